This is an optimization exercise on Yosys and OpenROAD, whose aim is a short achievable clock period and few clock cycles per item, not a production implementation. Function was checked by simulation only, so behaviour that the tests miss may differ from the original. Runs are listed by start time; runs that overlapped did not see each other's results, and the first one shown may already differ from the original design. Some runs may be left out. An edit can pass the tests and still lose a function that they never use. Power and IR drop assume default switching activity.

File: design.v
module cache_ctrl_fsm #(
  parameter int ADDR_W   = 32,
  parameter int INDEX_W  = 4,
  parameter int OFFSET_W = 4
) (
  input  logic                clk_i,
  input  logic                rst_i,
  input  logic                cpu_req_i,
  input  logic                cpu_we_i,
  input  logic [ADDR_W-1:0]   cpu_addr_i,
  output logic                cpu_ready_o,
  output logic                cpu_hit_o,
  output logic                busy_o,
  input  logic [1:0]          lru_way_i,
  output logic                lru_update_o,
  output logic [INDEX_W-1:0]  lru_set_o,
  output logic [1:0]          lru_access_way_o,
  output logic                mem_req_o,
  output logic                mem_we_o,
  output logic [ADDR_W-1:0]   mem_addr_o,
  input  logic                mem_ack_i,
  output logic                fill_pulse_o,
  output logic [15:0]         hit_count_o,
  output logic [15:0]         miss_count_o
);
  localparam int TAG_W = ADDR_W - INDEX_W - OFFSET_W;
  localparam int SETS  = 1 << INDEX_W;
  localparam int QW    = 3;             
  localparam int QD    = 1 << QW;       
  logic [TAG_W-1:0]   tag_mem_q [SETS][4];
  logic [3:0]         valid_q   [SETS];
  logic [3:0]         dirty_q   [SETS];
  logic [5:0]         lru_q     [SETS];    
  logic               r_valid_q, r_we_q;
  logic [TAG_W-1:0]   r_tag_q;
  logic [INDEX_W-1:0] r_set_q;
  logic               u_valid_q, u_hit_q, u_we_q;
  logic [INDEX_W-1:0] u_set_q;
  logic [1:0]         u_way_q;
  logic [TAG_W-1:0]   u_tag_q;
  logic               cq_hit_q [QD];
  logic [INDEX_W-1:0] cq_set_q [QD];
  logic [1:0]         cq_way_q [QD];
  logic [QW:0]        cq_wr_q, cq_rd_q;
  logic               mq_wb_q   [QD];
  logic [TAG_W-1:0]   mq_vtag_q [QD];
  logic [TAG_W-1:0]   mq_tag_q  [QD];
  logic [INDEX_W-1:0] mq_set_q  [QD];
  logic [QW:0]        mq_wr_q, mq_st_q;
  logic               mem_req_q, mem_we_q;
  logic [ADDR_W-1:0]  mem_addr_q;
  logic [ADDR_W-1:0]  pend_addr_q;
  logic [QW:0]        rd_done_q;
  logic [QW:0]        inflight_q;
  logic               busy_q;
  logic               cpu_ready_q, cpu_hit_q, fill_pulse_q;
  logic [INDEX_W-1:0] out_set_q;
  logic [1:0]         out_way_q;
  logic               unused_s;
  assign unused_s = ^{cpu_addr_i[OFFSET_W-1:0], lru_way_i};
  logic               fwd_s;
  logic [3:0]         fw_s, valid_s, dirty_s, match_s;
  logic [TAG_W-1:0]   tag_s [4];
  logic [5:0]         lru_s;
  logic               hit_s, full_s, vdirty_s, u_tag_eq_s;
  logic [1:0]         hit_way_s, inv_way_s, old_way_s, victim_s, way_s;
  logic [TAG_W-1:0]   vtag_s;
  always_comb begin
    fwd_s      = u_valid_q && (u_set_q == r_set_q);
    u_tag_eq_s = (u_tag_q == r_tag_q);
    for (int w = 0; w < 4; w++) begin
      fw_s[w]    = fwd_s && (u_way_q == 2'(w));
      tag_s[w]   = fw_s[w] ? u_tag_q : tag_mem_q[r_set_q][w];
      valid_s[w] = valid_q[r_set_q][w] | fw_s[w];
      dirty_s[w] = fw_s[w] ? ((u_hit_q & dirty_q[r_set_q][w]) | u_we_q) : dirty_q[r_set_q][w];
      match_s[w] = fw_s[w] ? u_tag_eq_s
                           : (valid_q[r_set_q][w] && (tag_mem_q[r_set_q][w] == r_tag_q));
    end
    lru_s = lru_q[r_set_q];
    if (fwd_s) begin
      case (u_way_q)
        2'd0: begin lru_s[0] = 1'b0; lru_s[1] = 1'b0; lru_s[2] = 1'b0; end
        2'd1: begin lru_s[0] = 1'b1; lru_s[3] = 1'b0; lru_s[4] = 1'b0; end
        2'd2: begin lru_s[1] = 1'b1; lru_s[3] = 1'b1; lru_s[5] = 1'b0; end
        default: begin lru_s[2] = 1'b1; lru_s[4] = 1'b1; lru_s[5] = 1'b1; end
      endcase
    end
    if (lru_s[0] & lru_s[1] & lru_s[2])        old_way_s = 2'd0;
    else if (!lru_s[0] & lru_s[3] & lru_s[4])  old_way_s = 2'd1;
    else if (!lru_s[1] & !lru_s[3] & lru_s[5]) old_way_s = 2'd2;
    else                                       old_way_s = 2'd3;
    hit_s     = |match_s;
    hit_way_s = {match_s[2] | match_s[3], match_s[1] | match_s[3]};
    casez (valid_s)
      4'b???0: inv_way_s = 2'd0;
      4'b??01: inv_way_s = 2'd1;
      4'b?011: inv_way_s = 2'd2;
      default: inv_way_s = 2'd3;
    endcase
    full_s   = &valid_s;
    victim_s = full_s ? old_way_s : inv_way_s;
    vdirty_s = valid_s[victim_s] & dirty_s[victim_s];
    vtag_s   = tag_s[victim_s];
    way_s    = hit_s ? hit_way_s : victim_s;
  end
  logic               cq_head_hit_s, can_complete_s, accept_s, mem_free_s, read_ack_s;
  logic               cand_req_s, cand_we_s, take_s, cur_wb_s;
  logic [ADDR_W-1:0]  cand_addr_s, take_rd_addr_s;
  logic [QW:0]        left_s;
  assign cq_head_hit_s  = cq_hit_q[cq_rd_q[QW-1:0]];
  assign can_complete_s = (cq_wr_q != cq_rd_q) && (cq_head_hit_s || (rd_done_q != '0));
  assign accept_s       = cpu_req_i && !busy_q;
  assign left_s         = inflight_q - {{QW{1'b0}}, can_complete_s};
  assign mem_free_s  = !mem_req_q || mem_ack_i;
  assign read_ack_s  = mem_req_q && !mem_we_q && mem_ack_i;
  assign cur_wb_s    = mem_req_q && mem_we_q;
  always_comb begin
    take_rd_addr_s = {mq_tag_q[mq_st_q[QW-1:0]], mq_set_q[mq_st_q[QW-1:0]], {OFFSET_W{1'b0}}};
    take_s         = 1'b0;
    if (cur_wb_s) begin
      cand_req_s  = 1'b1;
      cand_we_s   = 1'b0;
      cand_addr_s = pend_addr_q;
    end else if (mq_wr_q != mq_st_q) begin
      take_s      = 1'b1;
      cand_req_s  = 1'b1;
      cand_we_s   = mq_wb_q[mq_st_q[QW-1:0]];
      cand_addr_s = cand_we_s ? {mq_vtag_q[mq_st_q[QW-1:0]], mq_set_q[mq_st_q[QW-1:0]], {OFFSET_W{1'b0}}}
                              : take_rd_addr_s;
    end else begin
      cand_req_s  = 1'b0;
      cand_we_s   = 1'b0;
      cand_addr_s = mem_addr_q;
    end
  end
  always_ff @(posedge clk_i) begin
    if (rst_i) begin
      for (int s = 0; s < SETS; s++) valid_q[s] <= 4'd0;
    end else if (u_valid_q) begin
      valid_q[u_set_q][u_way_q] <= 1'b1;
      dirty_q[u_set_q][u_way_q] <= (u_hit_q & dirty_q[u_set_q][u_way_q]) | u_we_q;
      if (!u_hit_q) tag_mem_q[u_set_q][u_way_q] <= u_tag_q;
      case (u_way_q)
        2'd0: begin lru_q[u_set_q][0] <= 1'b0; lru_q[u_set_q][1] <= 1'b0; lru_q[u_set_q][2] <= 1'b0; end
        2'd1: begin lru_q[u_set_q][0] <= 1'b1; lru_q[u_set_q][3] <= 1'b0; lru_q[u_set_q][4] <= 1'b0; end
        2'd2: begin lru_q[u_set_q][1] <= 1'b1; lru_q[u_set_q][3] <= 1'b1; lru_q[u_set_q][5] <= 1'b0; end
        default: begin lru_q[u_set_q][2] <= 1'b1; lru_q[u_set_q][4] <= 1'b1; lru_q[u_set_q][5] <= 1'b1; end
      endcase
    end
  end
  always_ff @(posedge clk_i) begin
    r_we_q  <= cpu_we_i;
    r_tag_q <= cpu_addr_i[ADDR_W-1 -: TAG_W];
    r_set_q <= cpu_addr_i[OFFSET_W +: INDEX_W];
    u_hit_q <= hit_s;
    u_we_q  <= r_we_q;
    u_set_q <= r_set_q;
    u_way_q <= way_s;
    u_tag_q <= r_tag_q;
    if (r_valid_q) begin
      cq_hit_q[cq_wr_q[QW-1:0]]  <= hit_s;
      cq_set_q[cq_wr_q[QW-1:0]]  <= r_set_q;
      cq_way_q[cq_wr_q[QW-1:0]]  <= way_s;
      mq_wb_q[mq_wr_q[QW-1:0]]   <= vdirty_s;
      mq_vtag_q[mq_wr_q[QW-1:0]] <= vtag_s;
      mq_tag_q[mq_wr_q[QW-1:0]]  <= r_tag_q;
      mq_set_q[mq_wr_q[QW-1:0]]  <= r_set_q;
    end
    if (take_s && mem_free_s) pend_addr_q <= take_rd_addr_s;
    out_set_q <= cq_set_q[cq_rd_q[QW-1:0]];
    out_way_q <= cq_way_q[cq_rd_q[QW-1:0]];
    if (mem_free_s) begin
      mem_we_q   <= cand_we_s;
      mem_addr_q <= cand_addr_s;
    end
  end
  always_ff @(posedge clk_i) begin
    if (rst_i) begin
      r_valid_q    <= 1'b0;
      u_valid_q    <= 1'b0;
      cq_wr_q      <= '0;
      cq_rd_q      <= '0;
      mq_wr_q      <= '0;
      mq_st_q      <= '0;
      mem_req_q    <= 1'b0;
      rd_done_q    <= '0;
      inflight_q   <= '0;
      busy_q       <= 1'b0;
      cpu_ready_q  <= 1'b0;
      cpu_hit_q    <= 1'b0;
      fill_pulse_q <= 1'b0;
    end else begin
      r_valid_q <= accept_s;
      u_valid_q <= r_valid_q;
      if (r_valid_q) begin
        cq_wr_q <= cq_wr_q + 1'b1;
        if (!hit_s) mq_wr_q <= mq_wr_q + 1'b1;
      end
      if (mem_free_s) begin
        mem_req_q <= cand_req_s;
        if (take_s) mq_st_q <= mq_st_q + 1'b1;
      end
      rd_done_q <= rd_done_q + {{QW{1'b0}}, read_ack_s}
                             - {{QW{1'b0}}, can_complete_s && !cq_head_hit_s};
      if (can_complete_s) cq_rd_q <= cq_rd_q + 1'b1;
      cpu_ready_q  <= can_complete_s;
      cpu_hit_q    <= can_complete_s && cq_head_hit_s;
      fill_pulse_q <= can_complete_s && !cq_head_hit_s;
      inflight_q   <= left_s + {{QW{1'b0}}, accept_s};
      busy_q       <= accept_s ? (left_s >= (QW+1)'(QD - 1)) : (left_s >= (QW+1)'(QD));
    end
  end
  assign cpu_ready_o      = cpu_ready_q;
  assign cpu_hit_o        = cpu_hit_q;
  assign busy_o           = busy_q;
  assign lru_update_o     = cpu_ready_q;
  assign lru_set_o        = out_set_q;
  assign lru_access_way_o = out_way_q;
  assign mem_req_o        = mem_req_q;
  assign mem_we_o         = mem_we_q;
  assign mem_addr_o       = mem_addr_q;
  assign fill_pulse_o     = fill_pulse_q;
  logic [15:0] hit_cnt_q, miss_cnt_q;
  always_ff @(posedge clk_i) begin
    if (rst_i) begin
      hit_cnt_q  <= 16'd0;
      miss_cnt_q <= 16'd0;
    end else if (cpu_ready_q) begin
      if (cpu_hit_q) begin
        if (hit_cnt_q != 16'hFFFF) hit_cnt_q <= hit_cnt_q + 16'd1;
      end else begin
        if (miss_cnt_q != 16'hFFFF) miss_cnt_q <= miss_cnt_q + 16'd1;
      end
    end
  end
  assign hit_count_o  = hit_cnt_q;
  assign miss_count_o = miss_cnt_q;
endmodule
File: run.sh
#!/bin/bash
# synth_recipe.tcl (not shown) runs the flow's synth.tcl, then flattens the netlist and writes it again
# the make line also repeats each setting of config.mk as NAME=value (left out here)
make -C /OpenROAD-flow-scripts/flow DESIGN_CONFIG=/design/flow/config.mk WORK_HOME=/design/flow/orfs CLKGATE_MAP_FILE= SYNTH_SCRIPT=/design/flow/synth_recipe.tcl finish
File: config.mk
export PLATFORM = sky130hd
export DESIGN_NAME = cache_ctrl_fsm
export DESIGN_NICKNAME = cache_ctrl_fsm
export VERILOG_FILES = /design/flow/design.v
export SDC_FILE = /design/flow/constraint.sdc
export NUM_CORES = 4
export LEC_CHECK = 0
export CAP_MARGIN = 20
export CORE_MARGIN = 2
export CORE_UTILIZATION = 40
export SLEW_MARGIN = 20
File: constraint.sdc
create_clock -name core_clock -period 8.0 [get_ports {clk_i}]
set_input_delay 1.6000 -clock core_clock [delete_from_list [all_inputs] [get_ports {clk_i}]]
set_output_delay 1.6000 -clock core_clock [all_outputs]
set_load 0.01 [all_outputs]
==> results by group, run 1 <==
Run status
  • Status: no timing/DRC/antenna violations

Routing
  • Post-DRT Antenna Nets: 0
  • Vias: 52700
  • DR iter-0 viols: about 6600
  • Routed WL: roughly 270 mm
  • Vias per cell: between 5 and 6
  • TritonRoute pass-1 iters: 6
  • Avg WL per Cell: a little under 30 um
  • Detailed-route DRC error count: 0

Place
  • Setup WS pre-CTS: 2.35 ns
  • Post-DP Area: roughly 100000 um2
  • Detailed Place HPWL: between 150 and 200 mm
  • DP Cell Count: between 8000 and 9000
  • Port buffer count: 105
  • GPL Wtd Cong: between 0.9 and 1

Global routing
  • Gr ovfl total: 0
  • GRT Overall Usage: 0.214
  • Initial antenna violation count: 10
  • Vias in the first global route: 51900
  • First-pass GRT wire length: 385 mm
  • Largest net degree at the start of global routing: 94

Synth
  • Adder-Cell Fraction of Synth Area: 0.00273
  • Number of flops mapped to enable cells by yosys: 2297
  • Seq cells post-synth: roughly 2400
  • Compound-cell area share of the yosys netlist: 0.0326
  • Mean Syn Cell Area: about 18 um2
  • Post-synthesis xor/xnor area fraction: 0.0169
  • Simple-Gate Fraction of Synth Area: 0.0457
  • Dominant combinational cell family by area after synthesis: multiplexers
  • Post-synthesis mux area share: 0.157
  • Synth Warn #: 2
  • Sequential fraction of the synthesis area: 0.724
  • Mapped Area: 99100 um2
  • Post-Syn Instances: approximately 5400
  • Fraction of registers with async set/reset: 0
  • Ys flop type: edfxtp_1
  • Unique cell type count in the Yosys netlist: between 80 and 90

Setup path
  • Crit path max-delay family: compound AO/OA/AOI/OAI gates
  • Most used cell, CP: o21ai_0
  • CP bufs+invs: 1
  • Worst EP required: approximately 8.6 ns
  • Crit path max fanout: 37
  • Worst path max stage delay: between 0.8 and 0.9 ns
  • Slowest cell on the critical path: dfxtp_4
  • Type of origin of the critical path: register
  • Crit-path cells: buf_12 > mux4_2 > mux2i_1 > a21oi_1 > o21ai_0 > o21ai_0 > nand2_1 > o221ai_1 > o22a_1
  • CP endpoint kind: register
  • CP arrival: 6.44 ns
  • Crit Path Class: register to register

Timing
  • Achievable frequency: around 170 MHz
  • Final Max Slew Viols: 0
  • TNS Setup: 0 ns
  • Min Clock Period, post-route: about 5.9 ns
  • Worst Skew: 0.0850 ns
  • Slew @ Worst Pin: about 1.2 ns
  • Rel. slew slack: 0.205
  • RSZ-0062 raised after global routing: no
  • Final worst setup slack: between 2 and 2.5 ns
  • Final hold vios: 0
  • Final critical-path share of the clock period: 0.736
  • Setup violations, final: 0

Clock network
  • Clk slew on worst S/H paths: ~0.060 ns
  • Post-CTS Hold Buffers: 0
  • Root Driver: clkbuf_16
  • Clock sink count: around 2400
  • Maximum level of the CTS H-tree: 4
  • Total CTS buffers: ~240
  • CTS tree: done
  • Clk Latency, worst-skew pair: between 0.9 and 1 ns
  • Max clock buf depth: 3
  • Post_cts resized: 0
  • Post-CTS Setup Repair Bufs: 0

Cells and area
  • Final non-filler cell total: around 9100
  • Syn-to-layout area delta: 13.7%
  • Final instance area: ~110000 um2
  • Nets: 5670
  • Share of layout cells above drive strength 1: 0.230

Power and ir drop
  • Static Leakage: ~36 nW
  • PwrDens: 256 nW/um2
  • Power, Total: slightly below 0.03 W
  • Worst VDD drop: 0.203 mV

Hold path
  • Worst Hold Class: register to register

Floorplan
  • Die ar.: between 200000 and 300000 um2
  • Chip width: approximately 500 um
  • Height of the die: 502 um
  • Core area: approximately 250000 um2
  • I/O pin count: between 100 and 150
  • Initial Utilization: 0.403
  • Std-Cell Rows: ~180

Run
  • Max cap viols: 0
## report_power, final
part	switching [W]	internal, W
Combinational	0.00182	0.00125
Sequential	0.000261	0.0144
Clock	0.00486	0.00628
Total	0.00694	0.0219
## logic make-up (layout without fill, tap and decap cells)
group / count (synthesis) / after routing
flops: 2433 / 2433
simple gates: 1005 / 1005
mux: 877 / 877
compound gates: 494 / 494
buf+inv: 390 / 801
xor+xnor: 191 / 191
fa+ha+maj: 21 / 21
other cells: 1 / 6
## worst min-delay path, stage by stage, from the launching register on
cell	delay, ns
dfxtp_1	0.34
nand2_1	0.07
a21oi_1	0.06
## Yosys cell counts, types with 29 or more instances
library cell	number	area [um2]
a21oi_1	164	821
a22oi_1	81	608
buf_1	43	161
buf_2	61	305
buf_4	56	420
buf_6	29	327
clkbuf_1	149	559
dfxtp_1	136	2720
edfxtp_1	2297	69000
inv_1	35	131
mux2_2	45	507
mux2i_1	299	2990
mux4_2	510	11500
nand2_1	240	901
nand3_1	32	160
nor2_1	461	1730
nor3_1	31	155
o21ai_0	82	410
or2_2	73	457
xnor2_1	103	902
xor2_1	88	771
## state kept, by name, summed over array words and instances, names as in the netlist, 32 cells and up, named ones only
signal,count
mq_vtag_q,192
lru_q,96
mq_tag_q,192
tag_mem_q,1536
valid_q,64
mq_set_q,32
dirty_q,64
cq_set_q,32
## final timing paths
path / endpoint / startpoint / slack [ns] / cells past startpoint
worst max-delay path: mq_vtag_q[5][20] / r_set_q[0] / 2.11 / 9
worst min-delay path: hit_cnt_q[1] / hit_cnt_q[1] / 0.51 / 2
worst max register to register: mq_vtag_q[5][20] / r_set_q[0] / 2.11 / 9
worst min register to register: hit_cnt_q[1] / hit_cnt_q[1] / 0.51 / 2
## cells in the final DEF (no fill, tap or decap), drive strengths merged, types with 42 or more instances in the layout
| cell type | n |
|---|---|
| a21oi | 164 |
| a22oi | 81 |
| buf | 202 |
| clkbuf | 302 |
| clkdlybuf4s50 | 104 |
| clkinv | 114 |
| dfxtp | 136 |
| edfxtp | 2297 |
| inv | 42 |
| mux2 | 47 |
| mux2i | 302 |
| mux4 | 528 |
| nand2 | 240 |
| nor2 | 463 |
| o21ai | 84 |
| or2 | 73 |
| xnor2 | 103 |
| xor2 | 88 |
## stage by stage
stage / utilization / hold slack [ns]
after floorplan: - / 0.310
after global placement: 0.424 / 0.486
after detailed placement: 0.425 / 0.505
after CTS: 0.457 / 0.514
after global routing: 0.458 / 0.531
final: 0.458 / 0.514
## layer usage
metal | wire length, um | global-route usage
met1 | 110000 | 0.293
met2 | 126000 | 0.335
met3 | 23000 | 0.0437
met4 | 12100 | 0.0859
met5 | 0 | 0
## area by class of cell
| class | instances | area (um2) |
|---|---|---|
| antenna | 2 | 5.00 |
| clock buffer | 302 | 6380 |
| clock inverter | 154 | 1480 |
| fill | 20700 | 133000 |
| inverter | 39 | 155 |
| multi-input combinational | 2592 | 25800 |
| sequential | 2433 | 71800 |
| tap | 3312 | 4140 |
| timing repair buffer | 306 | 2990 |
Testbench counts, summed over its fixed seeds: cycles 96,160, accesses 48,000.
==> inputs of run 2 (changes only) <==
--- a/design.v
+++ b/design.v
@@ -27,3 +27,3 @@
   localparam int SETS  = 1 << INDEX_W;
-  localparam int QW    = 3;             
+  localparam int QW    = 4;             
   localparam int QD    = 1 << QW;       
@@ -36,2 +36,10 @@
   logic [INDEX_W-1:0] r_set_q;
+  logic [SETS-1:0]    r_soh_q;            
+  logic               b_valid_q, b_we_q;
+  logic [TAG_W-1:0]   b_tag_q;
+  logic [INDEX_W-1:0] b_set_q;
+  logic [3:0]         b_match_q, b_vld_q, b_dty_q;
+  logic [5:0]         b_lru_q;
+  logic [TAG_W-1:0]   b_tags_q [4];
+  logic               b_seq_q, b_teq_q;   
   logic               u_valid_q, u_hit_q, u_we_q;
@@ -60,7 +68,48 @@
   assign unused_s = ^{cpu_addr_i[OFFSET_W-1:0], lru_way_i};
-  logic               fwd_s;
-  logic [3:0]         fw_s, valid_s, dirty_s, match_s;
+  logic [3:0]         am_s, rv_s, rd_s;
+  logic [TAG_W-1:0]   rt_s [4];
+  logic [5:0]         rl_s;
+  logic               fa_s;
+  logic [3:0]         faw_s;
+  logic [3:0]         a_match_s, a_vld_s, a_dty_s;
+  logic [TAG_W-1:0]   a_tags_s [4];
+  logic [5:0]         a_lru_s;
+  always_comb begin
+    for (int w = 0; w < 4; w++) begin
+      am_s[w] = 1'b0;
+      rv_s[w] = 1'b0;
+      rd_s[w] = 1'b0;
+      rt_s[w] = '0;
+      for (int s = 0; s < SETS; s++) begin
+        am_s[w] = am_s[w] | (r_soh_q[s] & valid_q[s][w] & (tag_mem_q[s][w] == r_tag_q));
+        rv_s[w] = rv_s[w] | (r_soh_q[s] & valid_q[s][w]);
+        rd_s[w] = rd_s[w] | (r_soh_q[s] & dirty_q[s][w]);
+        rt_s[w] = rt_s[w] | ({TAG_W{r_soh_q[s]}} & tag_mem_q[s][w]);
+      end
+    end
+    rl_s = '0;
+    for (int s = 0; s < SETS; s++) rl_s = rl_s | ({6{r_soh_q[s]}} & lru_q[s]);
+    fa_s = u_valid_q && (u_set_q == r_set_q);
+    for (int w = 0; w < 4; w++) begin
+      faw_s[w]     = fa_s && (u_way_q == 2'(w));
+      a_match_s[w] = faw_s[w] ? (u_tag_q == r_tag_q) : am_s[w];
+      a_vld_s[w]   = rv_s[w] | faw_s[w];
+      a_dty_s[w]   = faw_s[w] ? ((u_hit_q & rd_s[w]) | u_we_q) : rd_s[w];
+      a_tags_s[w]  = faw_s[w] ? u_tag_q : rt_s[w];
+    end
+    a_lru_s = rl_s;
+    if (fa_s) begin
+      case (u_way_q)
+        2'd0: begin a_lru_s[0] = 1'b0; a_lru_s[1] = 1'b0; a_lru_s[2] = 1'b0; end
+        2'd1: begin a_lru_s[0] = 1'b1; a_lru_s[3] = 1'b0; a_lru_s[4] = 1'b0; end
+        2'd2: begin a_lru_s[1] = 1'b1; a_lru_s[3] = 1'b1; a_lru_s[5] = 1'b0; end
+        default: begin a_lru_s[2] = 1'b1; a_lru_s[4] = 1'b1; a_lru_s[5] = 1'b1; end
+      endcase
+    end
+  end
+  logic               fb_s;
+  logic [3:0]         fbw_s, valid_s, dirty_s, match_s;
   logic [TAG_W-1:0]   tag_s [4];
   logic [5:0]         lru_s;
-  logic               hit_s, full_s, vdirty_s, u_tag_eq_s;
+  logic               hit_s, full_s, vdirty_s;
   logic [1:0]         hit_way_s, inv_way_s, old_way_s, victim_s, way_s;
@@ -68,14 +117,12 @@
   always_comb begin
-    fwd_s      = u_valid_q && (u_set_q == r_set_q);
-    u_tag_eq_s = (u_tag_q == r_tag_q);
+    fb_s = u_valid_q && b_seq_q;
     for (int w = 0; w < 4; w++) begin
-      fw_s[w]    = fwd_s && (u_way_q == 2'(w));
-      tag_s[w]   = fw_s[w] ? u_tag_q : tag_mem_q[r_set_q][w];
-      valid_s[w] = valid_q[r_set_q][w] | fw_s[w];
-      dirty_s[w] = fw_s[w] ? ((u_hit_q & dirty_q[r_set_q][w]) | u_we_q) : dirty_q[r_set_q][w];
-      match_s[w] = fw_s[w] ? u_tag_eq_s
-                           : (valid_q[r_set_q][w] && (tag_mem_q[r_set_q][w] == r_tag_q));
-    end
-    lru_s = lru_q[r_set_q];
-    if (fwd_s) begin
+      fbw_s[w]   = fb_s && (u_way_q == 2'(w));
+      tag_s[w]   = fbw_s[w] ? u_tag_q : b_tags_q[w];
+      valid_s[w] = b_vld_q[w] | fbw_s[w];
+      dirty_s[w] = fbw_s[w] ? ((u_hit_q & b_dty_q[w]) | u_we_q) : b_dty_q[w];
+      match_s[w] = fbw_s[w] ? b_teq_q : b_match_q[w];
+    end
+    lru_s = b_lru_q;
+    if (fb_s) begin
       case (u_way_q)
@@ -154,10 +201,21 @@
     r_set_q <= cpu_addr_i[OFFSET_W +: INDEX_W];
+    for (int s = 0; s < SETS; s++) r_soh_q[s] <= (cpu_addr_i[OFFSET_W +: INDEX_W] == INDEX_W'(s));
+    b_we_q    <= r_we_q;
+    b_tag_q   <= r_tag_q;
+    b_set_q   <= r_set_q;
+    b_match_q <= a_match_s;
+    b_vld_q   <= a_vld_s;
+    b_dty_q   <= a_dty_s;
+    b_lru_q   <= a_lru_s;
+    for (int w = 0; w < 4; w++) b_tags_q[w] <= a_tags_s[w];
+    b_seq_q   <= (b_set_q == r_set_q);
+    b_teq_q   <= (b_tag_q == r_tag_q);
     u_hit_q <= hit_s;
-    u_we_q  <= r_we_q;
-    u_set_q <= r_set_q;
+    u_we_q  <= b_we_q;
+    u_set_q <= b_set_q;
     u_way_q <= way_s;
-    u_tag_q <= r_tag_q;
-    if (r_valid_q) begin
+    u_tag_q <= b_tag_q;
+    if (b_valid_q) begin
       cq_hit_q[cq_wr_q[QW-1:0]]  <= hit_s;
-      cq_set_q[cq_wr_q[QW-1:0]]  <= r_set_q;
+      cq_set_q[cq_wr_q[QW-1:0]]  <= b_set_q;
       cq_way_q[cq_wr_q[QW-1:0]]  <= way_s;
@@ -165,4 +223,4 @@
       mq_vtag_q[mq_wr_q[QW-1:0]] <= vtag_s;
-      mq_tag_q[mq_wr_q[QW-1:0]]  <= r_tag_q;
-      mq_set_q[mq_wr_q[QW-1:0]]  <= r_set_q;
+      mq_tag_q[mq_wr_q[QW-1:0]]  <= b_tag_q;
+      mq_set_q[mq_wr_q[QW-1:0]]  <= b_set_q;
     end
@@ -179,2 +237,3 @@
       r_valid_q    <= 1'b0;
+      b_valid_q    <= 1'b0;
       u_valid_q    <= 1'b0;
@@ -193,4 +252,5 @@
       r_valid_q <= accept_s;
-      u_valid_q <= r_valid_q;
-      if (r_valid_q) begin
+      b_valid_q <= r_valid_q;
+      u_valid_q <= b_valid_q;
+      if (b_valid_q) begin
         cq_wr_q <= cq_wr_q + 1'b1;
--- a/config.mk
+++ b/config.mk
@@ -7,2 +7,3 @@
 export LEC_CHECK = 0
+export ABC_CLOCK_PERIOD_IN_PS = 2500
 export CAP_MARGIN = 20
@@ -10,2 +11,3 @@
 export CORE_UTILIZATION = 40
+export SETUP_SLACK_MARGIN = 5
 export SLEW_MARGIN = 20
==> results by group, run 2 <==
Clock network
  • Maximum level of the CTS H-tree: 5
  • Max clock buf depth: 4
  • Total CTS buffers: approximately 330
  • CTS tree: done
  • Clk slew on worst S/H paths: ~0.06 ns
  • Clock sink count: around 3000
  • Clk Latency, worst-skew pair: 0.90 ns
  • Post-CTS Hold Buffers: 0
  • Root Driver: clkbuf_16

Floorplan
  • I/O pin count: about 120
  • Std-Cell Rows: ~210
  • Core area: between 300000 and 400000 um2
  • Die ar.: 338000 um2
  • Height of the die: 581 um
  • Chip width: around 580 um
  • Initial Utilization: 0.403

Routing
  • DR iter-0 viols: about 18000
  • Highest Signal Layer: met5
  • Avg WL per Cell: about 41 um
  • Wire length on met1: 198 mm
  • Metal3 WL: 85.9 mm
  • Vias per cell: between 6 and 7
  • WL met2: 238 mm
  • Routed WL: roughly 570 mm
  • Post-DRT Antenna Nets: 0
  • Vias: just over 90000
  • TritonRoute pass-1 iters: 6
  • Detailed-route DRC error count: 0

Cells and area
  • Syn-to-layout area delta: 18.6%
  • Most frequent cells in the layout: 2777 x edfxtp_1, 1019 x xor2_1, 628 x xnor2_1
  • Register name with the most flops: tag_mem_q
  • Max reg flops: 1536
  • Fill count: around 28000
  • Share of layout cells above drive strength 1: 0.207
  • Nets: about 9300
  • Most common cell after layout, fill and taps aside: edfxtp_1

Timing
  • Min Clock Period, post-route: about 3.4 ns
  • RSZ-0062 raised after global routing: yes
  • Final hold vios: 0
  • Final Max Slew Viols: 0
  • Setup violations, final: 0
  • Fin Hold WS: approximately 0.33 ns
  • Slew @ Worst Pin: roughly 1.3 ns
  • Worst Skew: ~0.065 ns
  • TNS Setup: 0 ns
  • Achievable frequency: 292 MHz
  • Rel. slew slack: 0.132
  • Final critical-path share of the clock period: 0.428
  • Final worst setup slack: approximately 4.6 ns

Power and ir drop
  • Worst VDD drop: around 0.19 mV
  • Sw power: between 0.009 and 0.01 W
  • Clock power share: 0.392
  • PwrDens: 242 nW/um2
  • Power share of the combinational group: 0.123
  • Pint: 0.0285 W
  • Power, Total: ~0.038 W
  • Sequential share of power: 0.485
  • Sw Ratio: 0.257
  • Static Leakage: about 50 nW

Synth
  • Most common cell in the netlist: edfxtp_1
  • Mean Syn Cell Area: around 15 um2
  • Unique cell type count in the Yosys netlist: 68
  • Synth area leader: edfxtp_1
  • Area contributors post-synth: edfxtp_1 63%, xor2_1 6.7%, mux4_2 5.4%
  • Number of flops mapped to enable cells by yosys: 2777
  • Top cell type's share of synthesized area: 0.625
  • Synth Warn #: 5
  • Mapped Area: around 130000 um2
  • Commonest cells in the netlist: 2777 x edfxtp_1, 1023 x xor2_1, 629 x xnor2_1
  • Post-Syn Instances: about 9000
  • Sequential fraction of the synthesis area: 0.671
  • Fraction of registers with async set/reset: 0
  • Seq cells post-synth: ~3000
  • Ys flop type: edfxtp_1

Place
  • GPL Wtd Cong: 0.981
  • Port buffer count: 105
  • Detailed Place HPWL: 326 mm
  • Setup WS pre-CTS: 2.88 ns

Run status
  • Status: no timing/DRC/antenna violations

Hold path
  • Hold-critical path depth: 0
  • Worst Hold Class: register to register
  • Hold EP: b_we_q
  • Min-delay src: r_we_q

Setup path
  • Crit Path Class: register to register
  • Worst R2R End: b_match_q[3]
  • CP arrival: 4.23 ns
  • Reg2reg setup slack: around 4.6 ns
  • CP endpoint kind: register
  • Crit path max fanout: 25
  • RR Startpoint: r_tag_q[4]
  • Type of origin of the critical path: register
  • Worst EP required: around 9 ns
  • Reg2reg path depth: 8

Global routing
  • Vias in the first global route: between 80000 and 90000
  • GRT Overall Usage: 0.323
  • Largest net degree at the start of global routing: between 100 and 150
  • First-pass GRT wire length: around 750 mm
  • Gr ovfl total: 0
  • Initial antenna violation count: 40

Run
  • Max cap viols: 0
run 2: cell types whose count changed after synthesis, moves of 182 or more:
cell / before / now
mux2i_1: 299 / 82
a22o_1: 7 / 208
xor2_1: 88 / 1023
nand4_1: 28 / 294
nor4_1: 15 / 285
xnor2_1: 103 / 629
a22oi_1: 81 / 466
clkbuf_1: 149 / 331
mux4_2: 510 / 320
edfxtp_1: 2297 / 2777
a221oi_1: 17 / 210
run 2: layout make-up:
type,instances,area (um2),area share
Sequential cell,3083,89900,0.568
Multi-Input combinational cell,5125,44100,0.279
Antenna cell,25,62.6,0.000396
Clock inverter,155,1410,0.00891
Timing Repair Buffer,706,8290,0.0524
Tap cell,4366,5460,0.0345
Clock buffer,424,8840,0.0559
Inverter,33,146,0.000925
run 2: power groups by stage:
stage	sequential (W)	combinational, W	clock (W)
after floorplan	0.0187	0.00239	0
after global placement	0.0190	0.00378	0
after detailed placement	0.0190	0.00382	0
after CTS	0.0186	0.00441	0.0151
after global routing	0.0186	0.00485	0.0157
final	0.0186	0.00472	0.0150
run 2: cell families (layout without fill, tap and decap cells):
kind of cell,count (synthesis),count (layout),share of synthesized area
DFF,3083,3083,0.671
muxes,404,404,0.0605
AOI/OAI and AO/OA,1166,1168,0.0671
xor gates and xnor gates,1652,1652,0.109
and+or+nand+nor,1800,1869,0.0680
buffers and inverters,675,1318,0.0217
adders and majority gates,28,28,0.00268
other,1,29,0.0000281
run 2: how the worst max path moves through the flow:
| stage | slack (ns) | cells after the start | from | to |
|---|---|---|---|---|
| 2_1_floorplan | 4.46 | 3 | mq_wr_q[2] | mq_set_q[12][0] |
| 3_3_place_gp | 3.06 | 5 | rst_i | tag_mem_q[14][10] |
| 3_5_place_dp | 2.88 | 9 | u_way_q[1] | mq_vtag_q[3][2] |
| 4_1_cts | 4.72 | 3 | mq_wr_q[3] | mq_set_q[9][0] |
| 5_1_grt | 4.70 | 8 | r_tag_q[4] | b_match_q[3] |
| 6_report | 4.57 | 8 | r_tag_q[4] | b_match_q[3] |
run 2: routing by layer:
layer	vias up	GRT usage
li1	35100	-
met1	47100	0.412
met2	8527	0.469
met3	2239	0.111
met4	30	0.205
met5	-	0.00184
run 2: worst max-delay path: stages, from the launching register on:
cell	delay (ns)
dfxtp_4	0.58
buf_16	0.38
xor2_1	0.13
nor4_1	0.53
nand4_1	0.66
nor4_2	0.49
nor4_1	0.11
and4_1	0.28
mux2i_1	0.16
run 2: through the flow:
step           instance area [um2]  utilization  instances
6_report                    158000        0.478      13900
5_1_grt                     158000        0.478      13900
4_1_cts                     156000        0.471      13800
3_5_place_dp                140000        0.423      12800
3_3_place_gp                140000        0.423      12800
2_1_floorplan               134000            -       8812
run 2: repair_timing:
item | in CTS | in global routing
cloned | 80 | 11
resized for setup | 673 | 109
pin swaps | 142 | 60
setup endpoints to repair | 2640 | 1308
setup buffers | 286 | 112
Testbench counts for the RTL of run 2, summed over its fixed seeds: cycles 93,308, accesses 48,000.
==> inputs of run 3 (changes only) <==
--- a/design.v
+++ b/design.v
@@ -40,3 +40,7 @@
   logic [INDEX_W-1:0] b_set_q;
-  logic [3:0]         b_match_q, b_vld_q, b_dty_q;
+  logic [3:0]         b_vld_q, b_dty_q;
+  logic [3:0]         b_m_q [SETS];       
+  logic [SETS-1:0]    b_soh_q;
+  logic               b_fa_q, b_fa_teq_q;  
+  logic [1:0]         b_fa_way_q;
   logic [5:0]         b_lru_q;
@@ -68,3 +72,3 @@
   assign unused_s = ^{cpu_addr_i[OFFSET_W-1:0], lru_way_i};
-  logic [3:0]         am_s, rv_s, rd_s;
+  logic [3:0]         rv_s, rd_s;
   logic [TAG_W-1:0]   rt_s [4];
@@ -73,3 +77,3 @@
   logic [3:0]         faw_s;
-  logic [3:0]         a_match_s, a_vld_s, a_dty_s;
+  logic [3:0]         a_vld_s, a_dty_s;
   logic [TAG_W-1:0]   a_tags_s [4];
@@ -78,3 +82,2 @@
     for (int w = 0; w < 4; w++) begin
-      am_s[w] = 1'b0;
       rv_s[w] = 1'b0;
@@ -83,3 +86,2 @@
       for (int s = 0; s < SETS; s++) begin
-        am_s[w] = am_s[w] | (r_soh_q[s] & valid_q[s][w] & (tag_mem_q[s][w] == r_tag_q));
         rv_s[w] = rv_s[w] | (r_soh_q[s] & valid_q[s][w]);
@@ -94,3 +96,2 @@
       faw_s[w]     = fa_s && (u_way_q == 2'(w));
-      a_match_s[w] = faw_s[w] ? (u_tag_q == r_tag_q) : am_s[w];
       a_vld_s[w]   = rv_s[w] | faw_s[w];
@@ -110,2 +111,3 @@
   logic               fb_s;
+  logic [3:0]         am_s, a_match_s;
   logic [3:0]         fbw_s, valid_s, dirty_s, match_s;
@@ -117,2 +119,7 @@
   always_comb begin
+    for (int w = 0; w < 4; w++) begin
+      am_s[w] = 1'b0;
+      for (int s = 0; s < SETS; s++) am_s[w] = am_s[w] | (b_soh_q[s] & b_m_q[s][w]);
+      a_match_s[w] = (b_fa_q && (b_fa_way_q == 2'(w))) ? b_fa_teq_q : am_s[w];
+    end
     fb_s = u_valid_q && b_seq_q;
@@ -123,3 +130,3 @@
       dirty_s[w] = fbw_s[w] ? ((u_hit_q & b_dty_q[w]) | u_we_q) : b_dty_q[w];
-      match_s[w] = fbw_s[w] ? b_teq_q : b_match_q[w];
+      match_s[w] = fbw_s[w] ? b_teq_q : a_match_s[w];
     end
@@ -205,3 +212,9 @@
     b_set_q   <= r_set_q;
-    b_match_q <= a_match_s;
+    for (int s = 0; s < SETS; s++)
+      for (int w = 0; w < 4; w++)
+        b_m_q[s][w] <= valid_q[s][w] & (tag_mem_q[s][w] == r_tag_q);
+    b_soh_q    <= r_soh_q;
+    b_fa_q     <= fa_s;
+    b_fa_way_q <= u_way_q;
+    b_fa_teq_q <= (u_tag_q == r_tag_q);
     b_vld_q   <= a_vld_s;
==> results by group, run 3 <==
Run
  • Max cap viols: 0

Run status
  • Status: no timing/DRC/antenna violations

Timing
  • Final hold vios: 0
  • Setup violations, final: 0
  • RSZ-0062 raised after global routing: yes
  • Final Max Slew Viols: 0
  • Final worst setup slack: slightly below 5 ns
  • Final critical-path share of the clock period: 0.397
  • Fin Hold WS: about 0.33 ns
  • Slew @ Worst Pin: 1.29 ns
  • Worst Skew: 0.0396 ns
  • Rel. slew slack: 0.142
  • Achievable frequency: roughly 310 MHz
  • TNS Setup: 0 ns
  • Min Clock Period, post-route: between 3 and 4 ns

Setup path
  • Slowest cell on the critical path: a22oi_1
  • Worst path max stage delay: roughly 0.86 ns
  • CP endpoint kind: register
  • Reg2reg setup slack: just under 5 ns
  • CP arrival: 3.97 ns
  • Crit-path cells: buf_12 > a22oi_1 > nand3_1 > nor2_1 > a21oi_1
  • Type of origin of the critical path: register
  • Crit path max fanout: 70
  • Worst EP required: slightly below 9 ns
  • Crit Path Class: register to register

Floorplan
  • Initial Utilization: 0.402
  • Die ar.: roughly 340000 um2
  • I/O pin count: ~120
  • Height of the die: ~580 um
  • Core area: around 330000 um2
  • Chip width: between 500 and 600 um
  • Std-Cell Rows: between 200 and 250

Global routing
  • Largest net degree at the start of global routing: between 100 and 150
  • Gr ovfl total: 0
  • Vias in the first global route: 85200
  • Initial antenna violation count: 46
  • First-pass GRT wire length: between 700 and 800 mm
  • GRT Overall Usage: 0.309

Cells and area
  • Syn-to-layout area delta: 16.9%
  • Register name with the most flops: tag_mem_q
  • Most frequent cells in the layout: 2777 x edfxtp_1, 1024 x xor2_1, 617 x xnor2_1
  • Share of layout cells above drive strength 1: 0.192
  • Final Core Density: 0.470
  • Area of the multi-input gates: roughly 43000 um2
  • Max reg flops: about 1500
  • Most common cell after layout, fill and taps aside: edfxtp_1
  • Nets: about 9200
  • Fill count: roughly 29000
  • Sequential Area: a little over 90000 um2

Routing
  • DR iter-0 viols: 17000
  • Wire length on met1: about 200 mm
  • Highest Signal Layer: met5
  • Routed WL: approximately 540 mm
  • WL met2: 230 mm
  • TritonRoute pass-1 iters: 6
  • Vias per cell: approximately 6.6
  • Vias: ~90000
  • Metal3 WL: between 70 and 80 mm
  • Avg WL per Cell: 39.5 um
  • Post-DRT Antenna Nets: 0
  • Detailed-route DRC error count: 0

Place
  • Detailed Place HPWL: between 300 and 400 mm
  • Port buffer count: between 100 and 150
  • Setup WS pre-CTS: roughly 3 ns
  • GPL Wtd Cong: 1.01

Synth
  • Unique cell type count in the Yosys netlist: 70
  • Synth Warn #: 6
  • Mapped Area: about 130000 um2
  • Most common cell in the netlist: edfxtp_1
  • Ys flop type: edfxtp_1
  • Fraction of registers with async set/reset: 0
  • Number of flops mapped to enable cells by yosys: around 2800
  • Top cell type's share of synthesized area: 0.622
  • Post-Syn Instances: between 8000 and 9000
  • Area contributors post-synth: edfxtp_1 62%, xor2_1 6.7%, dfxtp_1 5.8%
  • Seq cells post-synth: about 3200
  • Synth area leader: edfxtp_1
  • Mean Syn Cell Area: approximately 15 um2
  • Commonest cells in the netlist: 2777 x edfxtp_1, 1025 x xor2_1, 618 x xnor2_1
  • Sequential fraction of the synthesis area: 0.679

Clock network
  • Maximum level of the CTS H-tree: 5
  • Clock sink count: between 3000 and 4000
  • Max clock buf depth: 4
  • Post-CTS Hold Buffers: 0
  • Total CTS buffers: around 340
  • Root Driver: clkbuf_16
  • Clk Latency, worst-skew pair: 0.95 ns
  • CTS tree: done
  • Clk slew on worst S/H paths: around 0.06 ns

Power and ir drop
  • PwrDens: between 200 and 250 nW/um2
  • Worst VDD drop: approximately 0.15 mV
  • Sequential share of power: 0.490
  • Power share of the combinational group: 0.107
  • Sw power: ~0.0097 W
  • Clock power share: 0.403
  • Pint: 0.0291 W
  • Static Leakage: roughly 51 nW
  • Sw Ratio: 0.251

Hold path
  • Worst Hold Class: register to register
[run 3: cell count changes after synthesis, moves of 51 or more]
cell / previous run / this run
inv_1: 31 / 97
clkbuf_1: 331 / 393
a22oi_1: 466 / 536
dfxtp_1: 306 / 386
nor2_1: 547 / 439
nand3_1: 144 / 234
nand4_1: 294 / 240
buf_2: 208 / 42
mux2i_1: 82 / 31
[run 3: timing repair]
item / CTS / global route
pin swaps: 109 / 25
setup endpoints to repair: 2007 / 1032
cloned: 38 / 9
gates resized for setup: 655 / 94
setup buffers: 197 / 23
[run 3: path summary, 6_finish.rpt]
path | start | cells after the start | end
worst min register to register | r_we_q | 0 | b_we_q
worst max-delay path | r_soh_q[1] | 5 | b_tags_q[1][23]
worst max register to register | r_soh_q[1] | 5 | b_tags_q[1][23]
worst min-delay path | r_we_q | 0 | b_we_q
[run 3: critical path: cells and delay by family (launching register included)]
kind                   cells  cell delay (ns)
AO/OA/AOI/OAI              2             0.99
AND/OR/NAND/NOR            2             0.90
flip-flops                 1             0.60
buffers and inverters      1             0.35
[run 3: power groups by stage]
stage	clock network (W)	registers, W	logic (W)
2_1_floorplan	0	0.0191	0.00222
3_3_place_gp	0	0.0193	0.00355
3_5_place_dp	0	0.0193	0.00359
4_1_cts	0.0157	0.0190	0.00397
5_1_grt	0.0163	0.0190	0.00431
6_report	0.0156	0.0190	0.00417
[run 3: final cells by class]
class | instances | share of cell area
clock inverters | 145 | 0.00895
repair buffers | 535 | 0.0366
multi-input cells | 4966 | 0.273
clock buffers | 470 | 0.0596
flip-flops and latches | 3163 | 0.583
well taps | 4387 | 0.0350
diodes | 20 | 0.000319
repair inverters | 1 | 0.0000319
inverters | 101 | 0.00256
[run 3: layer usage]
metal,global-route usage,up-vias
met5,0,-
met4,0.172,27
met3,0.0977,1760
met2,0.449,7903
met1,0.409,46100
li1,-,34700
[run 3: cell families after synthesis]
family                   count (synthesis)  share of synthesized area
multiplexers                           355                     0.0565
AO/OA/AOI/OAI                         1246                     0.0704
flip-flops                            3163                      0.679
buffers and inverters                  695                     0.0207
adder cells (fa/ha/maj)                 27                    0.00258
AND/OR/NAND/NOR                       1649                     0.0630
XOR/XNOR                              1643                      0.107
other                                    1                  0.0000280
[run 3: metrics by stage]
stage	std cells	cell area [um2]	power, W
final	13800	157000	0.0388
after global routing	13800	157000	0.0396
after CTS	13700	156000	0.0386
after detailed placement	12900	141000	0.0229
after global placement	12900	141000	0.0229
after floorplan	8782	135000	0.0213
Testbench counts for the RTL of run 3, summed over its fixed seeds: cycles 93,308, accesses 48,000.
==> inputs of run 4 (changes only) <==
--- a/design.v
+++ b/design.v
@@ -162,3 +162,2 @@
   logic [ADDR_W-1:0]  cand_addr_s, take_rd_addr_s;
-  logic [QW:0]        left_s;
   assign cq_head_hit_s  = cq_hit_q[cq_rd_q[QW-1:0]];
@@ -166,3 +165,2 @@
   assign accept_s       = cpu_req_i && !busy_q;
-  assign left_s         = inflight_q - {{QW{1'b0}}, can_complete_s};
   assign mem_free_s  = !mem_req_q || mem_ack_i;
@@ -242,6 +240,2 @@
     out_way_q <= cq_way_q[cq_rd_q[QW-1:0]];
-    if (mem_free_s) begin
-      mem_we_q   <= cand_we_s;
-      mem_addr_q <= cand_addr_s;
-    end
   end
@@ -257,2 +251,4 @@
       mem_req_q    <= 1'b0;
+      mem_we_q     <= 1'b0;
+      mem_addr_q   <= '0;
       rd_done_q    <= '0;
@@ -272,7 +268,12 @@
       if (mem_free_s) begin
-        mem_req_q <= cand_req_s;
+        mem_req_q  <= cand_req_s;
+        mem_we_q   <= cand_we_s;
+        mem_addr_q <= cand_addr_s;
         if (take_s) mq_st_q <= mq_st_q + 1'b1;
       end
-      rd_done_q <= rd_done_q + {{QW{1'b0}}, read_ack_s}
-                             - {{QW{1'b0}}, can_complete_s && !cq_head_hit_s};
+      case ({read_ack_s, can_complete_s && !cq_head_hit_s})
+        2'b10:   rd_done_q <= rd_done_q + 1'b1;
+        2'b01:   rd_done_q <= rd_done_q - 1'b1;
+        default: rd_done_q <= rd_done_q;
+      endcase
       if (can_complete_s) cq_rd_q <= cq_rd_q + 1'b1;
@@ -281,4 +282,10 @@
       fill_pulse_q <= can_complete_s && !cq_head_hit_s;
-      inflight_q   <= left_s + {{QW{1'b0}}, accept_s};
-      busy_q       <= accept_s ? (left_s >= (QW+1)'(QD - 1)) : (left_s >= (QW+1)'(QD));
+      case ({accept_s, can_complete_s})
+        2'b10:   inflight_q <= inflight_q + 1'b1;
+        2'b01:   inflight_q <= inflight_q - 1'b1;
+        default: inflight_q <= inflight_q;
+      endcase
+      busy_q <= (accept_s && !can_complete_s) ? (inflight_q >= (QW+1)'(QD - 1))
+              : (accept_s || !can_complete_s) ? (inflight_q >= (QW+1)'(QD))
+              : 1'b0;
     end
==> results by group, run 4 <==
Setup path
  • CP arrival: a little under 4 ns
  • Type of origin of the critical path: register
  • Worst R2R End: mq_vtag_q[0][3]
  • Most used cell, CP: buf_12
  • Crit path max fanout: 16
  • Crit-path cells: clkinvlp_4 > buf_6 > ha_4 > and3_4 > o22ai_4 > a211oi_2 > or3_4 > buf_12 > mux2i_4 > buf_12 > buf_12 > buf_4 > buf_4 > nor2_4 > o31ai_4 > buf_12
  • Crit path max-delay family: buffers and inverters
  • CP bufs+invs: 8
  • Reg2reg setup slack: between 4 and 5 ns
  • Worst EP required: slightly below 9 ns
  • Crit Path Class: register to register
  • RR Startpoint: u_way_q[0]
  • Reg2reg path depth: 16
  • Worst path max stage delay: around 0.40 ns
  • CP endpoint kind: register
  • Slowest cell on the critical path: or3_4

Synth
  • Mapped Area: 135000 um2
  • Area contributors post-synth: edfxtp_1 61%, xor2_1 6.7%, dfxtp_1 6.2%
  • Synth area leader: edfxtp_1
  • Most common cell in the netlist: edfxtp_1
  • Unique cell type count in the Yosys netlist: 74
  • Top cell type's share of synthesized area: 0.612
  • Ys flop type: edfxtp_1
  • Fraction of registers with async set/reset: 0
  • Seq cells post-synth: 3163
  • Post-Syn Instances: around 9000
  • Mean Syn Cell Area: 15.0 um2
  • Number of flops mapped to enable cells by yosys: between 2000 and 3000
  • Commonest cells in the netlist: 2748 x edfxtp_1, 1038 x xor2_1, 610 x xnor2_1
  • Sequential fraction of the synthesis area: 0.674
  • Synth Warn #: 6

Cells and area
  • Max reg flops: 1536
  • Most common cell after layout, fill and taps aside: edfxtp_1
  • Register name with the most flops: tag_mem_q
  • Fill count: around 29000
  • Final non-filler cell total: ~14000
  • Share of layout cells above drive strength 1: 0.207
  • Nets: 9475
  • Syn-to-layout area delta: 19.1%
  • Most frequent cells in the layout: 2748 x edfxtp_1, 1038 x xor2_1, 609 x xnor2_1

Timing
  • Achievable frequency: 308 MHz
  • Rel. slew slack: 0.197
  • Setup violations, final: 0
  • Min Clock Period, post-route: approximately 3.3 ns
  • Slew @ Worst Pin: roughly 1.2 ns
  • Worst Skew: slightly above 0.05 ns
  • Final Max Slew Viols: 0
  • Final critical-path share of the clock period: 0.406
  • Final hold vios: 0
  • RSZ-0062 raised after global routing: yes
  • TNS Setup: 0 ns

Routing
  • Routed WL: 555 mm
  • Post-DRT Antenna Nets: 0
  • Detailed-route DRC error count: 0
  • TritonRoute pass-1 iters: 6
  • DR iter-0 viols: roughly 17000
  • Vias per cell: 6.52
  • Avg WL per Cell: a little under 40 um
  • Vias: ~90000

Global routing
  • GR Layer Usage met2: 0.454
  • Largest net degree at the start of global routing: 88
  • First-pass GRT wire length: about 740 mm
  • GR Layer Usage met1: 0.404
  • GRT Overall Usage: 0.312
  • Layer with the highest usage: met2
  • Gr ovfl total: 0
  • Vias in the first global route: 87100
  • Initial antenna violation count: between 40 and 50
  • GRT met3 Usage: 0.0996

Clock network
  • Clk slew on worst S/H paths: 0.06 ns
  • Clock sink count: approximately 3200
  • Post-CTS Hold Buffers: 0
  • Clk Latency, worst-skew pair: between 0.9 and 1 ns
  • Total CTS buffers: about 340
  • Maximum level of the CTS H-tree: 5
  • Root Driver: clkbuf_16
  • Max clock buf depth: 4
  • CTS tree: done

Floorplan
  • Core area: ~340000 um2
  • I/O pin count: approximately 120
  • Die ar.: between 300000 and 400000 um2
  • Chip width: a little under 600 um
  • Height of the die: 585 um
  • Initial Utilization: 0.401
  • Std-Cell Rows: 213

Place
  • DP Cell Count: roughly 13000
  • Detailed Place HPWL: between 300 and 400 mm
  • Port buffer count: around 110
  • GPL Wtd Cong: ~1

Power and ir drop
  • PwrDens: approximately 250 nW/um2
  • Static Leakage: roughly 52 nW
  • Worst VDD drop: ~0.18 mV

Run status
  • Status: no timing/DRC/antenna violations

Hold path
  • Worst Hold Class: register to register
  • Min-delay src: b_we_q
  • Hold-critical path depth: 0
  • Hold EP: u_we_q

Run
  • Max cap viols: 0
-- run 4: cell count changes after synthesis, sizes merged, moves of 25 or more --
cell,before,now
clkbuf,407,448
nand2,181,337
edfxtp,2777,2748
o22ai,33,8
o21ai,45,70
a22oi,536,494
dfxtp,386,415
o221ai,48,1
-- run 4: logic make-up after synthesis --
group	after synthesis	share of synthesized area
AOI/OAI and AO/OA	1310	0.0736
xor gates and xnor gates	1648	0.107
adders and majority gates	28	0.00271
buffers and inverters	720	0.0211
DFF	3163	0.674
muxes	353	0.0559
other	1	0.0000278
and+or+nand+nor	1766	0.0657
-- run 4: worst max-delay path by stage --
stage	startpoint	end	slack, ns	cells past startpoint
floorplan	rst_i	tag_mem_q[3][0]	4.55	5
global placement	u_way_q[0]	mq_vtag_q[0][8]	2.98	10
detailed placement	u_way_q[0]	mq_vtag_q[1][8]	2.92	10
CTS	rst_i	tag_mem_q[5][10]	4.71	5
global route	register	rd_done_q[4]	4.69	12
finish	u_way_q[0]	mq_vtag_q[0][3]	4.75	16
-- run 4: timing repair --
item | in CTS | in global routing
pin swaps | 119 | 91
setup endpoints to repair | 2211 | 1869
resized for setup | 707 | 143
setup buffers | 190 | 112
gates cloned | 68 | 20
-- run 4: metrics by stage --
step | setup slack (ns) | cell area (um2) | hold slack (ns) | total power, W | utilization
6_report | 4.75 | 160000 | 0.330 | 0.0393 | 0.478
5_1_grt | 4.69 | 160000 | 0.343 | 0.0401 | 0.477
4_1_cts | 4.71 | 158000 | 0.337 | 0.0391 | 0.470
3_5_place_dp | 2.92 | 142000 | 0.319 | 0.0226 | 0.422
3_3_place_gp | 2.98 | 142000 | 0.321 | 0.0226 | 0.422
2_1_floorplan | 4.55 | 136000 | 0.310 | 0.0211 | -
-- run 4: layout make-up --
class | instances | area (um2) | area share
antenna | 21 | 52.6 | 0.000327
clock buffer | 468 | 9760 | 0.0608
clock inverter | 160 | 1670 | 0.0104
inverter | 99 | 409 | 0.00255
multi-input combinational | 5179 | 44300 | 0.276
sequential | 3163 | 91200 | 0.569
tap | 4515 | 5650 | 0.0352
timing repair buffer | 618 | 7380 | 0.0460
timing repair inverter | 3 | 17.5 | 0.000109
-- run 4: power breakdown --
group / switching, W / total [W] / internal, W
clock: 0.00689 / 0.0163 / 0.00945
sequential: 0.000508 / 0.0188 / 0.0183
combinational: 0.00247 / 0.00414 / 0.00167
-- run 4: per-layer routing --
layer  wire, um  vias to the layer above  share of wire
met4      44000                       26          0.079
met2     235000                     8230           0.42
met5        171                        -        0.00031
met1     197000                    47000           0.36
met3      78800                     1925           0.14
li1           -                    35600              -
Testbench counts for the RTL of run 4, summed over its fixed seeds: cycles 93,308, accesses 48,000.
==> inputs of run 5 (changes only) <==
--- a/design.v
+++ b/design.v
@@ -41,3 +41,4 @@
   logic [3:0]         b_vld_q, b_dty_q;
-  logic [3:0]         b_m_q [SETS];       
+  logic [3:0]         b_ml_q [SETS];      
+  logic [3:0]         b_mh_q [SETS];      
   logic [SETS-1:0]    b_soh_q;
@@ -46,5 +47,4 @@
   logic [5:0]         b_lru_q;
-  logic [TAG_W-1:0]   b_tags_q [4];
   logic               b_seq_q, b_teq_q;   
-  logic               u_valid_q, u_hit_q, u_we_q;
+  logic               u_valid_q, u_hit_q, u_we_q, u_vdirty_q;
   logic [INDEX_W-1:0] u_set_q;
@@ -73,3 +73,2 @@
   logic [3:0]         rv_s, rd_s;
-  logic [TAG_W-1:0]   rt_s [4];
   logic [5:0]         rl_s;
@@ -78,3 +77,2 @@
   logic [3:0]         a_vld_s, a_dty_s;
-  logic [TAG_W-1:0]   a_tags_s [4];
   logic [5:0]         a_lru_s;
@@ -84,3 +82,2 @@
       rd_s[w] = 1'b0;
-      rt_s[w] = '0;
       for (int s = 0; s < SETS; s++) begin
@@ -88,3 +85,2 @@
         rd_s[w] = rd_s[w] | (r_soh_q[s] & dirty_q[s][w]);
-        rt_s[w] = rt_s[w] | ({TAG_W{r_soh_q[s]}} & tag_mem_q[s][w]);
       end
@@ -98,3 +94,2 @@
       a_dty_s[w]   = faw_s[w] ? ((u_hit_q & rd_s[w]) | u_we_q) : rd_s[w];
-      a_tags_s[w]  = faw_s[w] ? u_tag_q : rt_s[w];
     end
@@ -113,3 +108,2 @@
   logic [3:0]         fbw_s, valid_s, dirty_s, match_s;
-  logic [TAG_W-1:0]   tag_s [4];
   logic [5:0]         lru_s;
@@ -117,3 +111,2 @@
   logic [1:0]         hit_way_s, inv_way_s, old_way_s, victim_s, way_s;
-  logic [TAG_W-1:0]   vtag_s;
   always_comb begin
@@ -121,3 +114,3 @@
       am_s[w] = 1'b0;
-      for (int s = 0; s < SETS; s++) am_s[w] = am_s[w] | (b_soh_q[s] & b_m_q[s][w]);
+      for (int s = 0; s < SETS; s++) am_s[w] = am_s[w] | (b_soh_q[s] & b_ml_q[s][w] & b_mh_q[s][w]);
       a_match_s[w] = (b_fa_q && (b_fa_way_q == 2'(w))) ? b_fa_teq_q : am_s[w];
@@ -127,3 +120,2 @@
       fbw_s[w]   = fb_s && (u_way_q == 2'(w));
-      tag_s[w]   = fbw_s[w] ? u_tag_q : b_tags_q[w];
       valid_s[w] = b_vld_q[w] | fbw_s[w];
@@ -156,3 +148,2 @@
     vdirty_s = valid_s[victim_s] & dirty_s[victim_s];
-    vtag_s   = tag_s[victim_s];
     way_s    = hit_s ? hit_way_s : victim_s;
@@ -192,2 +183,6 @@
       valid_q[u_set_q][u_way_q] <= 1'b1;
+    end
+  end
+  always_ff @(posedge clk_i) begin
+    if (u_valid_q) begin
       dirty_q[u_set_q][u_way_q] <= (u_hit_q & dirty_q[u_set_q][u_way_q]) | u_we_q;
@@ -212,3 +207,6 @@
       for (int w = 0; w < 4; w++)
-        b_m_q[s][w] <= valid_q[s][w] & (tag_mem_q[s][w] == r_tag_q);
+      begin
+        b_ml_q[s][w] <= valid_q[s][w] & (tag_mem_q[s][w][TAG_W/2-1:0] == r_tag_q[TAG_W/2-1:0]);
+        b_mh_q[s][w] <= (tag_mem_q[s][w][TAG_W-1:TAG_W/2] == r_tag_q[TAG_W-1:TAG_W/2]);
+      end
     b_soh_q    <= r_soh_q;
@@ -220,3 +218,2 @@
     b_lru_q   <= a_lru_s;
-    for (int w = 0; w < 4; w++) b_tags_q[w] <= a_tags_s[w];
     b_seq_q   <= (b_set_q == r_set_q);
@@ -224,2 +221,3 @@
     u_hit_q <= hit_s;
+    u_vdirty_q <= vdirty_s;
     u_we_q  <= b_we_q;
@@ -232,6 +230,8 @@
       cq_way_q[cq_wr_q[QW-1:0]]  <= way_s;
-      mq_wb_q[mq_wr_q[QW-1:0]]   <= vdirty_s;
-      mq_vtag_q[mq_wr_q[QW-1:0]] <= vtag_s;
-      mq_tag_q[mq_wr_q[QW-1:0]]  <= b_tag_q;
-      mq_set_q[mq_wr_q[QW-1:0]]  <= b_set_q;
+    end
+    if (u_valid_q) begin
+      mq_wb_q[mq_wr_q[QW-1:0]]   <= u_vdirty_q;
+      mq_vtag_q[mq_wr_q[QW-1:0]] <= tag_mem_q[u_set_q][u_way_q];
+      mq_tag_q[mq_wr_q[QW-1:0]]  <= u_tag_q;
+      mq_set_q[mq_wr_q[QW-1:0]]  <= u_set_q;
     end
@@ -263,5 +263,5 @@
       u_valid_q <= b_valid_q;
+      if (u_valid_q && !u_hit_q) mq_wr_q <= mq_wr_q + 1'b1;
       if (b_valid_q) begin
         cq_wr_q <= cq_wr_q + 1'b1;
-        if (!hit_s) mq_wr_q <= mq_wr_q + 1'b1;
       end
==> results by group, run 5 <==
Synth
  • Ys flop type: edfxtp_1
  • Top cell type's share of synthesized area: 0.608
  • Sequential fraction of the synthesis area: 0.664
  • Number of flops mapped to enable cells by yosys: 2748
  • Seq cells post-synth: 3132
  • Commonest cells in the netlist: 2748 x edfxtp_1, 1322 x xnor2_1, 635 x mux4_2
  • Post-Syn Instances: around 8400
  • Area contributors post-synth: edfxtp_1 61%, mux4_2 11%, xnor2_1 8.5%
  • Mean Syn Cell Area: 16.2 um2
  • Fraction of registers with async set/reset: 0
  • Synth Warn #: 3
  • Unique cell type count in the Yosys netlist: 72
  • Mapped Area: around 140000 um2
  • Synth area leader: edfxtp_1
  • Most common cell in the netlist: edfxtp_1

Global routing
  • Largest net degree at the start of global routing: just over 80
  • Gr ovfl total: 0
  • GR Layer Usage met2: 0.408
  • Initial antenna violation count: 25
  • GR Layer Usage met1: 0.344
  • First-pass GRT wire length: between 600 and 700 mm
  • GRT Overall Usage: 0.259
  • Layer with the highest usage: met2
  • GRT met3 Usage: 0.0568
  • Vias in the first global route: roughly 82000

Floorplan
  • Initial Utilization: 0.403
  • Core area: approximately 340000 um2
  • Std-Cell Rows: between 200 and 250
  • Die ar.: 344000 um2
  • Chip width: slightly below 600 um
  • Height of the die: 587 um
  • I/O pin count: ~120

Setup path
  • Crit Path Class: register to register
  • CP arrival: just under 4 ns
  • Worst Setup EP: mq_vtag_q[11][21]
  • Worst EP required: about 8.7 ns
  • CP Launch Point: u_way_q[0]
  • RR Startpoint: u_way_q[0]
  • Reg2reg path depth: 12
  • Worst R2R End: mq_vtag_q[11][21]
  • CP endpoint kind: register
  • Type of origin of the critical path: register
  • Reg2reg setup slack: around 4.7 ns
  • Crit path max fanout: 8

Cells and area
  • Sequential Area: roughly 90000 um2
  • Final instance area: 160000 um2
  • Nets: 8942
  • Fill count: between 20000 and 30000
  • Syn-to-layout area delta: 18.1%
  • Most frequent cells in the layout: 2748 x edfxtp_1, 1322 x xnor2_1, 635 x mux4_2
  • Register name with the most flops: tag_mem_q
  • Max reg flops: between 1500 and 2000
  • Area of the multi-input gates: around 45000 um2
  • Most common cell after layout, fill and taps aside: edfxtp_1
  • Final Core Density: 0.476
  • Share of layout cells above drive strength 1: 0.245

Routing
  • Vias per cell: a little over 6
  • DR iter-0 viols: 11400
  • Routed WL: between 400 and 500 mm
  • Detailed-route DRC error count: 0
  • Post-DRT Antenna Nets: 0
  • Vias: a little over 80000
  • Avg WL per Cell: approximately 34 um
  • TritonRoute pass-1 iters: 6

Clock network
  • Clk Latency, worst-skew pair: around 0.95 ns
  • CTS tree: done
  • Clk slew on worst S/H paths: around 0.060 ns
  • Max clock buf depth: 4
  • Clock sink count: 3132
  • Maximum level of the CTS H-tree: 5
  • Total CTS buffers: between 300 and 400
  • Root Driver: clkbuf_16
  • Post-CTS Hold Buffers: 0

Power and ir drop
  • Worst VDD drop: between 0.15 and 0.2 mV
  • PwrDens: 244 nW/um2
  • Static Leakage: 49.1 nW
  • Power, Total: just under 0.04 W

Timing
  • Rel. slew slack: 0.172
  • Min Clock Period, post-route: around 3.3 ns
  • RSZ-0062 raised after global routing: yes
  • Final Max Slew Viols: 0
  • Worst Skew: just under 0.06 ns
  • TNS Setup: 0 ns
  • Achievable frequency: just over 300 MHz
  • Final hold vios: 0
  • Final critical-path share of the clock period: 0.408
  • Setup violations, final: 0
  • Slew @ Worst Pin: approximately 1.2 ns

Place
  • GPL Wtd Cong: between 0.9 and 1
  • Detailed Place HPWL: roughly 280 mm
  • Port buffer count: approximately 110
  • Post-DP Area: around 140000 um2

Hold path
  • Worst Hold Class: register to register

Run
  • Max cap viols: 0

Run status
  • Status: no timing/DRC/antenna violations
[run 5: cell types whose count changed in the layout (fill, tap and decap cells not counted), moves of 108 or more]
cell,previous run,this run
a221oi_1,209,96
a22o_1,210,50
a22oi_1,491,62
mux2i_1,30,154
mux4_2,319,635
nand2_1,315,135
nor2_4,143,35
nor4_1,214,79
xnor2_1,609,1322
xor2_1,1038,322
[run 5: metal layers]
| metal | vias to the layer above | part of all wire |
|---|---|---|
| met5 | - | 0.00027 |
| met4 | 18 | 0.044 |
| met3 | 913 | 0.11 |
| met2 | 4878 | 0.46 |
| met1 | 43500 | 0.38 |
| li1 | 33600 | - |
[run 5: power by group]
part	switching (W)	internal (W)	leakage (nW)	total (W)
Sequential	0.000429	0.0181	27.9	0.0185
Combinational	0.00258	0.00211	15.7	0.00469
Clock	0.00674	0.00921	5.46	0.0159
[run 5: cell type report]
class                      count  area share
clock inverter               180      0.0120
inverter                      37    0.000975
multi-input combinational   4676       0.280
sequential                  3132       0.565
antenna                       18    0.000281
timing repair buffer         690      0.0484
timing repair inverter         1   0.0000468
tap                         4515      0.0352
clock buffer                 441      0.0581
[run 5: metrics by stage]
| step | cells | hold slack, ns | setup slack (ns) |
|---|---|---|---|
| after floorplan | 8374 | 0.310 | 4.51 |
| after global placement | 12700 | 0.321 | 3.06 |
| after detailed placement | 12700 | 0.323 | 3.09 |
| after CTS | 13500 | 0.349 | 4.75 |
| after global routing | 13700 | 0.350 | 4.67 |
| final | 13700 | 0.329 | 4.74 |
[run 5: logic make-up after synthesis]
family	after synthesis	synth area share
compound gates	727	0.0364
xor+xnor	1644	0.106
fa+ha+maj	29	0.00278
buf+inv	583	0.0192
flops	3132	0.664
mux	809	0.118
other cells	1	0.0000276
simple gates	1446	0.0530
[run 5: critical path, cell delays in order (launching register included)]
cell and delay [ns]:
dfxtp_4 0.36, buf_8 0.14, buf_6 0.10, buf_8 0.12, buf_16 0.15, buf_16 0.16, buf_12 0.13, mux4_2 0.55
a22oi_2 0.30, nand2_2 0.18, a2111oi_4 0.36, o21ai_4 0.20, buf_12 0.21
[run 5: repair_timing]
| action | 4_1_cts | 5_1_grt |
|---|---|---|
| pin swaps | 45 | 59 |
| gates resized for setup | 727 | 233 |
| gates cloned | 37 | 17 |
| setup endpoints to repair | 2441 | 1166 |
| setup buffers | 182 | 113 |
| endpoints found under the hold margin | 0 | 0 |
[run 5: worst min path at each step]
stage                     start          end  slack, ns  cells past startpoint
CTS                 b_tag_q[18]  u_tag_q[18]       0.35                      0
floorplan                r_we_q       b_we_q       0.31                      0
detailed placement       r_we_q       b_we_q       0.32                      0
global placement         r_we_q       b_we_q       0.32                      0
global route        b_tag_q[18]  u_tag_q[18]       0.35                      0
finish                   r_we_q       b_we_q       0.33                      0
Testbench counts for the RTL of run 5, summed over its fixed seeds: cycles 93,446, accesses 48,000.
==> inputs of run 6 (changes only) <==
--- a/design.v
+++ b/design.v
@@ -52,2 +52,5 @@
   logic [TAG_W-1:0]   u_tag_q;
+  logic [SETS-1:0]    u_soh_q;             
+  logic [3:0]         u_woh_q;             
+  logic [TAG_W-1:0]   u_otag_s;            
   logic               cq_hit_q [QD];
@@ -150,2 +153,11 @@
   end
+  always_comb begin
+    logic [TAG_W-1:0] t;
+    u_otag_s = '0;
+    for (int w = 0; w < 4; w++) begin
+      t = '0;
+      for (int s = 0; s < SETS; s++) t = t | ({TAG_W{u_soh_q[s]}} & tag_mem_q[s][w]);
+      u_otag_s = u_otag_s | ({TAG_W{u_woh_q[w]}} & t);
+    end
+  end
   logic               cq_head_hit_s, can_complete_s, accept_s, mem_free_s, read_ack_s;
@@ -226,2 +238,4 @@
     u_tag_q <= b_tag_q;
+    u_soh_q <= b_soh_q;
+    for (int w = 0; w < 4; w++) u_woh_q[w] <= (way_s == 2'(w));
     if (b_valid_q) begin
@@ -233,3 +247,3 @@
       mq_wb_q[mq_wr_q[QW-1:0]]   <= u_vdirty_q;
-      mq_vtag_q[mq_wr_q[QW-1:0]] <= tag_mem_q[u_set_q][u_way_q];
+      mq_vtag_q[mq_wr_q[QW-1:0]] <= u_otag_s;
       mq_tag_q[mq_wr_q[QW-1:0]]  <= u_tag_q;
==> results by group, run 6 <==
Run status
  • Status: no timing/DRC/antenna violations

Routing
  • TritonRoute pass-1 iters: 7
  • Vias: a little over 80000
  • Routed WL: 447 mm
  • Detailed-route DRC error count: 0
  • DR iter-0 viols: 11100
  • Avg WL per Cell: about 33 um
  • Post-DRT Antenna Nets: 0
  • Vias per cell: 6.17

Clock network
  • Clk Latency, worst-skew pair: approximately 0.91 ns
  • Clock sink count: 3152
  • Maximum level of the CTS H-tree: 5
  • Post-CTS Hold Buffers: 0
  • Total CTS buffers: approximately 330
  • Root Driver: clkbuf_16
  • Clk slew on worst S/H paths: around 0.06 ns
  • CTS tree: done
  • Max clock buf depth: 4

Timing
  • Rel. slew slack: 0.191
  • Final hold vios: 0
  • Setup violations, final: 0
  • Min Clock Period, post-route: 3.19 ns
  • TNS Setup: 0 ns
  • Final Max Slew Viols: 0
  • Worst Skew: between 0.05 and 0.06 ns
  • Achievable frequency: between 300 and 400 MHz
  • Slew @ Worst Pin: between 1 and 1.5 ns
  • RSZ-0062 raised after global routing: yes
  • Final critical-path share of the clock period: 0.398

Hold path
  • Min-delay src: r_we_q
  • Hold-critical path depth: 0
  • Hold EP: b_we_q
  • Worst Hold Class: register to register

Power and ir drop
  • Power share of the combinational group: 0.089
  • Sw power: 0.00876 W
  • Pint: around 0.028 W
  • Power, Total: ~0.037 W
  • Clock power share: 0.408
  • PwrDens: between 200 and 250 nW/um2
  • Static Leakage: between 40 and 50 nW
  • Sw Ratio: 0.238
  • Worst VDD drop: approximately 0.18 mV
  • Sequential share of power: 0.503

Run
  • Max cap viols: 0

Synth
  • Seq cells post-synth: ~3200
  • Area contributors post-synth: edfxtp_1 62%, xnor2_1 8.7%, dfxtp_1 6.1%
  • Fraction of registers with async set/reset: 0
  • Sequential fraction of the synthesis area: 0.681
  • Most common cell in the netlist: edfxtp_1
  • Top cell type's share of synthesized area: 0.620
  • Synth area leader: edfxtp_1
  • Mapped Area: around 130000 um2
  • Unique cell type count in the Yosys netlist: 66
  • Number of flops mapped to enable cells by yosys: 2748
  • Post-Syn Instances: roughly 8600
  • Ys flop type: edfxtp_1
  • Commonest cells in the netlist: 2748 x edfxtp_1, 1320 x xnor2_1, 404 x dfxtp_1
  • Synth Warn #: 3
  • Mean Syn Cell Area: roughly 16 um2

Setup path
  • Crit path max-delay family: multiplexers
  • Slowest cell on the critical path: mux4_2
  • CP endpoint kind: register
  • CP bufs+invs: 2
  • Crit Path Class: register to register
  • Reg2reg path depth: 12
  • Worst R2R End: rd_done_q[4]
  • Worst path max stage delay: between 0.5 and 0.6 ns
  • Worst EP required: 8.80 ns
  • Type of origin of the critical path: register
  • Reg2reg setup slack: slightly below 5 ns
  • Crit path max fanout: 4
  • Crit-path cells: mux4_2 > mux4_2 > nor3_4 > ha_4 > inv_4 > fa_2 > inv_2 > a21o_1 > a21oi_2 > xnor2_1 > or3_1 > a21oi_2
  • CP arrival: approximately 4 ns

Cells and area
  • Nets: 8867
  • Most frequent cells in the layout: 2748 x edfxtp_1, 1320 x xnor2_1, 378 x nand4_1
  • Syn-to-layout area delta: 14.9%
  • Final non-filler cell total: 13500
  • Share of layout cells above drive strength 1: 0.175
  • Max reg flops: ~1500
  • Most common cell after layout, fill and taps aside: edfxtp_1
  • Register name with the most flops: tag_mem_q

Floorplan
  • Core area: 331000 um2
  • I/O pin count: roughly 120
  • Die ar.: about 340000 um2
  • Std-Cell Rows: 211
  • Height of the die: about 580 um
  • Chip width: about 580 um
  • Initial Utilization: 0.402

Place
  • Port buffer count: 105
  • DP Cell Count: 12700
  • GPL Wtd Cong: 0.941
  • Detailed Place HPWL: roughly 270 mm

Global routing
  • GRT met3 Usage: 0.0443
  • First-pass GRT wire length: 619 mm
  • Vias in the first global route: 81700
  • GR Layer Usage met1: 0.338
  • Layer with the highest usage: met2
  • Largest net degree at the start of global routing: 133
  • GR Layer Usage met2: 0.411
  • Initial antenna violation count: 21
  • Gr ovfl total: 0
  • GRT Overall Usage: 0.255
run 6: cell count changes in the layout (fill, tap and decap cells not counted), moves of 50 or more:
cell      previous run  this run
a221oi_1            96       306
a22o_1              50       314
a22oi_1             62       257
buf_4              382       251
buf_6              138        82
mux2i_1            154        54
mux4_2             635       265
nand2_1            135        85
nand3_1            221       280
nand4_1            308       378
o22ai_1             54         3
or2_2                0        69
run 6: layout make-up:
cell class              instances  area [um2]
fillers                     28400      178000
diodes                         14        35.0
clock buffers                 457        9220
clock inverters               149        1240
repair buffers                449        4510
repair inverters                1        5.00
multi-input cells            4833       41200
flip-flops and latches       3152       91000
well taps                    4366        5460
inverters                      30         123
run 6: cell families (layout without fill, tap and decap cells):
logic type | count (synthesis) | count (layout) | share of synthesized area
buffers and inverters | 608 | 1086 | 0.0192
multiplexers | 351 | 351 | 0.0550
AND/OR/NAND/NOR | 1553 | 1563 | 0.0607
AO/OA/AOI/OAI | 1235 | 1235 | 0.0725
adder cells (fa/ha/maj) | 29 | 29 | 0.00284
flip-flops | 3152 | 3152 | 0.681
other | 1 | 18 | 0.0000282
XOR/XNOR | 1651 | 1651 | 0.109
run 6: metal layers:
layer  up-vias  wire length, um
met5         -               68
met4        10            23100
met3       998            42400
met2      5007           209000
met1     43100           172000
li1      33900                -
run 6: through the flow:
step | worst slack (ns) | util | hold slack [ns] | area, um2
final | 4.81 | 0.462 | 0.327 | 153000
after floorplan | 4.29 | - | 0.310 | 133000
after CTS | 4.78 | 0.459 | 0.332 | 152000
after detailed placement | 3.28 | 0.422 | 0.319 | 140000
after global placement | 3.43 | 0.422 | 0.326 | 140000
after global routing | 4.72 | 0.462 | 0.339 | 153000
run 6: worst max path at each step:
| stage | endpoint | slack [ns] | cells after the start |
|---|---|---|---|
| after floorplan | mq_set_q[7][0] | 4.29 | 4 |
| after global placement | cq_hit_q[12] | 3.43 | 8 |
| after detailed placement | cq_hit_q[10] | 3.28 | 8 |
| after CTS | rd_done_q[4] | 4.78 | 12 |
| after global routing | rd_done_q[4] | 4.72 | 12 |
| final | rd_done_q[4] | 4.81 | 12 |
run 6: power groups by stage:
| stage | sequential, W | clock, W | combinational [W] |
|---|---|---|---|
| finish | 0.0185 | 0.0150 | 0.00327 |
| global route | 0.0186 | 0.0158 | 0.00345 |
| CTS | 0.0186 | 0.0152 | 0.00314 |
| detailed placement | 0.0189 | 0 | 0.00290 |
| global placement | 0.0189 | 0 | 0.00285 |
| floorplan | 0.0187 | 0 | 0.00200 |
run 6: repair_timing:
action | CTS | global route
setup buffers | 91 | 22
gates resized for setup | 596 | 76
pin swaps | 47 | 40
cloned | 10 | 3
endpoints found under the setup margin | 2079 | 1079
run 6: worst reg2reg max path, delay by kind of cell (launching register included):
family	cells	cell delay, ns
AO/OA/AOI/OAI	3	0.31
XOR/XNOR	1	0.13
adder cells (fa/ha/maj)	2	0.56
buffers and inverters	2	0.10
flip-flops	1	0.38
multiplexers	2	1.06
AND/OR/NAND/NOR	2	0.57
Testbench counts for the RTL of run 6, summed over its fixed seeds: cycles 93,446, accesses 48,000.
==> inputs of run 7 (changes only) <==
--- a/config.mk
+++ b/config.mk
@@ -7,3 +7,3 @@
 export LEC_CHECK = 0
-export ABC_CLOCK_PERIOD_IN_PS = 2500
+export ABC_CLOCK_PERIOD_IN_PS = 1500
 export CAP_MARGIN = 20
==> results by group, run 7 <==
Synth
  • Number of flops mapped to enable cells by yosys: around 2700
  • Unique cell type count in the Yosys netlist: 66
  • Seq cells post-synth: 3152
  • Fraction of registers with async set/reset: 0
  • Ys flop type: edfxtp_1
  • Synth Warn #: 3
  • Post-Syn Instances: between 8000 and 9000
  • Mapped Area: around 130000 um2
  • Commonest cells in the netlist: 2748 x edfxtp_1, 1320 x xnor2_1, 404 x dfxtp_1
  • Most common cell in the netlist: edfxtp_1
  • Area contributors post-synth: edfxtp_1 62%, xnor2_1 8.7%, dfxtp_1 6.1%
  • Synth area leader: edfxtp_1
  • Top cell type's share of synthesized area: 0.620
  • Sequential fraction of the synthesis area: 0.681
  • Mean Syn Cell Area: ~16 um2

Clock network
  • Root Driver: clkbuf_16
  • Clock sink count: between 3000 and 4000
  • Max clock buf depth: 4
  • Total CTS buffers: 332
  • CTS tree: done
  • Clk slew on worst S/H paths: ~0.06 ns
  • Clk Latency, worst-skew pair: 0.91 ns
  • Maximum level of the CTS H-tree: 5

Setup path
  • Crit path max fanout: 4
  • CP endpoint kind: register
  • Reg2reg setup slack: 4.81 ns
  • CP arrival: about 4 ns
  • Worst EP required: just under 9 ns
  • Slowest cell on the critical path: mux4_2
  • Type of origin of the critical path: register
  • CP bufs+invs: 2
  • Worst path max stage delay: about 0.55 ns
  • Crit Path Class: register to register
  • Crit path max-delay family: multiplexers
  • Crit-path cells: mux4_2 > mux4_2 > nor3_4 > ha_4 > inv_4 > fa_2 > inv_2 > a21o_1 > a21oi_2 > xnor2_1 > or3_1 > a21oi_2
  • Reg2reg path depth: 12
  • Worst R2R End: rd_done_q[4]

Power and ir drop
  • Static Leakage: about 47 nW
  • Worst VDD drop: 0.177 mV
  • PwrDens: 241 nW/um2

Timing
  • Min Clock Period, post-route: 3.19 ns
  • Slew @ Worst Pin: 1.21 ns
  • Setup violations, final: 0
  • Rel. slew slack: 0.191
  • Achievable frequency: between 300 and 400 MHz
  • Final worst setup slack: 4.81 ns
  • Final critical-path share of the clock period: 0.398
  • Final hold vios: 0
  • RSZ-0062 raised after global routing: yes
  • Worst Skew: 0.0519 ns
  • Final Max Slew Viols: 0
  • TNS Setup: 0 ns

Hold path
  • Min-delay src: r_we_q
  • Hold-critical path depth: 0
  • Hold EP: b_we_q
  • Worst Hold Class: register to register

Place
  • DP Cell Count: ~13000
  • Detailed Place HPWL: roughly 270 mm
  • Setup WS pre-CTS: about 3.3 ns
  • GPL Wtd Cong: ~0.94
  • Port buffer count: ~110

Global routing
  • GR Layer Usage met2: 0.411
  • Gr ovfl total: 0
  • GR Layer Usage met1: 0.338
  • Vias in the first global route: 81700
  • Initial antenna violation count: 21
  • Layer with the highest usage: met2
  • First-pass GRT wire length: roughly 620 mm
  • GRT met3 Usage: 0.0443
  • GRT Overall Usage: 0.255
  • Largest net degree at the start of global routing: between 100 and 150

Routing
  • TritonRoute pass-1 iters: 7
  • Detailed-route DRC error count: 0
  • DR iter-0 viols: roughly 11000
  • Vias per cell: 6.17
  • Routed WL: 447 mm
  • Avg WL per Cell: between 30 and 40 um
  • Vias: 83000
  • Post-DRT Antenna Nets: 0

Cells and area
  • Nets: between 8000 and 9000
  • Most frequent cells in the layout: 2748 x edfxtp_1, 1320 x xnor2_1, 378 x nand4_1
  • Final non-filler cell total: between 10000 and 15000
  • Most common cell after layout, fill and taps aside: edfxtp_1
  • Syn-to-layout area delta: 14.9%
  • Share of layout cells above drive strength 1: 0.175
  • Register name with the most flops: tag_mem_q
  • Max reg flops: 1536

Floorplan
  • Std-Cell Rows: ~210
  • Initial Utilization: 0.402
  • Chip width: between 500 and 600 um
  • I/O pin count: approximately 120
  • Core area: 331000 um2
  • Die ar.: ~340000 um2
  • Height of the die: 581 um

Run
  • Max cap viols: 0

Run status
  • Status: no timing/DRC/antenna violations
run 7: cell counts in the layout (fill, tap and decap cells not counted):
Identical to the previous run, type by type.
run 7: stage by stage:
step | utilization | hold WS (ns) | total power, W | area [um2]
after floorplan | - | 0.310 | 0.0207 | 133000
after global placement | 0.422 | 0.326 | 0.0218 | 140000
after detailed placement | 0.422 | 0.319 | 0.0218 | 140000
after CTS | 0.459 | 0.332 | 0.0369 | 152000
after global routing | 0.462 | 0.339 | 0.0378 | 153000
final | 0.462 | 0.327 | 0.0369 | 153000
run 7: worst register-to-register path, cell delays in order (launching register included):
cell	delay (ns)
dfxtp_4	0.38
mux4_2	0.51
mux4_2	0.55
nor3_4	0.23
ha_4	0.20
inv_4	0.04
fa_2	0.36
inv_2	0.06
a21o_1	0.13
a21oi_2	0.06
xnor2_1	0.13
or3_1	0.34
a21oi_2	0.12
run 7: report_power, final:
part | internal, W | leakage, nW | total (W) | switching [W]
logic | 0.00134 | 13.4 | 0.00327 | 0.00193
registers | 0.0182 | 28.1 | 0.0185 | 0.000384
clock network | 0.00860 | 5.13 | 0.0150 | 0.00645
total | 0.0281 | 46.6 | 0.0369 | 0.00876
run 7: worst max-delay path by stage:
stage / from / depth (start not counted) / slack [ns] / end
finish: register / 12 / 4.81 / rd_done_q[4]
global route: register / 12 / 4.72 / rd_done_q[4]
CTS: register / 12 / 4.78 / rd_done_q[4]
detailed placement: u_way_q[0] / 8 / 3.28 / cq_hit_q[10]
global placement: u_way_q[0] / 8 / 3.43 / cq_hit_q[12]
floorplan: u_valid_q / 4 / 4.29 / mq_set_q[7][0]
run 7: metal layers:
metal,up-vias,part of all wire
li1,33900,-
met1,43100,0.39
met2,5007,0.47
met3,998,0.095
met4,10,0.052
met5,-,0.00015
run 7: layout make-up:
cell class / count / area, um2
repair inverters: 1 / 5.00
multi-input cells: 4833 / 41200
repair buffers: 449 / 4510
clock buffers: 457 / 9220
inverters: 30 / 123
clock inverters: 149 / 1240
flip-flops and latches: 3152 / 91000
diodes: 14 / 35.0
fillers: 28400 / 178000
well taps: 4366 / 5460
run 7: what timing repair did:
action | CTS | global route
cloned | 10 | 3
hold buffers | 0 | 0
gates resized for setup | 596 | 76
pin swaps | 47 | 40
setup buffers | 91 | 22
setup endpoints to repair | 2079 | 1079
run 7: logic make-up (layout without fill, tap and decap cells):
kind of cell,count (synthesis),after routing,share of synthesized area
AOI/OAI and AO/OA,1235,1235,0.0725
xor gates and xnor gates,1651,1651,0.109
adders and majority gates,29,29,0.00284
buffers and inverters,608,1086,0.0192
DFF,3152,3152,0.681
muxes,351,351,0.0550
other,1,18,0.0000282
and+or+nand+nor,1553,1563,0.0607
==> inputs of run 8 (changes only) <==
--- a/design.v
+++ b/design.v
@@ -52,5 +52,6 @@
   logic [TAG_W-1:0]   u_tag_q;
-  logic [SETS-1:0]    u_soh_q;             
+  logic [TAG_W-1:0]   u_t4_q [4];          
   logic [3:0]         u_woh_q;             
   logic [TAG_W-1:0]   u_otag_s;            
+  logic [TAG_W-1:0]   d_t4_s [4];
   logic               cq_hit_q [QD];
@@ -58,3 +59,5 @@
   logic [1:0]         cq_way_q [QD];
-  logic [QW:0]        cq_wr_q, cq_rd_q;
+  logic [QW:0]        cq_wr_q;
+  logic [QD-1:0]      cq_v_q;              
+  logic [QD-1:0]      cq_rdoh_q;           
   logic               mq_wb_q   [QD];
@@ -67,4 +70,4 @@
   logic [ADDR_W-1:0]  pend_addr_q;
-  logic [QW:0]        rd_done_q;
-  logic [QW:0]        inflight_q;
+  logic [QD-1:0]      rd_done_q;           
+  logic [QD-1:0]      inflight_q;          
   logic               busy_q;
@@ -154,8 +157,8 @@
   always_comb begin
-    logic [TAG_W-1:0] t;
     u_otag_s = '0;
     for (int w = 0; w < 4; w++) begin
-      t = '0;
-      for (int s = 0; s < SETS; s++) t = t | ({TAG_W{u_soh_q[s]}} & tag_mem_q[s][w]);
-      u_otag_s = u_otag_s | ({TAG_W{u_woh_q[w]}} & t);
+      d_t4_s[w] = '0;
+      for (int s = 0; s < SETS; s++) d_t4_s[w] = d_t4_s[w] | ({TAG_W{b_soh_q[s]}} & tag_mem_q[s][w]);
+      if (fbw_s[w]) d_t4_s[w] = u_tag_q;
+      u_otag_s = u_otag_s | ({TAG_W{u_woh_q[w]}} & u_t4_q[w]);
     end
@@ -165,4 +168,18 @@
   logic [ADDR_W-1:0]  cand_addr_s, take_rd_addr_s;
-  assign cq_head_hit_s  = cq_hit_q[cq_rd_q[QW-1:0]];
-  assign can_complete_s = (cq_wr_q != cq_rd_q) && (cq_head_hit_s || (rd_done_q != '0));
+  logic               cq_head_v_s;
+  logic [INDEX_W-1:0] cq_head_set_s;
+  logic [1:0]         cq_head_way_s;
+  always_comb begin
+    cq_head_hit_s = 1'b0;
+    cq_head_v_s   = 1'b0;
+    cq_head_set_s = '0;
+    cq_head_way_s = '0;
+    for (int i = 0; i < QD; i++) begin
+      cq_head_hit_s = cq_head_hit_s | (cq_rdoh_q[i] & cq_hit_q[i]);
+      cq_head_v_s   = cq_head_v_s   | (cq_rdoh_q[i] & cq_v_q[i]);
+      cq_head_set_s = cq_head_set_s | ({INDEX_W{cq_rdoh_q[i]}} & cq_set_q[i]);
+      cq_head_way_s = cq_head_way_s | ({2{cq_rdoh_q[i]}} & cq_way_q[i]);
+    end
+  end
+  assign can_complete_s = cq_head_v_s && (cq_head_hit_s || rd_done_q[0]);
   assign accept_s       = cpu_req_i && !busy_q;
@@ -238,3 +255,3 @@
     u_tag_q <= b_tag_q;
-    u_soh_q <= b_soh_q;
+    for (int w = 0; w < 4; w++) u_t4_q[w] <= d_t4_s[w];
     for (int w = 0; w < 4; w++) u_woh_q[w] <= (way_s == 2'(w));
@@ -252,4 +269,4 @@
     if (take_s && mem_free_s) pend_addr_q <= take_rd_addr_s;
-    out_set_q <= cq_set_q[cq_rd_q[QW-1:0]];
-    out_way_q <= cq_way_q[cq_rd_q[QW-1:0]];
+    out_set_q <= cq_head_set_s;
+    out_way_q <= cq_head_way_s;
   end
@@ -261,3 +278,4 @@
       cq_wr_q      <= '0;
-      cq_rd_q      <= '0;
+      cq_v_q       <= '0;
+      cq_rdoh_q    <= QD'(1);
       mq_wr_q      <= '0;
@@ -288,7 +306,10 @@
       case ({read_ack_s, can_complete_s && !cq_head_hit_s})
-        2'b10:   rd_done_q <= rd_done_q + 1'b1;
-        2'b01:   rd_done_q <= rd_done_q - 1'b1;
+        2'b10:   rd_done_q <= {rd_done_q[QD-2:0], 1'b1};
+        2'b01:   rd_done_q <= {1'b0, rd_done_q[QD-1:1]};
         default: rd_done_q <= rd_done_q;
       endcase
-      if (can_complete_s) cq_rd_q <= cq_rd_q + 1'b1;
+      for (int i = 0; i < QD; i++)
+        cq_v_q[i] <= (b_valid_q && (cq_wr_q[QW-1:0] == QW'(i)))
+                   | (cq_v_q[i] && !(can_complete_s && cq_rdoh_q[i]));
+      if (can_complete_s) cq_rdoh_q <= {cq_rdoh_q[QD-2:0], cq_rdoh_q[QD-1]};
       cpu_ready_q  <= can_complete_s;
@@ -297,8 +318,8 @@
       case ({accept_s, can_complete_s})
-        2'b10:   inflight_q <= inflight_q + 1'b1;
-        2'b01:   inflight_q <= inflight_q - 1'b1;
+        2'b10:   inflight_q <= {inflight_q[QD-2:0], 1'b1};
+        2'b01:   inflight_q <= {1'b0, inflight_q[QD-1:1]};
         default: inflight_q <= inflight_q;
       endcase
-      busy_q <= (accept_s && !can_complete_s) ? (inflight_q >= (QW+1)'(QD - 1))
-              : (accept_s || !can_complete_s) ? (inflight_q >= (QW+1)'(QD))
+      busy_q <= (accept_s && !can_complete_s) ? inflight_q[QD-2]
+              : (accept_s || !can_complete_s) ? inflight_q[QD-1]
               : 1'b0;
--- a/config.mk
+++ b/config.mk
@@ -7,3 +7,3 @@
 export LEC_CHECK = 0
-export ABC_CLOCK_PERIOD_IN_PS = 1500
+export ABC_CLOCK_PERIOD_IN_PS = 2500
 export CAP_MARGIN = 20
==> results by group, run 8 <==
Cells and area
  • Max reg flops: around 1500
  • Most frequent cells in the layout: 2748 x edfxtp_1, 1312 x xnor2_1, 491 x a22oi_1
  • Final non-filler cell total: 14100
  • Share of layout cells above drive strength 1: 0.162
  • Syn-to-layout area delta: 14.6%
  • Final instance area: 156000 um2
  • Final Core Density: 0.460
  • Most common cell after layout, fill and taps aside: edfxtp_1
  • Register name with the most flops: tag_mem_q
  • Nets: approximately 9300

Synth
  • Most common cell in the netlist: edfxtp_1
  • Compound-cell area share of the yosys netlist: 0.0735
  • Post-Syn Instances: slightly above 9000
  • Unique cell type count in the Yosys netlist: 67
  • Number of flops mapped to enable cells by yosys: 2748
  • Top cell type's share of synthesized area: 0.605
  • Fraction of registers with async set/reset: 0
  • Mean Syn Cell Area: roughly 15 um2
  • Post-synthesis mux area share: 0.0514
  • Synth area leader: edfxtp_1
  • Sequential fraction of the synthesis area: 0.682
  • Simple-Gate Fraction of Synth Area: 0.0668
  • Area contributors post-synth: edfxtp_1 60%, xnor2_1 8.4%, dfxtp_1 7.7%
  • Adder-Cell Fraction of Synth Area: 0.00174
  • Post-synthesis xor/xnor area fraction: 0.105
  • Seq cells post-synth: between 3000 and 4000
  • Synth Warn #: 5
  • Dominant combinational cell family by area after synthesis: XOR/XNOR gates
  • Ys flop type: edfxtp_1
  • Mapped Area: 137000 um2
  • Commonest cells in the netlist: 2748 x edfxtp_1, 1312 x xnor2_1, 530 x nor2_1

Power and ir drop
  • Clock power share: 0.415
  • Power, Total: 0.0393 W
  • PwrDens: between 200 and 300 nW/um2
  • Sequential share of power: 0.493
  • Static Leakage: just under 50 nW
  • Pint: about 0.03 W
  • Sw Ratio: 0.242
  • Sw power: between 0.009 and 0.01 W
  • Power share of the combinational group: 0.092
  • Worst VDD drop: 0.186 mV

Clock network
  • Clk Latency, worst-skew pair: approximately 0.96 ns
  • Total CTS buffers: approximately 350
  • Clock sink count: approximately 3300
  • Post-CTS Hold Buffers: 0
  • Clk slew on worst S/H paths: about 0.06 ns
  • CTS tree: done
  • Root Driver: clkbuf_16
  • Max clock buf depth: 4
  • Maximum level of the CTS H-tree: 5

Timing
  • Final Max Slew Viols: 0
  • Setup violations, final: 0
  • RSZ-0062 raised after global routing: yes
  • Achievable frequency: ~320 MHz
  • Final hold vios: 0
  • Worst Skew: ~0.054 ns
  • Min Clock Period, post-route: slightly above 3 ns
  • Rel. slew slack: 0.173
  • Slew @ Worst Pin: around 1.2 ns
  • TNS Setup: 0 ns
  • Final critical-path share of the clock period: 0.389

Place
  • GPL Wtd Cong: 0.943
  • Post-DP Area: about 140000 um2
  • Detailed Place HPWL: ~300 mm
  • DP Cell Count: roughly 13000
  • Port buffer count: between 100 and 150

Setup path
  • Crit path max fanout: 27
  • Worst path max stage delay: 0.64 ns
  • Type of origin of the critical path: register
  • Worst EP required: between 8 and 9 ns
  • Crit-path cells: buf_8 > buf_6 > buf_4 > a22o_1 > a221oi_1 > and3_1 > a41oi_1
  • Slowest cell on the critical path: dfxtp_4
  • CP endpoint kind: register
  • CP arrival: 3.94 ns
  • Crit Path Class: register to register

Global routing
  • Gr ovfl total: 0
  • Initial antenna violation count: 22
  • First-pass GRT wire length: roughly 670 mm
  • GRT Overall Usage: 0.269
  • Vias in the first global route: 84800
  • Largest net degree at the start of global routing: 96

Hold path
  • Worst Hold Class: register to register

Routing
  • DR iter-0 viols: approximately 13000
  • Routed WL: roughly 480 mm
  • Vias per cell: around 6.2
  • Avg WL per Cell: between 30 and 40 um
  • TritonRoute pass-1 iters: 6
  • Vias: just under 90000
  • Post-DRT Antenna Nets: 0
  • Detailed-route DRC error count: 0

Floorplan
  • Die ar.: 346000 um2
  • Initial Utilization: 0.402
  • Height of the die: approximately 590 um
  • Core area: between 300000 and 400000 um2
  • Chip width: ~600 um
  • I/O pin count: about 120
  • Std-Cell Rows: about 210

Run status
  • Status: no timing/DRC/antenna violations

Run
  • Max cap viols: 0
==> run 8: stage by stage <==
| step | hold WS, ns | setup WS (ns) |
|---|---|---|
| 2_1_floorplan | 0.310 | 4.28 |
| 3_3_place_gp | 0.323 | 3.36 |
| 3_5_place_dp | 0.323 | 3.19 |
| 4_1_cts | 0.339 | 4.89 |
| 5_1_grt | 0.341 | 4.81 |
| 6_report | 0.331 | 4.89 |
==> run 8: what timing repair did <==
action,in CTS,in global routing
gates cloned,9,0
resized for setup,548,36
setup endpoints to repair,2287,528
pin swaps,12,2
setup buffers,56,23
==> run 8: layer usage <==
layer / wire, um / global-route usage
met5: 309 / 0
met4: 27000 / 0.131
met3: 48700 / 0.0470
met2: 221000 / 0.425
met1: 184000 / 0.360
==> run 8: final cells by class <==
type                       count  area, um2
antenna                        8       20.0
sequential                  3276      93500
timing repair buffer         435       4150
fill                       29300     183000
tap                         4536       5680
multi-input combinational   5132      41300
inverter                      53        226
clock buffer                 499      10100
clock inverter               153       1340
timing repair inverter         1       5.00
==> run 8: critical path, delay by kind of cell (launching register included) <==
kind	cells	cell delay [ns]
buf+inv	3	1.27
flops	1	0.64
simple gates	1	0.24
compound gates	3	0.75
==> run 8: kinds of logic after synthesis <==
family,after synthesis
flip-flops,3276
AO/OA/AOI/OAI,1313
XOR/XNOR,1633
other,1
adder cells (fa/ha/maj),19
multiplexers,344
AND/OR/NAND/NOR,1814
buffers and inverters,681
==> run 8: final timing paths <==
| kind | start | end | slack [ns] | cells past startpoint |
|---|---|---|---|---|
| setup / recovery | b_soh_q[2] | u_t4_q[0][16] | 4.89 | 7 |
| hold / removal | r_we_q | b_we_q | 0.33 | 0 |
| setup reg to reg | b_soh_q[2] | u_t4_q[0][16] | 4.89 | 7 |
| hold reg to reg | r_we_q | b_we_q | 0.33 | 0 |
==> run 8: power groups by stage <==
stage | registers (W) | logic, W | clock network [W]
after global placement | 0.0197 | 0.00336 | 0
after CTS | 0.0194 | 0.00354 | 0.0165
after detailed placement | 0.0197 | 0.00339 | 0
final | 0.0194 | 0.00361 | 0.0163
after global routing | 0.0194 | 0.00379 | 0.0171
after floorplan | 0.0194 | 0.00233 | 0
Testbench counts for the RTL of run 8, summed over its fixed seeds: cycles 93,446, accesses 48,000.
==> inputs of run 9 (changes only) <==
--- a/config.mk
+++ b/config.mk
@@ -7,6 +7,5 @@
 export LEC_CHECK = 0
-export ABC_CLOCK_PERIOD_IN_PS = 2500
 export CAP_MARGIN = 20
 export CORE_MARGIN = 2
-export CORE_UTILIZATION = 40
+export CORE_UTILIZATION = 50
 export SETUP_SLACK_MARGIN = 5
==> results by group, run 9 <==
Synth
  • Number of flops mapped to enable cells by yosys: between 2000 and 3000
  • Mean Syn Cell Area: approximately 15 um2
  • Seq cells post-synth: between 3000 and 4000
  • Simple-Gate Fraction of Synth Area: 0.0668
  • Sequential fraction of the synthesis area: 0.682
  • Area contributors post-synth: edfxtp_1 60%, xnor2_1 8.4%, dfxtp_1 7.7%
  • Most common cell in the netlist: edfxtp_1
  • Synth area leader: edfxtp_1
  • Dominant combinational cell family by area after synthesis: XOR/XNOR gates
  • Fraction of registers with async set/reset: 0
  • Commonest cells in the netlist: 2748 x edfxtp_1, 1312 x xnor2_1, 530 x nor2_1
  • Ys flop type: edfxtp_1
  • Synth Warn #: 5
  • Unique cell type count in the Yosys netlist: 67
  • Adder-Cell Fraction of Synth Area: 0.00174
  • Post-Syn Instances: about 9100
  • Post-synthesis mux area share: 0.0514
  • Top cell type's share of synthesized area: 0.605
  • Mapped Area: roughly 140000 um2
  • Compound-cell area share of the yosys netlist: 0.0735
  • Post-synthesis xor/xnor area fraction: 0.105

Global routing
  • Initial antenna violation count: 28
  • First-pass GRT wire length: about 670 mm
  • GRT Overall Usage: 0.343
  • Gr ovfl total: 0
  • Vias in the first global route: 84300
  • Largest net degree at the start of global routing: 86

Cells and area
  • Share of layout cells above drive strength 1: 0.164
  • Most common cell after layout, fill and taps aside: edfxtp_1
  • Nets: about 9300
  • Syn-to-layout area delta: 13.8%
  • Max reg flops: 1536
  • Register name with the most flops: tag_mem_q
  • Fill count: between 20000 and 25000
  • Most frequent cells in the layout: 2748 x edfxtp_1, 1312 x xnor2_1, 491 x a22oi_1
  • Final non-filler cell total: around 13000

Clock network
  • CTS tree: done
  • Post-CTS Hold Buffers: 0
  • Clock sink count: around 3300
  • Maximum level of the CTS H-tree: 5
  • Max clock buf depth: 4
  • Total CTS buffers: between 300 and 400
  • Clk slew on worst S/H paths: ~0.070 ns
  • Clk Latency, worst-skew pair: between 0.9 and 1 ns
  • Root Driver: clkbuf_16

Setup path
  • Reg2reg path depth: 7
  • Worst R2R End: u_t4_q[0][16]
  • Worst EP required: between 8 and 9 ns
  • Reg2reg setup slack: 4.91 ns
  • CP endpoint kind: register
  • Crit path max fanout: 30
  • Crit Path Class: register to register
  • CP arrival: slightly below 4 ns
  • RR Startpoint: b_soh_q[8]
  • Type of origin of the critical path: register

Hold path
  • Hold EP: u_we_q
  • Worst Hold Class: register to register
  • Hold-critical path depth: 0
  • Min-delay src: b_we_q

Place
  • Port buffer count: roughly 110
  • DP Cell Count: approximately 12000
  • Detailed Place HPWL: between 300 and 400 mm
  • GPL Wtd Cong: ~0.96
  • Setup WS pre-CTS: 3.26 ns

Power and ir drop
  • Worst VDD drop: 0.189 mV
  • Static Leakage: just under 50 nW
  • PwrDens: between 200 and 300 nW/um2

Floorplan
  • Chip width: about 530 um
  • I/O pin count: approximately 120
  • Die ar.: between 200000 and 300000 um2
  • Core area: between 200000 and 300000 um2
  • Initial Utilization: 0.503
  • Height of the die: 527 um
  • Std-Cell Rows: between 150 and 200

Routing
  • TritonRoute pass-1 iters: 6
  • Vias: between 80000 and 90000
  • Routed WL: slightly below 500 mm
  • Detailed-route DRC error count: 0
  • DR iter-0 viols: ~14000
  • Vias per cell: around 6.7
  • Avg WL per Cell: about 37 um
  • Post-DRT Antenna Nets: 0

Timing
  • TNS Setup: 0 ns
  • Slew @ Worst Pin: 1.20 ns
  • Rel. slew slack: 0.200
  • Final worst setup slack: just under 5 ns
  • Min Clock Period, post-route: 3.09 ns
  • Achievable frequency: approximately 320 MHz
  • Final Max Slew Viols: 0
  • Final hold vios: 0
  • RSZ-0062 raised after global routing: yes
  • Worst Skew: slightly below 0.06 ns
  • Final critical-path share of the clock period: 0.387
  • Setup violations, final: 0

Run status
  • Status: no timing/DRC/antenna violations

Run
  • Max cap viols: 0
run 9: cell counts after synthesis:
No cell type changed its count.
run 9: where the power goes:
group | switching, W | internal (W) | total (W)
clock network | 0.00689 | 0.00937 | 0.0163
registers | 0.000512 | 0.0189 | 0.0194
logic | 0.00212 | 0.00151 | 0.00363
total | 0.00953 | 0.0297 | 0.0393
run 9: repair_timing:
item                                    4_1_cts  5_1_grt
hold endpoints to repair                      0        0
setup buffers                                58       12
endpoints found under the setup margin     1928     1527
resized for setup                           555       43
gates cloned                                  6        0
pin swaps                                    12        4
run 9: cell type report:
cell class,instances,area [um2],area share
multi-input cells,5132,41400,0.267
flip-flops and latches,3276,93500,0.602
repair buffers,447,4190,0.0270
well taps,3570,4470,0.0288
clock inverters,164,1590,0.0102
inverters,53,226,0.00146
clock buffers,484,9860,0.0635
diodes,8,20.0,0.000129
run 9: worst max path at each step:
stage,startpoint,endpoint,depth (start not counted)
floorplan,u_valid_q,mq_set_q[15][0],4
global placement,u_way_q[1],cq_hit_q[9],9
detailed placement,u_way_q[1],cq_hit_q[5],9
CTS,mem_addr_q[24],mem_addr_o[24],1
global route,mem_addr_q[24],mem_addr_o[24],1
finish,b_soh_q[8],u_t4_q[0][16],7
run 9: cells by family after synthesis:
kind of cell               after synthesis
xor gates and xnor gates              1633
DFF                                   3276
buffers and inverters                  681
other                                    1
AOI/OAI and AO/OA                     1313
muxes                                  344
adders and majority gates               19
and+or+nand+nor                       1814
run 9: worst max-delay path, cell delays in order, from the launching register on:
cell and delay, ns:
dfxtp_4 0.69, buf_4 0.30, buf_4 0.37, buf_4 0.54, a22o_1 0.29, a221oi_1 0.06, and3_1 0.21, a41oi_1 0.44
run 9: stage by stage:
step / hold WS [ns] / cell area, um2 / util / total power [W]
3_3_place_gp: 0.323 / 142000 / 0.524 / 0.0231
3_5_place_dp: 0.322 / 142000 / 0.524 / 0.0231
2_1_floorplan: 0.310 / 137000 / - / 0.0217
4_1_cts: 0.332 / 155000 / 0.571 / 0.0393
5_1_grt: 0.335 / 155000 / 0.573 / 0.0402
6_report: 0.324 / 155000 / 0.573 / 0.0393
run 9: metal layers:
metal	GRT usage	vias up	routed length (um)
met5	0	-	85
met4	0.157	16	26400
met3	0.0735	1102	59200
met2	0.515	6367	215000
met1	0.481	45300	187000
li1	-	35400	-
==> inputs of run 10 (changes only) <==
--- a/design.v
+++ b/design.v
@@ -67,2 +67,3 @@
   logic [QW:0]        mq_wr_q, mq_st_q;
+  logic [QD-1:0]      mq_weoh_q;           
   logic               mem_req_q, mem_we_q;
@@ -201,2 +202,8 @@
                               : take_rd_addr_s;
+    end else if (u_valid_q && !u_hit_q) begin
+      take_s         = 1'b1;
+      cand_req_s     = 1'b1;
+      cand_we_s      = u_vdirty_q;
+      take_rd_addr_s = {u_tag_q, u_set_q, {OFFSET_W{1'b0}}};
+      cand_addr_s    = u_vdirty_q ? {u_otag_s, u_set_q, {OFFSET_W{1'b0}}} : take_rd_addr_s;
     end else begin
@@ -262,7 +269,9 @@
     end
-    if (u_valid_q) begin
-      mq_wb_q[mq_wr_q[QW-1:0]]   <= u_vdirty_q;
-      mq_vtag_q[mq_wr_q[QW-1:0]] <= u_otag_s;
-      mq_tag_q[mq_wr_q[QW-1:0]]  <= u_tag_q;
-      mq_set_q[mq_wr_q[QW-1:0]]  <= u_set_q;
+    for (int i = 0; i < QD; i++) begin
+      if (mq_weoh_q[i]) begin
+        mq_wb_q[i]   <= u_vdirty_q;
+        mq_vtag_q[i] <= u_otag_s;
+        mq_tag_q[i]  <= u_tag_q;
+        mq_set_q[i]  <= u_set_q;
+      end
     end
@@ -281,2 +290,3 @@
       mq_wr_q      <= '0;
+      mq_weoh_q    <= '0;
       mq_st_q      <= '0;
@@ -296,2 +306,4 @@
       if (u_valid_q && !u_hit_q) mq_wr_q <= mq_wr_q + 1'b1;
+      for (int i = 0; i < QD; i++)
+        mq_weoh_q[i] <= b_valid_q && ((mq_wr_q[QW-1:0] + QW'(u_valid_q && !u_hit_q)) == QW'(i));
       if (b_valid_q) begin
--- a/config.mk
+++ b/config.mk
@@ -7,5 +7,6 @@
 export LEC_CHECK = 0
+export ABC_CLOCK_PERIOD_IN_PS = 2500
 export CAP_MARGIN = 20
 export CORE_MARGIN = 2
-export CORE_UTILIZATION = 50
+export CORE_UTILIZATION = 40
 export SETUP_SLACK_MARGIN = 5
==> results by group, run 10 <==
Power and ir drop
  • Pint: between 0.02 and 0.03 W
  • Sequential share of power: 0.486
  • Sw Ratio: 0.260
  • Clock power share: 0.406
  • Power, Total: ~0.040 W
  • Power share of the combinational group: 0.107
  • PwrDens: around 250 nW/um2
  • Worst VDD drop: approximately 0.20 mV
  • Static Leakage: slightly below 50 nW
  • Sw power: 0.0104 W

Timing
  • Achievable frequency: 319 MHz
  • Slew @ Worst Pin: around 1.3 ns
  • Final hold vios: 0
  • Min Clock Period, post-route: approximately 3.1 ns
  • Setup violations, final: 0
  • TNS Setup: 0 ns
  • Rel. slew slack: 0.144
  • Final critical-path share of the clock period: 0.392
  • RSZ-0062 raised after global routing: yes
  • Final Max Slew Viols: 0
  • Worst Skew: between 0.08 and 0.09 ns

Place
  • Detailed Place HPWL: between 300 and 400 mm
  • Port buffer count: around 110
  • GPL Wtd Cong: about 0.95

Global routing
  • First-pass GRT wire length: slightly above 700 mm
  • Vias in the first global route: slightly above 90000
  • GRT Overall Usage: 0.292
  • Gr ovfl total: 0
  • Largest net degree at the start of global routing: 90
  • Initial antenna violation count: 28

Synth
  • Fraction of registers with async set/reset: 0
  • Mean Syn Cell Area: approximately 14 um2
  • Post-Syn Instances: 9862
  • Mapped Area: 138000 um2
  • Sequential fraction of the synthesis area: 0.679
  • Commonest cells in the netlist: 2748 x edfxtp_1, 1308 x xnor2_1, 629 x a22oi_1
  • Synth Warn #: 9
  • Ys flop type: edfxtp_1
  • Synth area leader: edfxtp_1
  • Most common cell in the netlist: edfxtp_1
  • Seq cells post-synth: around 3300
  • Top cell type's share of synthesized area: 0.600
  • Unique cell type count in the Yosys netlist: 89
  • Number of flops mapped to enable cells by yosys: between 2000 and 3000
  • Area contributors post-synth: edfxtp_1 60%, xnor2_1 8.3%, dfxtp_1 7.9%

Floorplan
  • Std-Cell Rows: ~220
  • I/O pin count: 116
  • Initial Utilization: 0.401
  • Height of the die: 590 um
  • Die ar.: ~350000 um2
  • Chip width: ~590 um
  • Core area: ~340000 um2

Cells and area
  • Nets: approximately 10000
  • Register name with the most flops: tag_mem_q
  • Most frequent cells in the layout: 2748 x edfxtp_1, 1308 x xnor2_1, 629 x a22oi_1
  • Fill count: around 30000
  • Most common cell after layout, fill and taps aside: edfxtp_1
  • Syn-to-layout area delta: 14.9%
  • Sequential Area: roughly 94000 um2
  • Share of layout cells above drive strength 1: 0.138
  • Area of the multi-input gates: 41900 um2
  • Max reg flops: ~1500

Setup path
  • Crit path max fanout: 24
  • Reg2reg path depth: 5
  • Crit Path Class: register to register
  • Worst EP required: about 8.7 ns
  • Crit path max-delay family: simple AND/OR/NAND/NOR gates
  • CP bufs+invs: 1
  • Critical Path Stages: 5
  • Reg2reg setup slack: 4.86 ns
  • Type of origin of the critical path: register
  • Worst R2R End: b_ml_q[2][0]
  • Slowest cell on the critical path: nor4_1
  • RR Startpoint: r_tag_q[7]
  • Crit-path cells: buf_6 > xor2_1 > nor4_1 > nand3_1 > nor3_1
  • CP arrival: ~3.9 ns
  • CP endpoint kind: register
  • Worst path max stage delay: 0.71 ns

Clock network
  • Clk slew on worst S/H paths: 0.06 ns
  • Clock sink count: about 3300
  • Post-CTS Hold Buffers: 0
  • Maximum level of the CTS H-tree: 5
  • Root Driver: clkbuf_16
  • Total CTS buffers: ~350
  • CTS tree: done
  • Clk Latency, worst-skew pair: 0.98 ns
  • Max clock buf depth: 4

Hold path
  • Min-delay src: r_set_q[3]
  • Hold EP: b_set_q[3]
  • Worst Hold Class: register to register
  • Hold-critical path depth: 0

Routing
  • Avg WL per Cell: between 30 and 40 um
  • Routed WL: between 500 and 600 mm
  • TritonRoute pass-1 iters: 11
  • DR iter-0 viols: ~16000
  • Detailed-route DRC error count: 0
  • Vias: between 90000 and 100k
  • Vias per cell: 6.41
  • Post-DRT Antenna Nets: 0

Run status
  • Status: no timing/DRC/antenna violations

Run
  • Max cap viols: 0
-- run 10: per-stage QoR --
stage / area (um2) / hold slack [ns] / instances / utilization / setup slack (ns)
CTS: 158000 / 0.299 / 14800 / 0.460 / 4.87
finish: 158000 / 0.321 / 14900 / 0.461 / 4.86
floorplan: 138000 / 0.310 / 9865 / - / 4.81
detailed placement: 144000 / 0.313 / 14100 / 0.421 / 3.11
global placement: 144000 / 0.317 / 14100 / 0.421 / 3.17
global route: 158000 / 0.314 / 14800 / 0.461 / 4.88
-- run 10: area by class of cell --
class,count,share of cell area
Antenna cell,17,0.000269
Clock buffer,462,0.0605
Clock inverter,180,0.0117
Inverter,67,0.00180
Multi-Input combinational cell,5776,0.265
Sequential cell,3288,0.594
Tap cell,4557,0.0361
Timing Repair Buffer,502,0.0310
Timing Repair inverter,2,0.000103
-- run 10: metal layers --
layer | vias to the layer above | routed length (um) | global-route usage
met2 | 7330 | 233000 | 0.446
met3 | 1422 | 65600 | 0.0712
met5 | - | 141 | 0
met4 | 22 | 34000 | 0.159
met1 | 48100 | 194000 | 0.383
li1 | 38200 | - | -
-- run 10: repair_timing --
item,4_1_cts,5_1_grt
gates cloned,8,2
gates resized for setup,648,90
setup endpoints to repair,1442,513
setup buffers,89,19
pin swaps,15,10
-- run 10: cell families (layout without fill, tap and decap cells) --
logic type | after synthesis | count (layout) | synth area share
buf+inv | 804 | 1213 | 0.0238
mux | 136 | 136 | 0.0122
simple gates | 2040 | 2043 | 0.0730
xor+xnor | 1629 | 1629 | 0.104
other cells | 1 | 21 | 0.0000273
compound gates | 1943 | 1943 | 0.107
flops | 3288 | 3288 | 0.679
fa+ha+maj | 21 | 21 | 0.00191
-- run 10: power by group through the flow --
| stage | Clock [W] | Combinational [W] | Sequential, W |
|---|---|---|---|
| 6_report | 0.0163 | 0.00431 | 0.0195 |
| 4_1_cts | 0.0164 | 0.00411 | 0.0195 |
| 2_1_floorplan | 0 | 0.00221 | 0.0195 |
| 3_5_place_dp | 0 | 0.00372 | 0.0198 |
| 3_3_place_gp | 0 | 0.00370 | 0.0198 |
| 5_1_grt | 0.0171 | 0.00445 | 0.0195 |
-- run 10: how the worst max path moves through the flow --
stage                       start               end  slack (ns)
floorplan              u_set_q[0]  tag_mem_q[22][0]        4.81
global placement        mem_ack_i    mem_addr_q[20]        3.17
detailed placement      mem_ack_i    mem_addr_q[20]        3.11
CTS                   cpu_ready_q      lru_update_o        4.87
global route        hit_cnt_q[11]   hit_count_o[11]        4.88
finish                 r_tag_q[7]      b_ml_q[2][0]        4.86
-- run 10: worst register-to-register path, stage by stage (launching register included) --
cell	delay, ns
dfxtp_4	0.64
buf_6	0.46
xor2_1	0.14
nor4_1	0.71
nand3_1	0.24
nor3_1	0.68
Testbench counts for the RTL of run 10, summed over its fixed seeds: cycles 93,308, accesses 48,000.
==> inputs of run 11 (changes only) <==
--- a/design.v
+++ b/design.v
@@ -52,6 +52,4 @@
   logic [TAG_W-1:0]   u_tag_q;
-  logic [TAG_W-1:0]   u_t4_q [4];          
-  logic [3:0]         u_woh_q;             
+  logic [3:0]         u_lvoh_q [SETS];     
   logic [TAG_W-1:0]   u_otag_s;            
-  logic [TAG_W-1:0]   d_t4_s [4];
   logic               cq_hit_q [QD];
@@ -159,8 +157,5 @@
     u_otag_s = '0;
-    for (int w = 0; w < 4; w++) begin
-      d_t4_s[w] = '0;
-      for (int s = 0; s < SETS; s++) d_t4_s[w] = d_t4_s[w] | ({TAG_W{b_soh_q[s]}} & tag_mem_q[s][w]);
-      if (fbw_s[w]) d_t4_s[w] = u_tag_q;
-      u_otag_s = u_otag_s | ({TAG_W{u_woh_q[w]}} & u_t4_q[w]);
-    end
+    for (int s = 0; s < SETS; s++)
+      for (int w = 0; w < 4; w++)
+        u_otag_s = u_otag_s | ({TAG_W{u_lvoh_q[s][w]}} & tag_mem_q[s][w]);
   end
@@ -262,4 +257,4 @@
     u_tag_q <= b_tag_q;
-    for (int w = 0; w < 4; w++) u_t4_q[w] <= d_t4_s[w];
-    for (int w = 0; w < 4; w++) u_woh_q[w] <= (way_s == 2'(w));
+    for (int s = 0; s < SETS; s++)
+      for (int w = 0; w < 4; w++) u_lvoh_q[s][w] <= b_soh_q[s] && (victim_s == 2'(w));
     if (b_valid_q) begin
==> results by group, run 11 <==
Global routing
  • GRT Overall Usage: 0.398
  • Initial antenna violation count: 73
  • Largest net degree at the start of global routing: 114
  • First-pass GRT wire length: between 800 and 900 mm
  • Vias in the first global route: approximately 90000
  • Gr ovfl total: 0

Place
  • Port buffer count: between 100 and 150
  • Detailed Place HPWL: 467 mm
  • Post-DP Area: 143000 um2
  • Setup WS pre-CTS: 2.93 ns
  • GPL Wtd Cong: roughly 1.1

Cells and area
  • Fill count: ~29000
  • Area of the multi-input gates: about 44000 um2
  • Sequential Area: between 90000 and 100000 um2
  • Register name with the most flops: tag_mem_q
  • Final instance area: roughly 160000 um2
  • Syn-to-layout area delta: 20.2%
  • Max reg flops: ~1500
  • Share of layout cells above drive strength 1: 0.199
  • Nets: 9832
  • Most common cell after layout, fill and taps aside: edfxtp_1
  • Most frequent cells in the layout: 2748 x edfxtp_1, 1315 x xnor2_1, 455 x a22o_1

Synth
  • Sequential fraction of the synthesis area: 0.686
  • Most common cell in the netlist: edfxtp_1
  • Number of flops mapped to enable cells by yosys: 2748
  • Area contributors post-synth: edfxtp_1 61%, xnor2_1 8.5%, dfxtp_1 7.5%
  • Synth Warn #: 8
  • Seq cells post-synth: roughly 3300
  • Ys flop type: edfxtp_1
  • Top cell type's share of synthesized area: 0.611
  • Unique cell type count in the Yosys netlist: 77
  • Synth area leader: edfxtp_1
  • Fraction of registers with async set/reset: 0
  • Mapped Area: 135000 um2
  • Mean Syn Cell Area: 14.5 um2
  • Commonest cells in the netlist: 2748 x edfxtp_1, 1315 x xnor2_1, 504 x dfxtp_1
  • Post-Syn Instances: slightly above 9000

Setup path
  • Crit path max fanout: 13
  • Worst EP required: roughly 8.8 ns
  • Type of origin of the critical path: register
  • Reg2reg path depth: 8
  • RR Startpoint: u_lvoh_q[9][2]
  • CP Launch Point: u_lvoh_q[9][2]
  • Crit Path Class: register to register
  • CP arrival: about 4.1 ns
  • CP endpoint kind: register
  • Worst R2R End: mem_addr_q[16]
  • Worst Setup EP: mem_addr_q[16]
  • Reg2reg setup slack: 4.71 ns

Floorplan
  • Initial Utilization: 0.402
  • Chip width: between 500 and 600 um
  • I/O pin count: roughly 120
  • Height of the die: slightly below 600 um
  • Std-Cell Rows: ~210
  • Core area: between 300000 and 400000 um2
  • Die ar.: approximately 340000 um2

Routing
  • Detailed-route DRC error count: 0
  • Avg WL per Cell: just under 50 um
  • DR iter-0 viols: approximately 18000
  • Vias per cell: approximately 6.8
  • TritonRoute pass-1 iters: 7
  • Vias: between 90000 and 100k
  • Post-DRT Antenna Nets: 0
  • Routed WL: 707 mm

Clock network
  • CTS tree: done
  • Max clock buf depth: 4
  • Clk slew on worst S/H paths: approximately 0.060 ns
  • Total CTS buffers: roughly 360
  • Clk Latency, worst-skew pair: between 0.9 and 1 ns
  • Post-CTS Hold Buffers: 0
  • Root Driver: clkbuf_16
  • Maximum level of the CTS H-tree: 5
  • Clock sink count: roughly 3300

Timing
  • Rel. slew slack: 0.189
  • Setup violations, final: 0
  • Worst Skew: 0.0505 ns
  • Final worst setup slack: ~4.7 ns
  • Achievable frequency: around 300 MHz
  • RSZ-0062 raised after global routing: yes
  • Final Max Slew Viols: 0
  • Final critical-path share of the clock period: 0.411
  • TNS Setup: 0 ns
  • Min Clock Period, post-route: between 3 and 4 ns
  • Final hold vios: 0
  • Slew @ Worst Pin: ~1.2 ns

Hold path
  • Worst Hold Class: register to register

Power and ir drop
  • PwrDens: around 250 nW/um2
  • Worst VDD drop: between 0.15 and 0.2 mV
  • Static Leakage: just over 50 nW

Run status
  • Status: no timing/DRC/antenna violations

Run
  • Max cap viols: 0
-- run 11: cell types whose count changed in the layout (fill, tap and decap cells not counted), sizes merged, moves of 39 or more --
cell / change
nor2: -165
and2: +55
nor3: -53
nand3: -80
nand2: -85
a221oi: +168
a22o: +214
or2: +69
a22oi: -426
buf: +217
o21ai: -102
mux2i: +39
nand4: +47
-- run 11: logic make-up (layout without fill, tap and decap cells) --
logic type	count (synthesis)	in the layout	synth area share
mux	167	167	0.0146
compound gates	1719	1719	0.102
fa+ha+maj	21	21	0.00195
buf+inv	672	1447	0.0194
flops	3252	3252	0.686
simple gates	1822	1834	0.0707
other cells	1	54	0.0000278
xor+xnor	1630	1630	0.106
-- run 11: report_power, final --
part           internal [W]  leakage (nW)  switching [W]  total [W]
combinational       0.00144          16.3        0.00269    0.00413
sequential           0.0188          29.3       0.000494     0.0193
clock               0.00972          5.74        0.00717     0.0169
-- run 11: metal layers --
layer  vias up  GRT usage  share of wire  wire [um]
met5         -          0        0.00047        331
met4        42      0.232          0.076      53400
met3      1837      0.156           0.15     103000
met2      8538      0.566           0.41     292000
met1     51500      0.513           0.37     258000
li1      37200          -              -          -
-- run 11: worst min-delay path by stage --
| stage | start | endpoint | slack, ns | cells past startpoint |
|---|---|---|---|---|
| after floorplan | r_we_q | b_we_q | 0.31 | 0 |
| after CTS | b_we_q | u_we_q | 0.33 | 0 |
| after detailed placement | b_we_q | u_we_q | 0.32 | 0 |
| after global placement | b_we_q | u_we_q | 0.32 | 0 |
| final | b_we_q | u_we_q | 0.33 | 0 |
| after global routing | b_we_q | u_we_q | 0.33 | 0 |
-- run 11: worst max-delay path, cell delays in order, from the launching register on --
cell       delay, ns
dfxtp_4         0.46
buf_6           0.26
a221oi_2        0.40
nand4_1         0.53
or4_4           0.75
buf_12          0.18
mux2i_1         0.15
o2bb2ai_1       0.08
a221o_1         0.30
-- run 11: what timing repair did --
item	in CTS	in global routing
resized for setup	1048	235
endpoints found under the setup margin	2442	335
hold endpoints to repair	0	0
pin swaps	95	90
setup buffers	160	80
cloned	16	12
-- run 11: metrics by stage --
step / hold slack [ns] / util / instances / total power, W
after global placement: 0.321 / 0.425 / 13700 / 0.0229
after global routing: 0.328 / 0.482 / 14600 / 0.0410
after detailed placement: 0.316 / 0.426 / 13700 / 0.0230
after floorplan: 0.310 / - / 9287 / 0.0211
final: 0.330 / 0.483 / 14600 / 0.0403
after CTS: 0.328 / 0.475 / 14500 / 0.0400
-- run 11: final cells by class --
cell class                 count  area share
sequential                  3252       0.574
multi-input combinational   5375       0.270
clock buffer                 479      0.0618
timing repair buffer         727      0.0474
tap                         4515      0.0348
clock inverter               180      0.0104
inverter                      61     0.00160
antenna                       50    0.000771
Testbench counts for the RTL of run 11, summed over its fixed seeds: cycles 93,308, accesses 48,000.
==> inputs of run 12 (changes only) <==
--- a/design.v
+++ b/design.v
@@ -35,2 +35,3 @@
   logic [TAG_W-1:0]   r_tag_q;
+  logic [TAG_W-1:0]   r_tagn_q;           
   logic [INDEX_W-1:0] r_set_q;
@@ -52,4 +53,6 @@
   logic [TAG_W-1:0]   u_tag_q;
-  logic [3:0]         u_lvoh_q [SETS];     
+  logic [TAG_W-1:0]   u_t4_q [4];          
+  logic [3:0]         u_woh_q;             
   logic [TAG_W-1:0]   u_otag_s;            
+  logic [TAG_W-1:0]   d_t4_s [4];
   logic               cq_hit_q [QD];
@@ -157,5 +160,8 @@
     u_otag_s = '0;
-    for (int s = 0; s < SETS; s++)
-      for (int w = 0; w < 4; w++)
-        u_otag_s = u_otag_s | ({TAG_W{u_lvoh_q[s][w]}} & tag_mem_q[s][w]);
+    for (int w = 0; w < 4; w++) begin
+      d_t4_s[w] = '0;
+      for (int s = 0; s < SETS; s++) d_t4_s[w] = d_t4_s[w] | ({TAG_W{b_soh_q[s]}} & tag_mem_q[s][w]);
+      if (fbw_s[w]) d_t4_s[w] = u_tag_q;
+      u_otag_s = u_otag_s | ({TAG_W{u_woh_q[w]}} & u_t4_q[w]);
+    end
   end
@@ -231,2 +237,3 @@
     r_tag_q <= cpu_addr_i[ADDR_W-1 -: TAG_W];
+    r_tagn_q <= ~cpu_addr_i[ADDR_W-1 -: TAG_W];
     r_set_q <= cpu_addr_i[OFFSET_W +: INDEX_W];
@@ -238,5 +245,8 @@
       for (int w = 0; w < 4; w++)
-      begin
+      if (s < SETS/2) begin
         b_ml_q[s][w] <= valid_q[s][w] & (tag_mem_q[s][w][TAG_W/2-1:0] == r_tag_q[TAG_W/2-1:0]);
         b_mh_q[s][w] <= (tag_mem_q[s][w][TAG_W-1:TAG_W/2] == r_tag_q[TAG_W-1:TAG_W/2]);
+      end else begin
+        b_ml_q[s][w] <= valid_q[s][w] & (tag_mem_q[s][w][TAG_W/2-1:0] == ~r_tagn_q[TAG_W/2-1:0]);
+        b_mh_q[s][w] <= (tag_mem_q[s][w][TAG_W-1:TAG_W/2] == ~r_tagn_q[TAG_W-1:TAG_W/2]);
       end
@@ -257,4 +267,4 @@
     u_tag_q <= b_tag_q;
-    for (int s = 0; s < SETS; s++)
-      for (int w = 0; w < 4; w++) u_lvoh_q[s][w] <= b_soh_q[s] && (victim_s == 2'(w));
+    for (int w = 0; w < 4; w++) u_t4_q[w] <= d_t4_s[w];
+    for (int w = 0; w < 4; w++) u_woh_q[w] <= (way_s == 2'(w));
     if (b_valid_q) begin
==> results by group, run 12 <==
Synth
  • Most common cell in the netlist: edfxtp_1
  • Mapped Area: 138000 um2
  • Synth area leader: edfxtp_1
  • Ys flop type: edfxtp_1
  • Top cell type's share of synthesized area: 0.597
  • Simple-Gate Fraction of Synth Area: 0.0798
  • Sequential fraction of the synthesis area: 0.679
  • Dominant combinational cell family by area after synthesis: XOR/XNOR gates
  • Synth Warn #: 9
  • Adder-Cell Fraction of Synth Area: 0.00190
  • Number of flops mapped to enable cells by yosys: about 2700
  • Commonest cells in the netlist: 2748 x edfxtp_1, 828 x xor2_1, 804 x xnor2_1
  • Fraction of registers with async set/reset: 0
  • Area contributors post-synth: edfxtp_1 60%, dfxtp_1 8.2%, xor2_1 5.3%
  • Unique cell type count in the Yosys netlist: 89
  • Post-synthesis xor/xnor area fraction: 0.103
  • Seq cells post-synth: between 3000 and 4000
  • Compound-cell area share of the yosys netlist: 0.100
  • Mean Syn Cell Area: 13.9 um2
  • Post-Syn Instances: between 9000 and 10000
  • Post-synthesis mux area share: 0.0106

Setup path
  • Crit-path cells: buf_6 > buf_6
  • CP endpoint kind: output port
  • Crit path max-delay family: flip-flops
  • Reg2reg setup slack: ~4.9 ns
  • Crit Path Class: register to output port
  • CP bufs+invs: 2
  • Most used cell, CP: buf_6
  • Reg2reg path depth: 5
  • Slowest cell on the critical path: dfxtp_2
  • Type of origin of the critical path: register
  • Worst path max stage delay: about 0.34 ns
  • Worst EP required: approximately 6.4 ns
  • CP arrival: about 1.5 ns
  • CP Launch Point: cpu_ready_q
  • Crit path max fanout: 3
  • RR Startpoint: r_tagn_q[2]
  • Worst R2R End: b_ml_q[14][3]

Floorplan
  • Chip width: just under 600 um
  • I/O pin count: between 100 and 150
  • Std-Cell Rows: approximately 220
  • Height of the die: 592 um
  • Die ar.: ~350000 um2
  • Core area: 343000 um2
  • Initial Utilization: 0.402

Clock network
  • Clk Latency, worst-skew pair: approximately 0.97 ns
  • Clock sink count: roughly 3300
  • Post-CTS Hold Buffers: 0
  • Maximum level of the CTS H-tree: 5
  • Max clock buf depth: 4
  • CTS tree: done
  • Total CTS buffers: 351
  • Clk slew on worst S/H paths: ~0.07 ns
  • Root Driver: clkbuf_16

Routing
  • Detailed-route DRC error count: 0
  • Avg WL per Cell: around 36 um
  • Routed WL: between 500 and 600 mm
  • DR iter-0 viols: 14600
  • Post-DRT Antenna Nets: 0
  • Vias: about 96000
  • TritonRoute pass-1 iters: 8
  • Vias per cell: ~6.4

Hold path
  • Hold-critical path depth: 0
  • Min-delay src: b_tag_q[13]
  • Hold EP: u_tag_q[13]
  • Worst Hold Class: register to register

Timing
  • Final critical-path share of the clock period: 0.387
  • Fin Hold WS: roughly 0.35 ns
  • RSZ-0062 raised after global routing: yes
  • Final hold vios: 0
  • Achievable frequency: around 320 MHz
  • Slew @ Worst Pin: 1.28 ns
  • Final worst setup slack: between 4 and 5 ns
  • Final Max Slew Viols: 0
  • Worst Skew: approximately 0.055 ns
  • Setup violations, final: 0
  • Rel. slew slack: 0.144
  • Min Clock Period, post-route: 3.10 ns
  • TNS Setup: 0 ns

Global routing
  • GRT Overall Usage: 0.294
  • Largest net degree at the start of global routing: a little under 90
  • Gr ovfl total: 0
  • Initial antenna violation count: 16
  • First-pass GRT wire length: 730 mm
  • Vias in the first global route: slightly above 90000

Cells and area
  • Final Core Density: 0.463
  • Share of layout cells above drive strength 1: 0.143
  • Most common cell after layout, fill and taps aside: edfxtp_1
  • Max reg flops: roughly 1500
  • Most frequent cells in the layout: 2748 x edfxtp_1, 828 x xor2_1, 804 x xnor2_1
  • Nets: slightly above 10000
  • Syn-to-layout area delta: 15.0%
  • Fill count: 30000
  • Register name with the most flops: tag_mem_q

Power and ir drop
  • Sw power: a little over 0.01 W
  • PwrDens: approximately 250 nW/um2
  • Sw Ratio: 0.253
  • Clock power share: 0.418
  • Worst VDD drop: around 0.21 mV
  • Pint: around 0.03 W
  • Power share of the combinational group: 0.097
  • Power, Total: 0.0404 W
  • Static Leakage: between 50 and 60 nW
  • Sequential share of power: 0.485

Place
  • Setup WS pre-CTS: around 3.8 ns
  • GPL Wtd Cong: around 0.95
  • Port buffer count: 105
  • Detailed Place HPWL: 324 mm

Run status
  • Status: no timing/DRC/antenna violations

Run
  • Max cap viols: 0
==> run 12: changes by cell type in the layout (fill, tap and decap cells not counted), moves of 122 or more <==
cell,before,now
a221oi_2,128,6
a22o_1,455,262
a22oi_1,203,670
buf_4,438,306
nor2_1,365,571
xnor2_1,1315,804
xor2_1,315,828
==> run 12: power by group through the flow <==
stage | logic, W | clock network, W | registers [W]
2_1_floorplan | 0.00202 | 0 | 0.0197
5_1_grt | 0.00406 | 0.0176 | 0.0196
4_1_cts | 0.00377 | 0.0169 | 0.0195
3_3_place_gp | 0.00349 | 0 | 0.0199
3_5_place_dp | 0.00351 | 0 | 0.0199
6_report | 0.00392 | 0.0169 | 0.0196
==> run 12: final cells by class <==
class,count,area (um2),area share
clock buffer,474,10000,0.0631
inverter,93,363,0.00228
multi-input combinational,5831,41700,0.262
antenna,5,12.5,0.0000788
clock inverter,177,1860,0.0117
sequential,3312,94300,0.593
tap,4557,5700,0.0359
timing repair buffer,504,4980,0.0314
==> run 12: kinds of logic after synthesis <==
family | count (synthesis)
simple gates | 2228
compound gates | 1823
flops | 3312
mux | 117
xor+xnor | 1632
fa+ha+maj | 21
other cells | 1
buf+inv | 833
==> run 12: worst max path at each step <==
stage | endpoint | slack, ns | cells after the start
3_3_place_gp | cq_way_q[13][0] | 3.92 | 10
3_5_place_dp | cq_way_q[15][0] | 3.80 | 10
2_1_floorplan | tag_mem_q[53][0] | 4.74 | 5
6_report | cpu_ready_o | 4.90 | 2
5_1_grt | cpu_ready_o | 4.86 | 2
4_1_cts | cpu_ready_o | 4.84 | 2
==> run 12: per-stage QoR <==
step           std cells  instance area, um2
2_1_floorplan       9970              138000
3_3_place_gp       14200              145000
3_5_place_dp       14200              145000
4_1_cts            14900              158000
5_1_grt            15000              159000
6_report           15000              159000
==> run 12: timing repair <==
action	CTS	global route
setup buffers	68	30
cloned	8	5
gates resized for setup	608	56
setup endpoints to repair	991	853
pin swaps	15	15
==> run 12: per-layer routing <==
metal	track usage	up-vias	wire, um
met5	0	-	23
met4	0.176	4	37400
met3	0.0565	1609	61200
met2	0.460	7355	241000
met1	0.381	48400	195000
li1	-	38400	-
Testbench counts for the RTL of run 12, summed over its fixed seeds: cycles 93,308, accesses 48,000.
==> inputs of run 13 (changes only) <==
--- a/config.mk
+++ b/config.mk
@@ -7,6 +7,5 @@
 export LEC_CHECK = 0
-export ABC_CLOCK_PERIOD_IN_PS = 2500
 export CAP_MARGIN = 20
 export CORE_MARGIN = 2
-export CORE_UTILIZATION = 40
+export CORE_UTILIZATION = 50
 export SETUP_SLACK_MARGIN = 5
==> results by group, run 13 <==
Synth
  • Most common cell in the netlist: edfxtp_1
  • Ys flop type: edfxtp_1
  • Sequential fraction of the synthesis area: 0.679
  • Top cell type's share of synthesized area: 0.597
  • Unique cell type count in the Yosys netlist: just under 90
  • Mean Syn Cell Area: approximately 14 um2
  • Area contributors post-synth: edfxtp_1 60%, dfxtp_1 8.2%, xor2_1 5.3%
  • Number of flops mapped to enable cells by yosys: approximately 2700
  • Mapped Area: about 140000 um2
  • Synth area leader: edfxtp_1
  • Commonest cells in the netlist: 2748 x edfxtp_1, 828 x xor2_1, 804 x xnor2_1
  • Synth Warn #: 9
  • Seq cells post-synth: 3312
  • Fraction of registers with async set/reset: 0
  • Post-Syn Instances: 9967

Clock network
  • CTS tree: done
  • Total CTS buffers: around 350
  • Clock sink count: approximately 3300
  • Maximum level of the CTS H-tree: 5
  • Clk slew on worst S/H paths: 0.06 ns
  • Clk Latency, worst-skew pair: approximately 0.95 ns
  • Max clock buf depth: 4
  • Root Driver: clkbuf_16

Timing
  • Worst Skew: about 0.055 ns
  • Slew @ Worst Pin: approximately 1.3 ns
  • Achievable frequency: 314 MHz
  • TNS Setup: 0 ns
  • Rel. slew slack: 0.142
  • Final critical-path share of the clock period: 0.398
  • Final Max Slew Viols: 0
  • RSZ-0062 raised after global routing: yes
  • Min Clock Period, post-route: 3.18 ns
  • Setup violations, final: 0
  • Final hold vios: 0

Floorplan
  • Core area: between 200000 and 300000 um2
  • Die ar.: approximately 280000 um2
  • I/O pin count: between 100 and 150
  • Height of the die: between 500 and 600 um
  • Std-Cell Rows: between 150 and 200
  • Chip width: 530 um
  • Initial Utilization: 0.504

Setup path
  • Crit path max fanout: 21
  • Worst Setup EP: tag_mem_q[43][12]
  • RR Startpoint: u_valid_q
  • Worst EP required: ~8.5 ns
  • CP Launch Point: u_valid_q
  • Worst R2R End: tag_mem_q[43][12]
  • CP arrival: 3.72 ns
  • Crit Path Class: register to register
  • Reg2reg setup slack: around 4.8 ns
  • CP endpoint kind: register
  • Reg2reg path depth: 5
  • Type of origin of the critical path: register

Routing
  • WL met2: roughly 240 mm
  • Post-DRT Antenna Nets: 0
  • TritonRoute pass-1 iters: 9
  • Routed WL: around 540 mm
  • Vias per cell: roughly 6.9
  • Avg WL per Cell: 38.4 um
  • Vias: around 97000
  • Highest Signal Layer: met5
  • Wire length on met1: around 190 mm
  • Metal3 WL: roughly 70 mm
  • DR iter-0 viols: 17200
  • Detailed-route DRC error count: 0

Power and ir drop
  • Power, Total: roughly 0.040 W
  • Static Leakage: a little over 50 nW
  • Worst VDD drop: about 0.19 mV
  • PwrDens: around 260 nW/um2

Run
  • Max cap viols: 0

Run status
  • Status: no timing/DRC/antenna violations

Cells and area
  • Final Core Density: 0.576
  • Max reg flops: roughly 1500
  • Most frequent cells in the layout: 2748 x edfxtp_1, 828 x xor2_1, 804 x xnor2_1
  • Nets: around 10000
  • Share of layout cells above drive strength 1: 0.145
  • Syn-to-layout area delta: 14.3%
  • Final non-filler cell total: roughly 14000
  • Most common cell after layout, fill and taps aside: edfxtp_1
  • Register name with the most flops: tag_mem_q

Global routing
  • First-pass GRT wire length: 737 mm
  • Largest net degree at the start of global routing: about 130
  • Gr ovfl total: 0
  • Initial antenna violation count: 29
  • Vias in the first global route: between 90000 and 100k
  • GRT Overall Usage: 0.377

Hold path
  • Hold-critical path depth: 0
  • Worst Hold Class: register to register

Place
  • DP Cell Count: approximately 13000
  • Detailed Place HPWL: roughly 330 mm
  • Port buffer count: 105
  • GPL Wtd Cong: approximately 0.98
==> run 13: cell counts after synthesis <==
Identical to the previous run, type by type.
==> run 13: cell type report <==
class                      instances  area, um2
antenna                            6       15.0
clock buffer                     501      10200
clock inverter                   143       1500
fill                           21600     116000
inverter                          93        365
multi-input combinational       5841      42000
sequential                      3312      94300
tap                             3686       4610
timing repair buffer             534       4950
==> run 13: logic make-up after synthesis <==
group / after synthesis / synth area share
DFF: 3312 / 0.679
muxes: 117 / 0.0106
AOI/OAI and AO/OA: 1823 / 0.100
other: 1 / 0.0000272
and+or+nand+nor: 2228 / 0.0798
buffers and inverters: 833 / 0.0246
adders and majority gates: 21 / 0.00190
xor gates and xnor gates: 1632 / 0.103
==> run 13: what timing repair did <==
action                                  in CTS  in global routing
setup buffers                               93                 26
hold buffers                                 0                  0
gates resized for setup                    570                 72
endpoints found under the setup margin    1151                425
gates cloned                                15                  4
pin swaps                                   29                 12
==> run 13: per-layer routing <==
| metal | global-route usage | vias up |
|---|---|---|
| met4 | 0.236 | 26 |
| met2 | 0.565 | 8068 |
| met5 | 0 | - |
| met1 | 0.492 | 48600 |
| met3 | 0.0947 | 1774 |
| li1 | - | 38500 |
==> run 13: worst min-delay path by stage <==
| stage | from | endpoint | slack [ns] |
|---|---|---|---|
| final | r_we_q | b_we_q | 0.32 |
| after global routing | r_we_q | b_we_q | 0.32 |
| after CTS | r_we_q | b_we_q | 0.31 |
| after detailed placement | r_we_q | b_we_q | 0.32 |
| after global placement | b_we_q | u_we_q | 0.32 |
| after floorplan | r_we_q | b_we_q | 0.31 |
==> run 13: report_power, final <==
group          internal, W  switching, W
Combinational      0.00130       0.00272
Clock              0.00975       0.00691
Sequential          0.0191      0.000465
==> run 13: worst max-delay path, stage by stage, from the launching register on <==
cell,delay (ns)
dfxtp_1,0.32
buf_4,0.30
nand2b_1,0.12
buf_4,0.26
or3_1,0.88
nor2_4,0.82
==> run 13: per-stage QoR <==
stage	setup WS [ns]	area [um2]	hold slack (ns)
2_1_floorplan	4.74	138000	0.310
3_3_place_gp	3.34	144000	0.323
3_5_place_dp	3.26	144000	0.319
4_1_cts	4.75	157000	0.313
5_1_grt	4.82	158000	0.321
6_report	4.82	158000	0.315

==> separate check: timing with driven ports <==
The flow's constraints put no driver on any port. The routed layouts listed below were extracted and timed again, unchanged, in two steps. Step 1, drivers: a clkbuf_16 drives clk_i and a buf_2 each remaining input, both assumed. Step 2 adds t to the input delays and takes it off the output delays; t is the mean of the earliest and latest rising clock arrival at the registers after step 1. Input paths then give back, and output paths get back, about the clock's delay inside the block. Slacks: no drivers / after step 1 / after step 2; pairs: no drivers / after step 1.
| run | t, ns | slack for setup (ns) | worst register clock-pin slew, ns |
|---|---|---|---|
| run 1 | 0.961 | 2.110 / 2.110 / 2.110 | 0.07 / 0.07 |
| run 2 | 0.984 | 4.574 / 4.574 / 3.994 | 0.08 / 0.08 |
| run 3 | 1.028 | 4.821 / 4.752 / 3.901 | 0.07 / 0.07 |
| run 4 | 1.039 | 4.749 / 4.749 / 3.993 | 0.07 / 0.07 |
| run 5 | 1.017 | 4.735 / 4.735 / 3.866 | 0.07 / 0.07 |
| run 6 | 0.986 | 4.813 / 4.813 / 4.207 | 0.07 / 0.07 |
| run 7 | 0.986 | 4.813 / 4.813 / 4.207 | 0.07 / 0.07 |
| run 8 | 1.036 | 4.889 / 4.864 / 4.134 | 0.07 / 0.07 |
| run 9 | 1.023 | 4.906 / 4.858 / 4.337 | 0.07 / 0.07 |
| run 10 | 1.050 | 4.864 / 4.802 / 4.085 | 0.07 / 0.07 |
| run 11 | 1.050 | 4.713 / 4.713 / 4.215 | 0.07 / 0.07 |
| run 12 | 1.069 | 4.903 / 4.777 / 4.130 | 0.07 / 0.07 |
| run 13 | 1.006 | 4.817 / 4.817 / 4.152 | 0.07 / 0.07 |
After both steps every run listed still meets setup and hold. For run 3, which loses most, drivers alone change the setup slack by -0.069 ns; drivers and shift together by -0.920 ns.
